This design comes from an exercise in tuning for small area on the open sky130 flow, not from production work. In this exercise RTL edits were held to simulation tests only and were not proved equivalent to the original. Runs are listed by start time; runs that overlapped did not see each other's results, and the first one shown may already differ from the original design. The series may have gaps, and a smaller design here may also do less where the tests do not look. Power and IR drop assume default switching activity.

[flow/design.v]
package mips_pkg;
    localparam logic [5:0] OP_RTYPE = 6'b000000;
    localparam logic [5:0] OP_LW    = 6'b100011;
    localparam logic [5:0] OP_SW    = 6'b101011;
    localparam logic [5:0] OP_BEQ   = 6'b000100;
    localparam logic [5:0] OP_ADDI  = 6'b001000;
    localparam logic [5:0] OP_ANDI  = 6'b001100;
    localparam logic [5:0] OP_ORI   = 6'b001101;
    localparam logic [5:0] OP_SLTI  = 6'b001010;
    localparam logic [2:0] ALU_ADD   = 3'b000;
    localparam logic [2:0] ALU_SUB   = 3'b001;
    localparam logic [2:0] ALU_FUNCT = 3'b010;
    localparam logic [2:0] ALU_AND   = 3'b011;
    localparam logic [2:0] ALU_OR    = 3'b100;
    localparam logic [2:0] ALU_SLT   = 3'b101;
    typedef struct packed {
        logic       reg_write;
        logic       mem_to_reg;
        logic       mem_read;
        logic       mem_write;
        logic       branch;
        logic       alu_src;
        logic       reg_dest;
        logic [2:0] alu_op;
    } ctrl_t;
endpackage
module reg_file #(
    parameter int unsigned NUM_REGS = 32,
    parameter int unsigned DATA_W   = 32
) (
    input  logic              clk,
    input  logic              reset,
    input  logic [4:0]        ra1,
    input  logic [4:0]        ra2,
    input  logic              we,
    input  logic [4:0]        wa,
    input  logic [DATA_W-1:0] wd,
    output logic [DATA_W-1:0] rd1,
    output logic [DATA_W-1:0] rd2
);
    logic [NUM_REGS-1:0][DATA_W-1:0] regs_q;
    always_ff @(posedge clk) begin
        if (reset) begin
            for (int i = 0; i < int'(NUM_REGS); i++) begin
                regs_q[i] <= '0;
            end
        end else if (we && (wa != 5'd0)) begin
            regs_q[wa] <= wd;
        end
    end
    always_comb begin
        rd1 = (ra1 == 5'd0) ? '0 : regs_q[ra1];
        rd2 = (ra2 == 5'd0) ? '0 : regs_q[ra2];
    end
endmodule
module id_stage
#(
    parameter int unsigned NUM_REGS = 32,
    parameter int unsigned DATA_W   = 32
) (
    input  logic              clk,
    input  logic              reset,
    input  logic [31:0]       instr,
    input  logic [DATA_W-1:0] pc_4_in,
    input  logic              flush,
    input  logic              ex_mem_read,
    input  logic [4:0]        ex_rt,
    input  logic              wb_reg_write,
    input  logic [4:0]        wb_addr,
    input  logic [DATA_W-1:0] wb_data,
    output logic [DATA_W-1:0] pc_4,
    output logic [DATA_W-1:0] reg1,
    output logic [DATA_W-1:0] reg2,
    output logic [DATA_W-1:0] sign_extend,
    output logic [4:0]        rt,
    output logic [4:0]        rd,
    output logic              RegWrite,
    output logic              MemToReg,
    output logic              MemRead,
    output logic              MemWrite,
    output logic              Branch,
    output logic              ALUSrc,
    output logic              RegDest,
    output logic [2:0]        ALUOp,
    output logic              stall
);
    logic [5:0] opcode;
    logic [4:0] rs;
    logic       uses_rt;
    logic       bubble;
    mips_pkg::ctrl_t      dec;
    mips_pkg::ctrl_t      ctrl;
    assign opcode = instr[31:26];
    assign rs     = instr[25:21];
    assign rt     = instr[20:16];
    assign rd     = instr[15:11];
    assign pc_4   = pc_4_in;
    reg_file #(
        .NUM_REGS(NUM_REGS),
        .DATA_W  (DATA_W)
    ) u_reg_file (
        .clk  (clk),
        .reset(reset),
        .ra1  (rs),
        .ra2  (rt),
        .we   (wb_reg_write),
        .wa   (wb_addr),
        .wd   (wb_data),
        .rd1  (reg1),
        .rd2  (reg2)
    );
    always_comb begin
        dec = '0;
        case (opcode)
            mips_pkg::OP_RTYPE: begin
                dec.reg_write = 1'b1;
                dec.reg_dest  = 1'b1;
                dec.alu_op    = mips_pkg::ALU_FUNCT;
            end
            mips_pkg::OP_LW: begin
                dec.reg_write  = 1'b1;
                dec.mem_to_reg = 1'b1;
                dec.mem_read   = 1'b1;
                dec.alu_src    = 1'b1;
                dec.alu_op     = mips_pkg::ALU_ADD;
            end
            mips_pkg::OP_SW: begin
                dec.mem_write = 1'b1;
                dec.alu_src   = 1'b1;
                dec.alu_op    = mips_pkg::ALU_ADD;
            end
            mips_pkg::OP_BEQ: begin
                dec.branch = 1'b1;
                dec.alu_op = mips_pkg::ALU_SUB;
            end
            mips_pkg::OP_ADDI: begin
                dec.reg_write = 1'b1;
                dec.alu_src   = 1'b1;
                dec.alu_op    = mips_pkg::ALU_ADD;
            end
            mips_pkg::OP_ANDI: begin
                dec.reg_write = 1'b1;
                dec.alu_src   = 1'b1;
                dec.alu_op    = mips_pkg::ALU_AND;
            end
            mips_pkg::OP_ORI: begin
                dec.reg_write = 1'b1;
                dec.alu_src   = 1'b1;
                dec.alu_op    = mips_pkg::ALU_OR;
            end
            mips_pkg::OP_SLTI: begin
                dec.reg_write = 1'b1;
                dec.alu_src   = 1'b1;
                dec.alu_op    = mips_pkg::ALU_SLT;
            end
            default: ;
        endcase
    end
    always_comb begin
        if ((opcode == mips_pkg::OP_ANDI) || (opcode == mips_pkg::OP_ORI)) begin
            sign_extend = {{(DATA_W-16){1'b0}}, instr[15:0]};
        end else begin
            sign_extend = {{(DATA_W-16){instr[15]}}, instr[15:0]};
        end
    end
    assign uses_rt = (opcode == mips_pkg::OP_RTYPE) || (opcode == mips_pkg::OP_SW) || (opcode == mips_pkg::OP_BEQ);
    assign stall = ex_mem_read && (ex_rt != 5'd0)
                   && ((ex_rt == rs) || (uses_rt && (ex_rt == rt)))
                   && !flush && !reset;
    assign bubble = stall || flush || reset;
    assign ctrl   = bubble ? '0 : dec;
    assign RegWrite = ctrl.reg_write;
    assign MemToReg = ctrl.mem_to_reg;
    assign MemRead  = ctrl.mem_read;
    assign MemWrite = ctrl.mem_write;
    assign Branch   = ctrl.branch;
    assign ALUSrc   = ctrl.alu_src;
    assign RegDest  = ctrl.reg_dest;
    assign ALUOp    = ctrl.alu_op;
endmodule
[flow/run.sh]
#!/bin/bash
# synth_recipe.tcl (not shown) runs the flow's synth.tcl, then flattens the netlist and writes it again
# the make line also repeats each setting of config.mk as NAME=value (left out here)
make -C /OpenROAD-flow-scripts/flow DESIGN_CONFIG=/design/flow/config.mk WORK_HOME=/design/flow/orfs CLKGATE_MAP_FILE= SYNTH_SCRIPT=/design/flow/synth_recipe.tcl finish
[flow/config.mk]
export PLATFORM = sky130hd
export DESIGN_NAME = id_stage
export DESIGN_NICKNAME = id_stage
export VERILOG_FILES = /design/flow/design.v
export SDC_FILE = /design/flow/constraint.sdc
export NUM_CORES = 4
export LEC_CHECK = 0
export CAP_MARGIN = 20
export CORE_MARGIN = 2
export CORE_UTILIZATION = 40
export SLEW_MARGIN = 20
[flow/constraint.sdc]
create_clock -name core_clock -period 6.0 [get_ports {clk}]
set_input_delay 1.2000 -clock core_clock [delete_from_list [all_inputs] [get_ports {clk}]]
set_output_delay 1.2000 -clock core_clock [all_outputs]
set_load 0.01 [all_outputs]
==> impl_results.rst, run 1 <==
.. list-table::
   :header-rows: 1

   * - Metric
     - Value
   * - Result of the run
     - complete, no violations
   * - Count of port buffers added during placement
     - about 160
   * - Placeable core region
     - between 100000 and 150000 um2
   * - Count of nets left with antenna violations after detail routing
     - 0
   * - EDFF count, synth
     - 0
   * - Worst Min Path Start
     - u_reg_file.regs_q[464]
   * - Worst endpoint data arrival time
     - 4.30 ns
   * - Fill count
     - roughly 12000
   * - Commonest cells after routing, fill and taps aside
     - sky130_fd_sc_hd__nand2_1, sky130_fd_sc_hd__dfxtp_1, sky130_fd_sc_hd__a21oi_1
   * - Final critical-path share of the clock period
     - 0.916
   * - Cell Rows
     - 132
   * - Die extent in y
     - 366 um
   * - Final Core Density
     - 0.457
   * - Number of buffers added for setup after CTS
     - 0
   * - Leakage power
     - roughly 0.020 uW
   * - Sw Ratio
     - 0.258
   * - Registers with the highest flip-flop counts
     - u_reg_file.regs_q: 1024 flops
   * - Most common flop cell mapped by yosys
     - sky130_fd_sc_hd__dfxtp_1
   * - Clock network fraction of design power
     - 0.455
   * - Proportion of layout cells with a drive suffix above 1
     - 0.219
   * - Antenna violations before repair
     - 6
   * - YS warnings
     - 2
   * - Number of gates given a new drive strength after cts
     - 0
   * - Skew-Pair Late Insertion Delay
     - 0.70 ns
   * - Clock Tree Buf Depth
     - 3
   * - Multi-input gate area
     - ~29000 um2
   * - Simple-gate portion of the synthesized area
     - 0.119
   * - Setup crit end kind
     - output port
   * - Total global routing overflow
     - 0
   * - TritonCTS clock tree
     - built
   * - Synthesized flop and latch total
     - between 1000 and 1500
   * - Flop2flop setup slack
     - approximately 5.3 ns
   * - DRT iter0 DRCs
     - 5233
   * - Buffer cell driving the clock tree root
     - sky130_fd_sc_hd__clkbuf_16
   * - Combinational family with the most area after synthesis
     - multiplexers
   * - Global-route usage over all layers
     - 0.280
   * - Detail Placement HPWL
     - about 120000 um
   * - Post-synthesis adder-cell area fraction
     - 0.000477
   * - Synthesis-to-layout area growth
     - 13.3%
   * - Final layout net count
     - 5195
   * - Initial Util
     - 0.404
   * - Vias in the first global route
     - about 42000
   * - Flip-flop count of the largest register, all copies and words added
     - 1024
   * - Leading cell type in the layout, fill and taps excluded
     - sky130_fd_sc_hd__nand2_1
   * - Final setup violation count
     - 0
   * - Fmax
     - roughly 180 MHz
   * - Type of the worst setup path
     - primary input to output port
   * - Measured slew at the worst slew-check pin
     - roughly 1.1 ns
   * - Class of the worst hold path
     - flip-flop to flip-flop
   * - Logic pwr share
     - 0.102
   * - Number of cells on the worst hold path
     - 2
   * - Post-synthesis net count
     - 5313
   * - Max capacitance violation total
     - 0
   * - Vias
     - roughly 43000
   * - Last weighted congestion value of the routability-driven placer
     - roughly 0.96
   * - CP Data Required Time
     - around 4.8 ns
   * - Compound-gate portion of the synthesized area
     - 0.124
   * - Net Sw Power
     - approximately 4000 uW
   * - Hold violation count in the final report
     - 0
   * - Clock tree sinks
     - ~1000
   * - Residual DRC
     - 0
   * - Final std cells w/o fill
     - 6916
   * - Number of buffers created by CTS
     - about 110
   * - Clock input transition at the sequential cells of the worst setup and hold paths
     - roughly 0.06 ns
   * - Routed length per placed instance
     - 27.9 um
   * - Portion of total power attributed to sequential cells
     - 0.444
   * - Register area
     - 20500 um2
   * - Dpl cells
     - around 6700
   * - Worst-path fanout max
     - 48
   * - Worst setup SP type
     - primary input
   * - Final critical path time including I/O delays and setup
     - around 5.5 ns
   * - RR Endpoint
     - u_reg_file.regs_q[675]
   * - Multiplexer share of the synthesized area
     - 0.303
   * - Count of unique library cells instantiated by Yosys
     - 57
   * - Post-synthesis cell area
     - roughly 52000 um2
   * - Tot Pwr
     - 15600 uW
   * - First-pass GRT wire length
     - 283000 um
   * - Via count normalized by instance count
     - ~6.2
   * - Biggest register
     - u_reg_file.regs_q
   * - Endpoint of the worst hold-timing path
     - u_reg_file.regs_q[464]
   * - Post-synth ARST share
     - 0
   * - Syn_area_per_cell
     - around 10 um2
   * - Number of levels in the clock H-tree
     - 3
   * - Detailed-router iteration count before antenna repair
     - 6
   * - TNS Setup
     - 0 ns
   * - Worst flop-to-flop path startpoint
     - u_reg_file.regs_q[675]
   * - Power density over the cells
     - approximately 260 nW/um2
   * - Parity-gate share of the synthesized area counting xor and xnor cells
     - 0.00200
   * - Cell internal pwr
     - 11500 uW
   * - Die X
     - about 370 um
   * - Logic depth of the worst register-to-register path
     - 2
   * - Count of final max-slew check failures
     - 0
   * - Sequential-to-total area share from yosys stat
     - 0.391
   * - Floorplan die area
     - ~130000 um2
   * - Syn Inst Count
     - between 5000 and 6000
   * - Largest net degree at the start of global routing
     - roughly 190
   * - Number of I/O pins
     - 260
   * - Clock skew
     - 0 ns
   * - Setup repair after global routing missed its margin
     - false
   * - CTS Hold Bufs
     - 0
   * - Rel. slew slack
     - 0.254
   * - Peak supply drop
     - between 0.2 and 0.25 mV
   * - Final routed wirelength across all metal layers
     - between 150000 and 200000 um
worst max-delay path by stage:
| stage | from | end |
|---|---|---|
| after floorplan | instr[16] | stall |
| after CTS | instr[16] | reg2[13] |
| after detailed placement | instr[16] | reg2[13] |
| after global routing | instr[19] | stall |
| final | instr[16] | reg2[13] |
| after global placement | instr[22] | reg1[26] |
cells in the mapped netlist (3+ instances only):
cell type	n	area, um2
sky130_fd_sc_hd__a21oi_1	609	3050
sky130_fd_sc_hd__a221oi_1	19	166
sky130_fd_sc_hd__a22o_1	244	2140
sky130_fd_sc_hd__a22oi_1	45	338
sky130_fd_sc_hd__a31oi_1	46	288
sky130_fd_sc_hd__and2_0	7	43.8
sky130_fd_sc_hd__and2_1	33	206
sky130_fd_sc_hd__and3_1	9	56.3
sky130_fd_sc_hd__buf_1	35	131
sky130_fd_sc_hd__buf_2	197	986
sky130_fd_sc_hd__buf_4	97	728
sky130_fd_sc_hd__buf_6	18	203
sky130_fd_sc_hd__clkbuf_1	298	1120
sky130_fd_sc_hd__dfxtp_1	1024	20500
sky130_fd_sc_hd__inv_1	4	15.0
sky130_fd_sc_hd__mux2_2	109	1230
sky130_fd_sc_hd__mux2i_1	310	3100
sky130_fd_sc_hd__mux4_2	512	11500
sky130_fd_sc_hd__nand2_1	1094	4110
sky130_fd_sc_hd__nand2b_1	9	56.3
sky130_fd_sc_hd__nand3_1	18	90.1
sky130_fd_sc_hd__nor2_1	265	995
sky130_fd_sc_hd__nor2b_1	40	250
sky130_fd_sc_hd__nor3_1	16	80.1
sky130_fd_sc_hd__nor3_4	5	81.3
sky130_fd_sc_hd__nor3b_1	6	45.0
sky130_fd_sc_hd__nor4_1	9	56.3
sky130_fd_sc_hd__o21a_1	4	30.0
sky130_fd_sc_hd__o21ai_0	67	335
sky130_fd_sc_hd__or3_1	8	50.1
sky130_fd_sc_hd__xnor2_1	3	26.3
sky130_fd_sc_hd__xor2_1	9	78.8
per-layer routing:
| metal | track usage | share of wire | vias to the layer above |
|---|---|---|---|
| met5 | 0 | 0.000067 | - |
| met4 | 0.131 | 0.053 | 2 |
| met3 | 0.0627 | 0.10 | 494 |
| met2 | 0.437 | 0.45 | 2549 |
| met1 | 0.367 | 0.39 | 21589 |
| li1 | - | - | 18463 |
cell families after synthesis:
family | Yosys count
flops | 1024
xor+xnor | 12
fa+ha+maj | 2
simple gates | 1534
buf+inv | 649
mux | 931
compound gates | 1048
final cells by class:
| type | instances | share of cell area |
|---|---|---|
| Antenna cell | 3 | 0.000126 |
| Clock buffer | 157 | 0.0537 |
| Clock inverter | 41 | 0.00860 |
| Inverter | 4 | 0.000253 |
| Multi-Input combinational cell | 3527 | 0.488 |
| Sequential cell | 1024 | 0.345 |
| Tap cell | 1742 | 0.0367 |
| Timing Repair Buffer | 418 | 0.0669 |
metrics by stage:
| stage | hold slack [ns] | setup slack [ns] | area, um2 |
|---|---|---|---|
| after floorplan | 0.443 | 1.74 | 52400 |
| after global placement | 0.448 | 0.563 | 55600 |
| after detailed placement | 0.456 | 0.596 | 55600 |
| after CTS | 0.465 | 0.594 | 59300 |
| after global routing | 0.484 | 0.407 | 59400 |
| final | 0.463 | 0.502 | 59400 |
power by group through the flow:
stage	clock network, uW	logic (uW)	registers (uW)
finish	7070	1580	6900
floorplan	0	925	7030
detailed placement	0	1540	7050
global route	7380	1630	6900
CTS	7110	1550	6900
global placement	0	1540	7050
critical path, stage by stage:
cell	delay, ns
sky130_fd_sc_hd__buf_8	0.49
sky130_fd_sc_hd__buf_4	0.46
sky130_fd_sc_hd__mux4_2	0.57
sky130_fd_sc_hd__mux2_2	0.27
sky130_fd_sc_hd__o21ai_0	0.48
sky130_fd_sc_hd__a31oi_1	0.16
sky130_fd_sc_hd__clkdlybuf4s50_1	0.55
==> run 2: changes to the inputs <==
--- a/flow/design.v
+++ b/flow/design.v
@@ -24,6 +24,140 @@
         logic [2:0] alu_op;
     } ctrl_t;
 endpackage
+module rf_aoi222 (
+    input  logic a1, a2, b1, b2, c1, c2,
+    output logic y
+);
+    assign y = ~((a1 & a2) | (b1 & b2) | (c1 & c2));
+endmodule
+module rf_inv (
+    input  logic a,
+    output logic y
+);
+    assign y = ~a;
+endmodule
+module rf_nor2 (
+    input  logic a, b,
+    output logic y
+);
+    assign y = ~(a | b);
+endmodule
+module rf_nand2 (
+    input  logic a, b,
+    output logic y
+);
+    assign y = ~(a & b);
+endmodule
+module rf_nand3 (
+    input  logic a, b, c,
+    output logic y
+);
+    assign y = ~(a & b & c);
+endmodule
+module rf_nand4 (
+    input  logic a, b, c, d,
+    output logic y
+);
+    assign y = ~(a & b & c & d);
+endmodule
+module rf_a22o (
+    input  logic a1, a2, b1, b2,
+    output logic y
+);
+    assign y = (a1 & a2) | (b1 & b2);
+endmodule
+module rf_or3 (
+    input  logic a, b, c,
+    output logic y
+);
+    assign y = a | b | c;
+endmodule
+module rf_rdbit (
+    input  logic [31:1] d,
+    input  logic [31:1] s,
+    output logic        y
+);
+    logic [10:0] t;
+    logic [2:0]  g;
+    for (genvar k = 0; k < 10; k++) begin : g_aoi
+        rf_aoi222 u_aoi (
+            .a1(s[3*k+1]), .a2(d[3*k+1]),
+            .b1(s[3*k+2]), .b2(d[3*k+2]),
+            .c1(s[3*k+3]), .c2(d[3*k+3]),
+            .y (t[k])
+        );
+    end
+    rf_nand2 u_last (.a(s[31]), .b(d[31]), .y(t[10]));
+    rf_nand4 u_g0 (.a(t[0]), .b(t[1]), .c(t[2]), .d(t[3]), .y(g[0]));
+    rf_nand4 u_g1 (.a(t[4]), .b(t[5]), .c(t[6]), .d(t[7]), .y(g[1]));
+    rf_nand3 u_g2 (.a(t[8]), .b(t[9]), .c(t[10]), .y(g[2]));
+    rf_or3   u_or (.a(g[0]), .b(g[1]), .c(g[2]), .y(y));
+endmodule
+module rf_rdec (
+    input  logic [4:0]  a,
+    output logic [31:1] s
+);
+    logic [4:0] an;
+    logic [3:0] lo_n;
+    logic [7:0] hi_n;
+    for (genvar k = 0; k < 5; k++) begin : g_inv
+        rf_inv u_inv (.a(a[k]), .y(an[k]));
+    end
+    for (genvar k = 0; k < 4; k++) begin : g_lo
+        rf_nand2 u_lo (
+            .a(k[1] ? a[1] : an[1]),
+            .b(k[0] ? a[0] : an[0]),
+            .y(lo_n[k])
+        );
+    end
+    for (genvar k = 0; k < 8; k++) begin : g_hi
+        rf_nand3 u_hi (
+            .a(k[2] ? a[4] : an[4]),
+            .b(k[1] ? a[3] : an[3]),
+            .c(k[0] ? a[2] : an[2]),
+            .y(hi_n[k])
+        );
+    end
+    for (genvar i = 1; i < 32; i++) begin : g_sel
+        rf_nor2 u_sel (.a(hi_n[i/4]), .b(lo_n[i%4]), .y(s[i]));
+    end
+endmodule
+module rf_wdec (
+    input  logic        reset,
+    input  logic        we,
+    input  logic [4:0]  wa,
+    output logic [31:1] w,
+    output logic [31:1] h
+);
+    logic       en;
+    logic [4:0] an;
+    logic [3:0] lo_n;
+    logic [7:0] hi_n;
+    assign en = we & ~reset;
+    for (genvar k = 0; k < 5; k++) begin : g_inv
+        rf_inv u_inv (.a(wa[k]), .y(an[k]));
+    end
+    for (genvar k = 0; k < 4; k++) begin : g_lo
+        rf_nand2 u_lo (
+            .a(k[1] ? wa[1] : an[1]),
+            .b(k[0] ? wa[0] : an[0]),
+            .y(lo_n[k])
+        );
+    end
+    for (genvar k = 0; k < 8; k++) begin : g_hi
+        rf_nand4 u_hi (
+            .a(en),
+            .b(k[2] ? wa[4] : an[4]),
+            .c(k[1] ? wa[3] : an[3]),
+            .d(k[0] ? wa[2] : an[2]),
+            .y(hi_n[k])
+        );
+    end
+    for (genvar i = 1; i < 32; i++) begin : g_ctl
+        rf_nor2 u_w (.a(hi_n[i/4]), .b(lo_n[i%4]), .y(w[i]));
+        rf_nor2 u_h (.a(reset), .b(w[i]), .y(h[i]));
+    end
+endmodule
 module reg_file #(
     parameter int unsigned NUM_REGS = 32,
     parameter int unsigned DATA_W   = 32
@@ -38,19 +172,32 @@
     output logic [DATA_W-1:0] rd1,
     output logic [DATA_W-1:0] rd2
 );
-    logic [NUM_REGS-1:0][DATA_W-1:0] regs_q;
+    logic [31:1][DATA_W-1:0] regs_q;
+    logic [31:1][DATA_W-1:0] regs_d;
+    logic [31:1]             wsel, hold;
+    logic [31:1]             sel1, sel2;
+    rf_wdec u_wdec (.reset(reset), .we(we), .wa(wa), .w(wsel), .h(hold));
+    for (genvar i = 1; i < 32; i++) begin : g_reg
+        for (genvar b = 0; b < int'(DATA_W); b++) begin : g_bit
+            rf_a22o u_nx (
+                .a1(wsel[i]), .a2(wd[b]),
+                .b1(hold[i]), .b2(regs_q[i][b]),
+                .y (regs_d[i][b])
+            );
+        end
+    end
     always_ff @(posedge clk) begin
-        if (reset) begin
-            for (int i = 0; i < int'(NUM_REGS); i++) begin
-                regs_q[i] <= '0;
-            end
-        end else if (we && (wa != 5'd0)) begin
-            regs_q[wa] <= wd;
+        regs_q <= regs_d;
+    end
+    rf_rdec u_rdec1 (.a(ra1), .s(sel1));
+    rf_rdec u_rdec2 (.a(ra2), .s(sel2));
+    for (genvar b = 0; b < int'(DATA_W); b++) begin : g_bit
+        logic [31:1] col;
+        for (genvar i = 1; i < 32; i++) begin : g_col
+            assign col[i] = regs_q[i][b];
         end
-    end
-    always_comb begin
-        rd1 = (ra1 == 5'd0) ? '0 : regs_q[ra1];
-        rd2 = (ra2 == 5'd0) ? '0 : regs_q[ra2];
+        rf_rdbit u_rd1 (.d(col), .s(sel1), .y(rd1[b]));
+        rf_rdbit u_rd2 (.d(col), .s(sel2), .y(rd2[b]));
     end
 endmodule
 module id_stage
--- a/flow/config.mk
+++ b/flow/config.mk
@@ -5,7 +5,13 @@
 export SDC_FILE = /design/flow/constraint.sdc
 export NUM_CORES = 4
 export LEC_CHECK = 0
-export CAP_MARGIN = 20
+export CAP_MARGIN = 0
 export CORE_MARGIN = 2
 export CORE_UTILIZATION = 40
-export SLEW_MARGIN = 20
+export CTS_BUF_LIST = sky130_fd_sc_hd__clkbuf_16
+export CTS_CLUSTER_DIAMETER = 100
+export CTS_CLUSTER_SIZE = 24
+export SETUP_SLACK_MARGIN = 0.2
+export SLEW_MARGIN = 0
+export SYNTH_HIERARCHICAL = 1
+export SYNTH_MINIMUM_KEEP_SIZE = 0
==> run 2 against run 1 <==
Against the previous run: still clean on timing, DRC and antenna; die area decreased by 27%; synthesized cell count fell by 37%; cell count is 29% lower; non-clock buffer count fell by 60; cell area is 24% lower; via count fell by 10%; largest power group is now registers.
==> impl_results.rst, run 2 <==
.. list-table::
   :header-rows: 1

   * - Metric
     - Value
   * - Most common flop cell mapped by yosys
     - sky130_fd_sc_hd__dfxtp_1 (unchanged)
   * - Antenna violations before repair
     - 8 (was 6)
   * - Final layout net count
     - 3719 (was 5195)
   * - Skew-Pair Late Insertion Delay
     - 0.64 ns (was 0.70 ns)
   * - Largest net degree at the start of global routing
     - 34 (was 188)
   * - Final Core Density
     - 0.477 (was 0.457)
   * - Cell Rows
     - 113 (was 132)
   * - Class of the worst hold path
     - flip-flop to flip-flop (unchanged)
   * - EDFF count, synth
     - 0 (unchanged)
   * - TritonCTS clock tree
     - built (unchanged)
   * - Count of unique library cells instantiated by Yosys
     - 33 (was 57)
   * - Max Used Layer
     - met5 (unchanged)
   * - Clock input transition at the sequential cells of the worst setup and hold paths
     - 0.09 ns (was 0.06 ns)
   * - Detail Route met2 WL
     - 77800 um (was 87300 um)
   * - Synthesis-to-layout area growth
     - 18.1% (was 13.3%)
   * - Peak supply drop
     - 0.246 mV (was 0.229 mV)
   * - Post-synthesis net count
     - 3365 (was 5313)
   * - Registers with the highest flip-flop counts
     - u_reg_file.regs_q: 992 flops (was u_reg_file.regs_q: 1024 flops)
   * - Detail Placement HPWL
     - 106000 um (was 124000 um)
   * - Proportion of layout cells with a drive suffix above 1
     - 0.113 (was 0.219)
   * - Die X
     - 314 um (was 366 um)
   * - Final critical path time including I/O delays and setup
     - 5.93 ns (was 5.50 ns)
   * - Detailed-router iteration count before antenna repair
     - 15 (was 6)
   * - Fill count
     - 8691 (was 12067)
   * - Ranking of synthesized cells by instance count
     - sky130_fd_sc_hd__a22o_1, sky130_fd_sc_hd__dfxtp_1, sky130_fd_sc_hd__a222oi_1 (was sky130_fd_sc_hd__nand2_1, sky130_fd_sc_hd__dfxtp_1, sky130_fd_sc_hd__a21oi_1)
   * - Syn_area_per_cell
     - 11.8 um2 (was 10.1 um2)
   * - Commonest cells after routing, fill and taps aside
     - sky130_fd_sc_hd__a22o_1, sky130_fd_sc_hd__dfxtp_1, sky130_fd_sc_hd__a222oi_1 (was sky130_fd_sc_hd__nand2_1, sky130_fd_sc_hd__dfxtp_1, sky130_fd_sc_hd__a21oi_1)
   * - Worst-path fanout max
     - 32 (was 48)
   * - Number of buffers created by CTS
     - 47 (was 107)
   * - Via count normalized by instance count
     - 7.94 (was 6.23)
   * - Setup crit end kind
     - output port (unchanged)
   * - Synth area leader
     - sky130_fd_sc_hd__dfxtp_1 (unchanged)
   * - Area share of the largest cell type after synthesis
     - 0.517 (was 0.391)
   * - Count of final max-slew check failures
     - 0 (unchanged)
   * - Clock tree sinks
     - 992 (was 1024)
   * - CTS Hold Bufs
     - 0 (unchanged)
   * - Die extent in y
     - 314 um (was 366 um)
   * - M1 wire length
     - 70300 um (was 75900 um)
   * - Measured slew at the worst slew-check pin
     - 1.38 ns (was 1.12 ns)
   * - Buffer cell driving the clock tree root
     - sky130_fd_sc_hd__clkbuf_16 (unchanged)
   * - Fmax
     - 169 MHz (was 182 MHz)
   * - Vias in the first global route
     - 36051 (was 41826)
   * - Vias
     - 38717 (was 43097)
   * - CP Data Required Time
     - 4.80 ns (about the same)
   * - Hold violation count in the final report
     - 0 (unchanged)
   * - Last weighted congestion value of the routability-driven placer
     - 0.919 (was 0.960)
   * - Post-synth ARST share
     - 0 (unchanged)
   * - Setup repair after global routing missed its margin
     - true (was false)
   * - Residual DRC
     - 0 (unchanged)
   * - First-pass GRT wire length
     - 263000 um (was 283000 um)
   * - Post-synthesis cell area
     - 38400 um2 (was 52400 um2)
   * - Met3 WL
     - 29300 um (was 19300 um)
   * - Routed length per placed instance
     - 39.5 um (was 27.9 um)
   * - Floorplan die area
     - 98500 um2 (was 134000 um2)
   * - Flip-flop count of the largest register, all copies and words added
     - 992 (was 1024)
   * - Type of the worst setup path
     - primary input to output port (unchanged)
   * - Final critical-path share of the clock period
     - 0.989 (was 0.916)
   * - Leakage power
     - 0.0160 uW (was 0.0202 uW)
   * - Worst setup SP type
     - primary input (unchanged)
   * - Final setup violation count
     - 0 (unchanged)
   * - Final routed wirelength across all metal layers
     - 193000 um (about the same)
   * - Global-route usage over all layers
     - 0.362 (was 0.280)
   * - Number of levels in the clock H-tree
     - 2 (was 3)
   * - Placeable core region
     - 95000 um2 (was 130000 um2)
   * - Cell types with the largest area share after synthesis
     - sky130_fd_sc_hd__dfxtp_1, sky130_fd_sc_hd__a22o_1, sky130_fd_sc_hd__a222oi_1, sky130_fd_sc_hd__nand4_1, sky130_fd_sc_hd__buf_4 (was sky130_fd_sc_hd__dfxtp_1, sky130_fd_sc_hd__mux4_2, sky130_fd_sc_hd__nand2_1, sky130_fd_sc_hd__mux2i_1, sky130_fd_sc_hd__a21oi_1)
   * - Total global routing overflow
     - 0 (unchanged)
   * - Multi-input gate area
     - 19000 um2 (was 29000 um2)
   * - Number of I/O pins
     - 260 (unchanged)
   * - Synthesized flop and latch total
     - 992 (was 1024)
   * - Power density over the cells
     - 246 nW/um2 (was 262 nW/um2)
   * - Syn Inst Count
     - 3254 (was 5200)
   * - Max capacitance violation total
     - 0 (unchanged)
   * - Register area
     - 19900 um2 (was 20500 um2)
   * - Result of the run
     - complete, no violations (unchanged)
   * - Sequential-to-total area share from yosys stat
     - 0.517 (was 0.391)
   * - Worst endpoint data arrival time
     - 4.73 ns (was 4.30 ns)
   * - Rel. slew slack
     - 0.0756 (was 0.254)
   * - Count of port buffers added during placement
     - 161 (unchanged)
   * - DRT iter0 DRCs
     - 10387 (was 5233)
   * - TNS Setup
     - 0 ns (unchanged)
   * - Biggest register
     - u_reg_file.regs_q (unchanged)
   * - Clock skew
     - 0 ns (unchanged)
   * - Initial Util
     - 0.404 (about the same)
   * - Clock Tree Buf Depth
     - 3 (unchanged)
   * - Count of nets left with antenna violations after detail routing
     - 0 (unchanged)
   * - YS warnings
     - 8 (was 2)
-- run 2: changes by cell type in the layout (fill, tap and decap cells not counted), sizes merged, moves of 69 or more --
cell    delta
a222oi   +640
a22o     +748
mux2i    -309
buf       -69
nor2     -114
nand4    +136
nand2   -1016
mux4     -512
a21oi    -607
mux2     -109
clkbuf   -110
-- run 2: worst paths after layout --
path,slack (ns),cells after the start,end,start
max,0.07,7,reg1[13],instr[21]
min,0.51,1,u_reg_file.regs_q[902],u_reg_file.regs_q[902]
max reg2reg,5.36,1,u_reg_file.regs_q[730],u_reg_file.regs_q[730]
min reg2reg,0.51,1,u_reg_file.regs_q[902],u_reg_file.regs_q[902]
-- run 2: repair_timing --
item | 4_1_cts | 5_1_grt
gates cloned | 12 | 9
setup buffers | 0 | 3
endpoints found under the setup margin | 20 | 50
pin swaps | 10 | 14
resized for setup | 5 | 17
endpoints found under the hold margin | 0 | 0
-- run 2: Yosys stat by module (local to each module, per instance), excerpt --
module,cells,flip-flops and latches
rf_wdec,1,0
rf_inv,1,0
rf_nand2,1,0
rf_nand3,1,0
rf_nand4,1,0
rf_nor2,1,0
rf_aoi222,1,0
id_stage,134,0
rf_a22o,1,0
rf_or3,1,0
-- run 2: cell families after synthesis --
| logic type | count (synthesis) | share of synthesized area |
|---|---|---|
| AOI/OAI and AO/OA | 1643 | 0.395 |
| DFF | 992 | 0.517 |
| and+or+nand+nor | 516 | 0.0685 |
| buffers and inverters | 92 | 0.0162 |
| xor gates and xnor gates | 10 | 0.00228 |
| muxes | 1 | 0.000261 |
-- run 2: where the power goes --
part           internal (uW)  switching, uW
clock network           1420           2210
logic                    193            651
registers               6630           39.7
total                   8240           2900
-- run 2: area by class of cell --
cell class | count | share of cell area
diodes | 4 | 0.000221
clock buffers | 47 | 0.0260
clock inverters | 4 | 0.000718
inverters | 18 | 0.00149
multi-input cells | 2191 | 0.420
flip-flops and latches | 992 | 0.438
well taps | 1265 | 0.0349
repair buffers | 358 | 0.0783
-- run 2: critical path, cell delays in order --
cell and delay [ns]:
sky130_fd_sc_hd__clkdlybuf4s50_1 0.59, sky130_fd_sc_hd__nand2_1 0.42, sky130_fd_sc_hd__nor2_4 0.99, sky130_fd_sc_hd__a222oi_1 0.30
sky130_fd_sc_hd__nand4_1 0.27, sky130_fd_sc_hd__or3_1 0.31, sky130_fd_sc_hd__clkdlybuf4s50_1 0.60
-- run 2: stage by stage --
step / power, uW / instances / hold WS, ns / cell area, um2 / setup slack, ns
CTS: 11100 / 4863 / 0.505 / 45100 / 0.115
global placement: 7590 / 4800 / 0.472 / 43800 / 0.0545
detailed placement: 7590 / 4800 / 0.476 / 43800 / 0.0473
floorplan: 7080 / 3254 / 0.460 / 38400 / 1.83
finish: 11100 / 4879 / 0.505 / 45300 / 0.0675
global route: 11400 / 4876 / 0.515 / 45300 / 0.148
-- run 2: metal layers --
layer | track usage | vias up
met3 | 0.116 | 845
met2 | 0.514 | 3625
met1 | 0.467 | 18704
met4 | 0.248 | 6
met5 | 0.00242 | -
li1 | - | 15537
==> run 3: changes to the inputs <==
==> flow/flow/run.sh (new file) <==
#!/bin/bash
# Standard ORFS layout with two changes: ports are buffered with plain
# sky130_fd_sc_hd__buf_1 cells instead of the delay-cell default, and clock
# tree synthesis uses clkbuf_16 sink buffers over larger clusters, without
# dummy loads. make's full output goes to flow.log in the work folder; each
# ORFS step keeps its own log under orfs/logs/.
set -euo pipefail
export BUFFER_PORTS_ARGS="-buffer_cell sky130_fd_sc_hd__buf_1"
export CTS_ARGS="-sink_clustering_enable -repair_clock_nets -dont_use_dummy_load -buf_list {sky130_fd_sc_hd__clkbuf_16} -sink_clustering_size 24 -sink_clustering_max_diameter 100"
bash standard.sh finish > flow.log 2>&1
==> flow/standard.sh (new file) <==
#!/bin/bash
# synth_recipe.tcl (not shown) runs the flow's synth.tcl, then flattens the netlist and writes it again
# the make line also repeats each setting of config.mk as NAME=value (left out here)
make -C /OpenROAD-flow-scripts/flow DESIGN_CONFIG=/design/flow/config.mk WORK_HOME=/design/flow/orfs CLKGATE_MAP_FILE= SYNTH_SCRIPT=/design/flow/synth_recipe.tcl "${@:-finish}"
--- a/flow/config.mk
+++ b/flow/config.mk
@@ -8,10 +8,6 @@
 export CAP_MARGIN = 0
 export CORE_MARGIN = 2
 export CORE_UTILIZATION = 40
-export CTS_BUF_LIST = sky130_fd_sc_hd__clkbuf_16
-export CTS_CLUSTER_DIAMETER = 100
-export CTS_CLUSTER_SIZE = 24
-export SETUP_SLACK_MARGIN = 0.2
 export SLEW_MARGIN = 0
 export SYNTH_HIERARCHICAL = 1
 export SYNTH_MINIMUM_KEEP_SIZE = 0
removed: flow/run.sh
==> run 3 against run 2 <==
Against the previous run: synthesized cell count did not move; worst setup slack improved by 0.27 ns; combinational power down about 10%; largest cell class unchanged; die area unchanged; core utilization is 1.9 points lower; register-to-register slack got worse by 0.02 ns; critical path type unchanged; non-clock buffer count fell by 35; cell area is 3.9% lower.
==> impl_results.rst, run 3 <==
.. list-table::
   :header-rows: 1

   * - Metric
     - Value
   * - Result of the run
     - complete, no violations (unchanged)
   * - Clock Tree Buf Depth
     - 3 (unchanged)
   * - Setup repair after global routing missed its margin
     - false (was true)
   * - Measured slew at the worst slew-check pin
     - 1.39 ns (was 1.38 ns)
   * - Synthesized flop and latch total
     - 992 (unchanged)
   * - Cell Rows
     - 113 (unchanged)
   * - Skew-Pair Late Insertion Delay
     - 0.64 ns (about the same)
   * - Leakage power
     - 0.0153 uW (was 0.0160 uW)
   * - Last weighted congestion value of the routability-driven placer
     - 0.910 (was 0.919)
   * - Synth area leader
     - sky130_fd_sc_hd__dfxtp_1 (unchanged)
   * - Class of the worst hold path
     - flip-flop to flip-flop (unchanged)
   * - Vias in the first global route
     - 35456 (was 36051)
   * - DRT iter0 DRCs
     - 10164 (was 10387)
   * - Count of nets left with antenna violations after detail routing
     - 0 (unchanged)
   * - CTS Hold Bufs
     - 0 (unchanged)
   * - Number of buffers created by CTS
     - 47 (unchanged)
   * - Routed length per placed instance
     - 38.8 um (was 39.5 um)
   * - Post-synthesis net count
     - 3365 (unchanged)
   * - Clock tree sinks
     - 992 (unchanged)
   * - Final setup violation count
     - 0 (unchanged)
   * - Total global routing overflow
     - 0 (unchanged)
   * - TNS Setup
     - 0 ns (unchanged)
   * - Final routed wirelength across all metal layers
     - 187000 um (was 193000 um)
   * - Flip-flop count of the largest register, all copies and words added
     - 992 (unchanged)
   * - YS warnings
     - 8 (unchanged)
   * - Vias
     - 38459 (was 38717)
   * - Final critical path time including I/O delays and setup
     - 5.67 ns (was 5.93 ns)
   * - Peak supply drop
     - 0.188 mV (was 0.246 mV)
   * - Die X
     - 314 um (unchanged)
   * - Cell types with the largest area share after synthesis
     - sky130_fd_sc_hd__dfxtp_1, sky130_fd_sc_hd__a22o_1, sky130_fd_sc_hd__a222oi_1, sky130_fd_sc_hd__nand4_1, sky130_fd_sc_hd__buf_4 (unchanged)
   * - Number of buffers added for setup after CTS
     - 0 (unchanged)
   * - Final Core Density
     - 0.458 (was 0.477)
   * - Proportion of layout cells with a drive suffix above 1
     - 0.0980 (was 0.113)
   * - EDFF count, synth
     - 0 (unchanged)
   * - Placeable core region
     - 95000 um2 (unchanged)
   * - Floorplan die area
     - 98500 um2 (unchanged)
   * - Ranking of synthesized cells by instance count
     - sky130_fd_sc_hd__a22o_1, sky130_fd_sc_hd__dfxtp_1, sky130_fd_sc_hd__a222oi_1 (unchanged)
   * - Initial Util
     - 0.404 (unchanged)
   * - Die extent in y
     - 314 um (unchanged)
   * - Clock input transition at the sequential cells of the worst setup and hold paths
     - 0.06 ns (was 0.09 ns)
   * - Max capacitance violation total
     - 0 (unchanged)
   * - Rel. slew slack
     - 0.0706 (was 0.0756)
   * - Sequential-to-total area share from yosys stat
     - 0.517 (unchanged)
   * - Commonest cells after routing, fill and taps aside
     - sky130_fd_sc_hd__a22o_1, sky130_fd_sc_hd__dfxtp_1, sky130_fd_sc_hd__a222oi_1 (unchanged)
   * - Registers with the highest flip-flop counts
     - u_reg_file.regs_q: 992 flops (unchanged)
   * - Worst setup SP type
     - primary input (unchanged)
   * - Post-synth ARST share
     - 0 (unchanged)
   * - Buffer cell driving the clock tree root
     - sky130_fd_sc_hd__clkbuf_16 (unchanged)
   * - Count of port buffers added during placement
     - 161 (unchanged)
   * - Worst endpoint data arrival time
     - 4.47 ns (was 4.73 ns)
   * - Final layout net count
     - 3663 (was 3719)
   * - Fmax
     - 177 MHz (was 169 MHz)
   * - Setup crit end kind
     - output port (unchanged)
   * - Number of I/O pins
     - 260 (unchanged)
   * - Power density over the cells
     - 253 nW/um2 (was 246 nW/um2)
   * - Detail Placement HPWL
     - 108000 um (was 106000 um)
   * - Antenna violations before repair
     - 9 (was 8)
   * - Synthesis-to-layout area growth
     - 13.4% (was 18.1%)
   * - Final critical-path share of the clock period
     - 0.944 (was 0.989)
   * - Residual DRC
     - 0 (unchanged)
   * - Largest net degree at the start of global routing
     - 34 (unchanged)
   * - Post-synthesis cell area
     - 38400 um2 (unchanged)
   * - Most common flop cell mapped by yosys
     - sky130_fd_sc_hd__dfxtp_1 (unchanged)
   * - Syn Inst Count
     - 3254 (unchanged)
   * - First-pass GRT wire length
     - 261000 um (was 263000 um)
   * - Global-route usage over all layers
     - 0.358 (was 0.362)
   * - Count of final max-slew check failures
     - 0 (unchanged)
   * - Count of unique library cells instantiated by Yosys
     - 33 (unchanged)
   * - Via count normalized by instance count
     - 7.98 (was 7.94)
   * - TritonCTS clock tree
     - built (unchanged)
   * - Number of gates given a new drive strength after cts
     - 0 (was 5)
   * - Area share of the largest cell type after synthesis
     - 0.517 (unchanged)
   * - Detailed-router iteration count before antenna repair
     - 13 (was 15)
   * - Worst-path fanout max
     - 11 (was 32)
   * - Clock skew
     - 0 ns (unchanged)
   * - Biggest register
     - u_reg_file.regs_q (unchanged)
   * - Syn_area_per_cell
     - 11.8 um2 (unchanged)
   * - Hold violation count in the final report
     - 0 (unchanged)
   * - Type of the worst setup path
     - primary input to output port (unchanged)
   * - Number of levels in the clock H-tree
     - 2 (unchanged)
   * - CP Data Required Time
     - 4.80 ns (about the same)
run 3: worst paths after layout:
check | from | endpoint | slack, ns | cells past startpoint
min | u_reg_file.regs_q[834] | u_reg_file.regs_q[834] | 0.50 | 1
max | instr[18] | reg2[28] | 0.33 | 9
min reg2reg | u_reg_file.regs_q[834] | u_reg_file.regs_q[834] | 0.50 | 1
max reg2reg | u_reg_file.regs_q[10] | u_reg_file.regs_q[10] | 5.34 | 1
run 3: where the power goes:
part	switching, uW	internal (uW)
Sequential	40.5	6630
Combinational	623	133
Clock	2180	1410
run 3: modules after synthesis, one instance, submodules excluded, a selection:
module	cells inside	copies in the design	cell area, um2
rf_wdec	1	1	13.8
rf_aoi222	1	640	10.0
rf_or3	1	64	6.26
rf_nand4	1	136	6.26
rf_nand3	1	80	5.00
rf_nor2	1	124	3.75
rf_nand2	1	76	3.75
run 3: kinds of logic (layout without fill, tap and decap cells):
kind of cell              count (synthesis)  after routing  synth area share
DFF                                     992            992             0.517
other                                     0              3                 0
buffers and inverters                    92            388            0.0162
muxes                                     1              1          0.000261
and+or+nand+nor                         516            516            0.0685
xor gates and xnor gates                 10             10           0.00228
AOI/OAI and AO/OA                      1643           1643             0.395
run 3: final cells by class:
class                   instances  area [um2]
fillers                      8784       51500
flip-flops and latches        992       19900
multi-input cells            2170       18800
repair buffers                323        2020
well taps                    1265        1580
clock buffers                  47        1180
inverters                      18        67.6
diodes                          3        7.51
run 3: metal layers:
| metal | track usage | wire, um | part of all wire |
|---|---|---|---|
| met1 | 0.474 | 69900 | 0.37 |
| met5 | 0.0135 | 181 | 0.00097 |
| met3 | 0.113 | 28200 | 0.15 |
| met4 | 0.221 | 13400 | 0.072 |
| met2 | 0.503 | 75500 | 0.40 |
run 3: worst max-delay path, cell delays in order:
cell,delay (ns)
sky130_fd_sc_hd__buf_1,0.54
sky130_fd_sc_hd__inv_1,0.20
sky130_fd_sc_hd__nand3_1,0.32
sky130_fd_sc_hd__nor2_4,0.19
sky130_fd_sc_hd__buf_4,0.24
sky130_fd_sc_hd__a222oi_1,0.61
sky130_fd_sc_hd__nand4_1,0.50
sky130_fd_sc_hd__or3_1,0.51
sky130_fd_sc_hd__buf_1,0.14
run 3: stage by stage:
step | power, uW | area [um2] | setup WS [ns] | hold WS (ns) | std cells
finish | 11000 | 43500 | 0.334 | 0.500 | 4818
global route | 11200 | 43500 | 0.377 | 0.515 | 4815
CTS | 11000 | 43500 | 0.700 | 0.499 | 4815
detailed placement | 7530 | 42400 | 0.704 | 0.477 | 4768
global placement | 7530 | 42400 | 0.767 | 0.473 | 4768
floorplan | 7080 | 38400 | 1.83 | 0.460 | 3254
==> run 4: changes to the inputs <==
--- a/flow/design.v
+++ b/flow/design.v
@@ -95,7 +95,8 @@
 endmodule
 module rf_rdec (
     input  logic [4:0]  a,
-    output logic [31:1] s
+    output logic [31:1] s_lo,
+    output logic [31:1] s_hi
 );
     logic [4:0] an;
     logic [3:0] lo_n;
@@ -119,15 +120,18 @@
         );
     end
     for (genvar i = 1; i < 32; i++) begin : g_sel
-        rf_nor2 u_sel (.a(hi_n[i/4]), .b(lo_n[i%4]), .y(s[i]));
+        rf_nor2 u_sel_lo (.a(hi_n[i/4]), .b(lo_n[i%4]), .y(s_lo[i]));
+        rf_nor2 u_sel_hi (.a(hi_n[i/4]), .b(lo_n[i%4]), .y(s_hi[i]));
     end
 endmodule
 module rf_wdec (
     input  logic        reset,
     input  logic        we,
     input  logic [4:0]  wa,
-    output logic [31:1] w,
-    output logic [31:1] h
+    output logic [31:1] w_lo,
+    output logic [31:1] h_lo,
+    output logic [31:1] w_hi,
+    output logic [31:1] h_hi
 );
     logic       en;
     logic [4:0] an;
@@ -154,8 +158,10 @@
         );
     end
     for (genvar i = 1; i < 32; i++) begin : g_ctl
-        rf_nor2 u_w (.a(hi_n[i/4]), .b(lo_n[i%4]), .y(w[i]));
-        rf_nor2 u_h (.a(reset), .b(w[i]), .y(h[i]));
+        rf_nor2 u_w_lo (.a(hi_n[i/4]), .b(lo_n[i%4]), .y(w_lo[i]));
+        rf_nor2 u_h_lo (.a(reset), .b(w_lo[i]), .y(h_lo[i]));
+        rf_nor2 u_w_hi (.a(hi_n[i/4]), .b(lo_n[i%4]), .y(w_hi[i]));
+        rf_nor2 u_h_hi (.a(reset), .b(w_hi[i]), .y(h_hi[i]));
     end
 endmodule
 module reg_file #(
@@ -174,14 +180,17 @@
 );
     logic [31:1][DATA_W-1:0] regs_q;
     logic [31:1][DATA_W-1:0] regs_d;
-    logic [31:1]             wsel, hold;
-    logic [31:1]             sel1, sel2;
-    rf_wdec u_wdec (.reset(reset), .we(we), .wa(wa), .w(wsel), .h(hold));
+    logic [31:1]             w_lo, h_lo, w_hi, h_hi;
+    logic [31:1]             sel1_lo, sel1_hi, sel2_lo, sel2_hi;
+    rf_wdec u_wdec (
+        .reset(reset), .we(we), .wa(wa),
+        .w_lo(w_lo), .h_lo(h_lo), .w_hi(w_hi), .h_hi(h_hi)
+    );
     for (genvar i = 1; i < 32; i++) begin : g_reg
         for (genvar b = 0; b < int'(DATA_W); b++) begin : g_bit
             rf_a22o u_nx (
-                .a1(wsel[i]), .a2(wd[b]),
-                .b1(hold[i]), .b2(regs_q[i][b]),
+                .a1(b < 16 ? w_lo[i] : w_hi[i]), .a2(wd[b]),
+                .b1(b < 16 ? h_lo[i] : h_hi[i]), .b2(regs_q[i][b]),
                 .y (regs_d[i][b])
             );
         end
@@ -189,15 +198,15 @@
     always_ff @(posedge clk) begin
         regs_q <= regs_d;
     end
-    rf_rdec u_rdec1 (.a(ra1), .s(sel1));
-    rf_rdec u_rdec2 (.a(ra2), .s(sel2));
+    rf_rdec u_rdec1 (.a(ra1), .s_lo(sel1_lo), .s_hi(sel1_hi));
+    rf_rdec u_rdec2 (.a(ra2), .s_lo(sel2_lo), .s_hi(sel2_hi));
     for (genvar b = 0; b < int'(DATA_W); b++) begin : g_bit
         logic [31:1] col;
         for (genvar i = 1; i < 32; i++) begin : g_col
             assign col[i] = regs_q[i][b];
         end
-        rf_rdbit u_rd1 (.d(col), .s(sel1), .y(rd1[b]));
-        rf_rdbit u_rd2 (.d(col), .s(sel2), .y(rd2[b]));
+        rf_rdbit u_rd1 (.d(col), .s(b < 16 ? sel1_lo : sel1_hi), .y(rd1[b]));
+        rf_rdbit u_rd2 (.d(col), .s(b < 16 ? sel2_lo : sel2_hi), .y(rd2[b]));
     end
 endmodule
 module id_stage
==> flow/flow/run.sh (replaced) <==
#!/bin/bash
# Standard ORFS layout with a structured placement of the register file:
# - ports are buffered with plain sky130_fd_sc_hd__buf_1 cells instead of the
#   delay-cell default;
# - clock tree synthesis uses clkbuf_16 sink buffers over larger clusters,
#   without dummy loads.
# Each step's full output goes to its own log file in the work folder; each
# ORFS step also keeps its own log under orfs/logs/.
set -euo pipefail
export BUFFER_PORTS_ARGS="-buffer_cell sky130_fd_sc_hd__buf_1"
export CTS_ARGS="-sink_clustering_enable -repair_clock_nets -dont_use_dummy_load -buf_list {sky130_fd_sc_hd__clkbuf_16} -sink_clustering_size 24 -sink_clustering_max_diameter 100"
R=orfs/results/sky130hd/id_stage/base
bash standard.sh floorplan > flow_floorplan.log 2>&1
GRID_IN=$R/2_floorplan.odb GRID_OUT=$R/2_floorplan.odb GRID_CW=22 GRID_MID=40 \
  GRID_LIB=$FLOW_HOME/platforms/sky130hd/lib/sky130_fd_sc_hd__tt_025C_1v80.lib \
  openroad -no_init -exit flow/grid.tcl > grid.log 2>&1
bash standard.sh do-3_1_place_gp_skip_io do-3_2_place_iop do-3_3_place_gp > flow_place_gp.log 2>&1
GRID_IN=$R/3_3_place_gp.odb GRID_OUT=$R/3_3_place_gp.odb \
  openroad -no_init -exit flow/unfix.tcl > unfix.log 2>&1
bash standard.sh do-3_4_place_resized do-3_5_place_dp do-3_place do-3_place.sdc > flow_place_dp.log 2>&1
bash standard.sh finish > flow_finish.log 2>&1
==> flow/flow/grid.tcl (new file) <==
# Structured placement of the register file: bit b is a column, register i a
# pair of rows. Each column holds, per register, the flip-flop and its next-state
# AND-OR cell, and the read-port AOI cells of each group of three registers;
# the read combine cells of the bit sit close to the cells they collect. The cells placed here
# are set FIXED so that global placement puts the rest of the logic around them.
# usage: openroad -exit grid.tcl  (env GRID_IN, GRID_OUT, GRID_CW: column width in
# sites, GRID_MID: gap in sites between bits 15 and 16, GRID_LIB: liberty file)
# The grid is centred in the core; the gap in its middle and the strips on its
# sides are left to global placement for the decoders and the rest.
read_db $::env(GRID_IN)
# Without timing-driven global placement, the standard flow leaves synthesis's
# buffers in place; remove them here as timing-driven placement would.
if {[info exists ::env(GRID_LIB)]} {
  read_liberty $::env(GRID_LIB)
  remove_buffers
}
set block [ord::get_db_block]
set core [$block getCoreArea]
set rows [$block getRows]
set site [[lindex $rows 0] getSite]
set sw [$site getWidth]
set rh [$site getHeight]
set cx0 [$core xMin]
set cy0 [$core yMin]
set nsites [expr {([$core xMax] - $cx0) / $sw}]
set nrows [llength $rows]
set cw $::env(GRID_CW)
set mid [expr {[info exists ::env(GRID_MID)] ? $::env(GRID_MID) : 0}]
set strip [expr {[info exists ::env(GRID_MID)] ? ($nsites - 32 * $cw - $mid) / 2 : $nsites - 32 * $cw - 4}]
set arows 62
set r0 [expr {($nrows - $arows) / 2}]
puts "GRID sites $nsites rows $nrows strip $strip cw $cw r0 $r0"
if {$strip + 32 * $cw + $mid > $nsites} { error "grid does not fit" }

proc out_net {inst} {
  foreach it [$inst getITerms] {
    if {[$it isOutputSignal]} { return [$it getNet] }
  }
  return NULL
}
proc sinks {net} {
  set r {}
  foreach it [$net getITerms] {
    if {[$it isInputSignal]} { lappend r [$it getInst] }
  }
  return $r
}
proc driver {net} {
  foreach it [$net getITerms] {
    if {[$it isOutputSignal]} { return [$it getInst] }
  }
  return NULL
}
proc place {inst col row off} {
  global cx0 cy0 sw rh strip cw r0 mid
  set x [expr {$cx0 + ($strip + $col * $cw + ($col >= 16 ? $mid : 0) + $off) * $sw}]
  set y [expr {$cy0 + ($r0 + $row) * $rh}]
  set orient [expr {(($r0 + $row) % 2) ? "MX" : "R0"}]
  $inst setOrient $orient
  $inst setLocation $x $y
  $inst setPlacementStatus FIRM
}
# Port (1 or 2) and bit that a read cell finally drives, through the combine cells.
proc read_port {inst} {
  set cur $inst
  for {set d 0} {$d < 4} {incr d} {
    set n [out_net $cur]
    if {$n eq "NULL"} { return {} }
    foreach bt [$n getBTerms] {
      if {[regexp {^reg([12])\[(\d+)\]$} [$bt getName] -> p b]} { return [list $p $b] }
    }
    set s [sinks $n]
    if {[llength $s] != 1} { return {} }
    set cur [lindex $s 0]
  }
  return {}
}

set placed 0
for {set i 1} {$i < 32} {incr i} {
  set j [expr {$i - 1}]
  for {set b 0} {$b < 32} {incr b} {
    set idx [expr {$j * 32 + $b}]
    set f [$block findInst [format {u_reg_file.regs_q\[%d\]$_DFF_P_} $idx]]
    if {$f eq "NULL"} { error "no flop $idx" }
    set dnet [[$f findITerm D] getNet]
    set m [driver $dnet]
    set qnet [[$f findITerm Q] getNet]
    if {$i < 31} {
      place $f $b [expr {2 * $j}] 0
      place $m $b [expr {2 * $j + 1}] 0
    } else {
      place $f $b 60 0
      place $m $b 61 0
    }
    incr placed 2
    set k [expr {$j / 3}]
    foreach s [sinks $qnet] {
      if {$s eq $m} { continue }
      if {[$s getPlacementStatus] eq "FIRM"} { continue }
      set pb [read_port $s]
      if {$pb eq {}} { continue }
      lassign $pb p bb
      if {$bb != $b} { error "bit mismatch" }
      if {$i < 31} {
        place $s $b [expr {6 * $k + 1 + 2 * ($p - 1)}] 8
      } else {
        place $s $b 61 [expr {8 + 4 * ($p - 1)}]
      }
      incr placed
    }
  }
}
# Combine cells, placed near the read cells they collect: the NANDs in free
# slots of the flip-flop rows, the final OR in the rows that hold only an
# AND-OR cell.
proc row_of {inst} {
  global cy0 rh r0
  return [expr {([lindex [$inst getLocation] 1] - $cy0) / $rh - $r0}]
}
proc in_drivers {inst} {
  set r {}
  foreach it [$inst getITerms] {
    if {[$it isInputSignal] && [$it getNet] ne "NULL"} {
      set d [driver [$it getNet]]
      if {$d ne "NULL"} { lappend r $d }
    }
  }
  return $r
}
proc free_row {col target cand} {
  global busy
  set best -1
  foreach r $cand {
    if {[info exists busy($col,$r)]} { continue }
    if {$best < 0 || abs($r - $target) < abs($best - $target)} { set best $r }
  }
  set busy($col,$best) 1
  return $best
}
set even_rows {}
for {set r 0} {$r < 62} {incr r 2} { lappend even_rows $r }
set or_rows {}
for {set r 5} {$r < 60} {incr r 6} { lappend or_rows $r }
set ors {}
foreach inst [$block getInsts] {
  if {[$inst getPlacementStatus] eq "FIRM"} { continue }
  set mt [[$inst getMaster] getName]
  if {![regexp {nand4|nand3|or3} $mt]} { continue }
  set pb [read_port $inst]
  if {$pb eq {}} { continue }
  lassign $pb p b
  if {[string match *or3* $mt]} { lappend ors [list $inst $b]; continue }
  set sum 0.0; set n 0
  foreach d [in_drivers $inst] {
    if {[$d getPlacementStatus] eq "FIRM"} { set sum [expr {$sum + [row_of $d]}]; incr n }
  }
  if {$n == 0} { error "combine cell without placed inputs" }
  set r [free_row $b [expr {$sum / $n}] $even_rows]
  place $inst $b $r 16
  incr placed
}
foreach ob $ors {
  lassign $ob inst b
  set sum 0.0; set n 0
  foreach d [in_drivers $inst] {
    if {[$d getPlacementStatus] eq "FIRM"} { set sum [expr {$sum + [row_of $d]}]; incr n }
  }
  if {$n == 0} { error "or cell without placed inputs" }
  set r [free_row $b [expr {$sum / $n}] $or_rows]
  place $inst $b $r 8
  incr placed
}
puts "GRID placed $placed"
write_db $::env(GRID_OUT)
==> flow/flow/unfix.tcl (new file) <==
# Releases the cells that flow/grid.tcl fixed, so that resizing and detailed
# placement may touch them. Tap cells stay fixed.
read_db $::env(GRID_IN)
set n 0
foreach inst [[ord::get_db_block] getInsts] {
  if {[$inst getPlacementStatus] eq "FIRM" && ![string match *TAP* [$inst getName]] && ![string match PHY* [$inst getName]]} { $inst setPlacementStatus PLACED; incr n }
}
puts "UNFIX $n"
write_db $::env(GRID_OUT)
==> flow/config.mk (replaced) <==
export PLATFORM = sky130hd
export DESIGN_NAME = id_stage
export DESIGN_NICKNAME = id_stage
export VERILOG_FILES = /design/flow/design.v
export SDC_FILE = /design/flow/constraint.sdc
export NUM_CORES = 4
export LEC_CHECK = 0
export CAP_MARGIN = 20
export CORE_MARGIN = 2
export CORE_UTILIZATION = 30
export GPL_TIMING_DRIVEN = 0
export SETUP_SLACK_MARGIN = 0.3
export SLEW_MARGIN = 20
export SYNTH_HIERARCHICAL = 1
export SYNTH_MINIMUM_KEEP_SIZE = 0
==> run 4 against run 3 <==
Against the previous run: largest cell class unchanged; critical path depth shrank 1; power is 3.1% lower; clock power shrank 5%; fmax shrank 2.6%; critical endpoint is now reg2[30]; sequential share of layout area up 0.23 points; still clean; critical path type unchanged; worst setup slack lost 0.15 ns; core utilization shrank 12 points; sequential power about the same; clock-buffer cell count unchanged; clock skew is the same.
==> impl_results.rst, run 4 <==
.. list-table::
   :header-rows: 1

   * - Metric
     - Value
   * - Final Core Density
     - 0.336 (was 0.458)
   * - Worst-path fanout max
     - 16 (was 11)
   * - Hold slack
     - 0.501 ns (was 0.500 ns)
   * - Routed length per placed instance
     - 24.5 um (was 38.8 um)
   * - Biggest register
     - u_reg_file.regs_q (unchanged)
   * - Initial Util
     - 0.301 (was 0.404)
   * - Number of I/O pins
     - 260 (unchanged)
   * - Final critical-path share of the clock period
     - 0.970 (was 0.944)
   * - Last weighted congestion value of the routability-driven placer
     - 0.904 (was 0.910)
   * - Max capacitance violation total
     - 0 (unchanged)
   * - Area share of the largest cell type after synthesis
     - 0.511 (was 0.517)
   * - Post-synth ARST share
     - 0 (unchanged)
   * - Number of buffers and inverters on the critical path
     - 3 (was 4)
   * - Vias
     - 36165 (was 38459)
   * - Peak supply drop
     - 0.228 mV (was 0.188 mV)
   * - Residual DRC
     - 0 (unchanged)
   * - Largest net degree at the start of global routing
     - 33 (was 34)
   * - Vias in the first global route
     - 29425 (was 35456)
   * - Power density over the cells
     - 246 nW/um2 (was 253 nW/um2)
   * - Buffer cell driving the clock tree root
     - sky130_fd_sc_hd__clkbuf_16 (unchanged)
   * - Class of the worst hold path
     - flip-flop to flip-flop (unchanged)
   * - Syn Inst Count
     - 3378 (was 3254)
   * - Total global routing overflow
     - 0 (unchanged)
   * - Fill count
     - 13173 (was 8784)
   * - Compound-gate portion of the synthesized area
     - 0.391 (was 0.395)
   * - Synth area leader
     - sky130_fd_sc_hd__dfxtp_1 (unchanged)
   * - Delay of the slowest cell on the worst path
     - 0.91 ns (was 0.61 ns)
   * - Rel. slew slack
     - 0.152 (was 0.0706)
   * - Post-synthesis net count
     - 3489 (was 3365)
   * - Flop2flop setup slack
     - 5.36 ns (was 5.34 ns)
   * - Worst endpoint data arrival time
     - 4.62 ns (was 4.47 ns)
   * - Leakage power
     - 0.0148 uW (was 0.0153 uW)
   * - CP max-delay cell
     - sky130_fd_sc_hd__nand2_1 (was sky130_fd_sc_hd__a222oi_1)
   * - Registers with the highest flip-flop counts
     - u_reg_file.regs_q: 992 flops (unchanged)
   * - CTS Hold Bufs
     - 0 (unchanged)
   * - TNS Setup
     - 0 ns (unchanged)
   * - Measured slew at the worst slew-check pin
     - 1.27 ns (was 1.39 ns)
   * - Type of the worst setup path
     - primary input to output port (unchanged)
   * - Most common flop cell mapped by yosys
     - sky130_fd_sc_hd__dfxtp_1 (unchanged)
   * - Number of levels in the clock H-tree
     - 2 (unchanged)
   * - Floorplan die area
     - 132000 um2 (was 98500 um2)
   * - Clock tree sinks
     - 992 (unchanged)
   * - Number of cells on the worst hold path
     - 1 (unchanged)
   * - Number of buffers created by CTS
     - 47 (unchanged)
   * - Most used cell along the critical path
     - sky130_fd_sc_hd__buf_1 (unchanged)
   * - Count of unique library cells instantiated by Yosys
     - 33 (unchanged)
   * - Setup slack at placement
     - 0.383 ns (was 0.704 ns)
   * - RR Endpoint
     - u_reg_file.regs_q[639] (was u_reg_file.regs_q[10])
   * - Final instance area
     - 43300 um2 (was 43500 um2)
   * - YS warnings
     - 8 (unchanged)
   * - Top Family by Delay on Critical Path
     - simple AND/OR/NAND/NOR gates (unchanged)
   * - First-pass GRT wire length
     - 190000 um (was 261000 um)
   * - Worst Min Path Start
     - u_reg_file.regs_q[978] (was u_reg_file.regs_q[834])
   * - Parity-gate share of the synthesized area counting xor and xnor cells
     - 0.00225 (was 0.00228)
   * - EDFF count, synth
     - 0 (unchanged)
   * - Result of the run
     - complete, no violations (unchanged)
   * - Count of nets left with antenna violations after detail routing
     - 0 (unchanged)
   * - Post-synthesis adder-cell area fraction
     - 0 (unchanged)
   * - Setup repair after global routing missed its margin
     - true (was false)
   * - Sequential-to-total area share from yosys stat
     - 0.511 (was 0.517)
   * - Final setup violation count
     - 0 (unchanged)
   * - Fmax
     - 172 MHz (was 177 MHz)
   * - Setup crit end kind
     - output port (unchanged)
   * - Antenna violations before repair
     - 27 (was 9)
   * - Worst flop-to-flop path startpoint
     - u_reg_file.regs_q[639] (was u_reg_file.regs_q[10])
   * - Syn_area_per_cell
     - 11.5 um2 (was 11.8 um2)
   * - Proportion of layout cells with a drive suffix above 1
     - 0.0963 (was 0.0980)
   * - CP Data Required Time
     - 4.80 ns (about the same)
   * - Worst setup SP type
     - primary input (unchanged)
   * - Ranking of synthesized cells by instance count
     - sky130_fd_sc_hd__a22o_1, sky130_fd_sc_hd__dfxtp_1, sky130_fd_sc_hd__a222oi_1 (unchanged)
   * - Multiplexer share of the synthesized area
     - 0.000258 (was 0.000261)
   * - Final critical path time including I/O delays and setup
     - 5.82 ns (was 5.67 ns)
   * - Detailed-router iteration count before antenna repair
     - 13 (unchanged)
   * - Number of buffers added for setup after CTS
     - 0 (unchanged)
   * - Clock Tree Buf Depth
     - 3 (unchanged)
   * - Simple-gate portion of the synthesized area
     - 0.0797 (was 0.0685)
   * - DRT iter0 DRCs
     - 9665 (was 10164)
   * - Number of gates given a new drive strength after cts
     - 0 (unchanged)
   * - Cell Rows
     - 132 (was 113)
   * - Skew-Pair Late Insertion Delay
     - 0.58 ns (was 0.64 ns)
   * - Flip-flop count of the largest register, all copies and words added
     - 992 (unchanged)
   * - Clock skew
     - 0 ns (unchanged)
   * - TritonCTS clock tree
     - built (unchanged)
   * - Synthesized flop and latch total
     - 992 (unchanged)
   * - Placeable core region
     - 129000 um2 (was 95000 um2)
   * - Slack of the critical path
     - 0.181 ns (was 0.334 ns)
   * - Count of final max-slew check failures
     - 0 (unchanged)
   * - Commonest cells after routing, fill and taps aside
     - sky130_fd_sc_hd__a22o_1, sky130_fd_sc_hd__dfxtp_1, sky130_fd_sc_hd__a222oi_1 (unchanged)
   * - Global-route usage over all layers
     - 0.179 (was 0.358)
   * - Final routed wirelength across all metal layers
     - 130000 um (was 187000 um)
   * - Logic depth of the worst register-to-register path
     - 1 (unchanged)
   * - Worst-path cell chain
     - buf_1 > inv_1 > nand2_1 > nor2_2 > a222oi_1 > nand4_1 > or3_1 > buf_1 (was buf_1 > inv_1 > nand3_1 > nor2_4 > buf_4 > a222oi_1 > nand4_1 > or3_1 > buf_1)
   * - Clock input transition at the sequential cells of the worst setup and hold paths
     - 0.09 ns (was 0.06 ns)
   * - Via count normalized by instance count
     - 6.82 (was 7.98)
   * - Die X
     - 364 um (was 314 um)
   * - Endpoint of the worst hold-timing path
     - u_reg_file.regs_q[978] (was u_reg_file.regs_q[834])
   * - Combinational family with the most area after synthesis
     - compound AO/OA/AOI/OAI gates (unchanged)
   * - Detail Placement HPWL
     - 101000 um (was 108000 um)
   * - Count of port buffers added during placement
     - 161 (unchanged)
   * - Post-synthesis cell area
     - 38900 um2 (was 38400 um2)
   * - Cell area reported after detailed placement
     - 41700 um2 (was 42400 um2)
   * - Die extent in y
     - 364 um (was 314 um)
   * - Synthesis-to-layout area growth
     - 11.5% (was 13.4%)
   * - Cell types with the largest area share after synthesis
     - sky130_fd_sc_hd__dfxtp_1, sky130_fd_sc_hd__a22o_1, sky130_fd_sc_hd__a222oi_1, sky130_fd_sc_hd__nor2_1, sky130_fd_sc_hd__nand4_1 (was sky130_fd_sc_hd__dfxtp_1, sky130_fd_sc_hd__a22o_1, sky130_fd_sc_hd__a222oi_1, sky130_fd_sc_hd__nand4_1, sky130_fd_sc_hd__buf_4)
   * - Final layout net count
     - 3665 (was 3663)
   * - Hold violation count in the final report
     - 0 (unchanged)
run 4: changes by cell type in the layout (fill, tap and decap cells not counted), sizes merged:
| cell | change |
|---|---|
| clkbuf | -7 |
| diode | +2 |
| nor2 | +124 |
| buf | -115 |
run 4: metrics by stage:
stage | power [uW] | cells
after floorplan | 7090 | 3378
after global placement | 7310 | 5207
after detailed placement | 7350 | 5246
after CTS | 10600 | 5293
after global routing | 11000 | 5294
final | 10700 | 5299
run 4: cells by family after synthesis:
family,Yosys count
AND/OR/NAND/NOR,640
multiplexers,1
buffers and inverters,92
XOR/XNOR,10
AO/OA/AOI/OAI,1643
flip-flops,992
run 4: how the worst max path moves through the flow:
stage                    from                     end  slack, ns  cells after the start
global route        instr[16]                reg2[30]       0.29                      8
detailed placement  instr[21]                reg1[16]       0.38                      7
finish              instr[16]                reg2[30]       0.18                      8
CTS                 instr[21]                reg1[16]       0.38                      7
floorplan           instr[22]                 reg1[0]       2.14                      6
global placement        reset  u_reg_file.regs_q[896]       0.07                      6
run 4: Yosys stat by module (local to each module, per instance), excerpt:
module,cell area [um2],times used,cells inside
rf_nand3,5.00,80,1
rf_a22o,8.76,992,1
id_stage,960,1,134
rf_or3,6.26,64,1
rf_wdec,13.8,1,1
rf_aoi222,10.0,640,1
rf_inv,3.75,15,1
rf_nand2,3.75,76,1
rf_nor2,3.75,248,1
rf_nand4,6.26,136,1
run 4: routing by layer:
metal | vias to the layer above | part of all wire | global-route usage
li1 | 15550 | - | -
met1 | 17441 | 0.42 | 0.264
met2 | 2870 | 0.37 | 0.234
met3 | 264 | 0.18 | 0.0713
met4 | 40 | 0.030 | 0.0533
met5 | - | 0.0023 | 0.00472
run 4: area by class of cell:
class / count / area (um2) / share of cell area
clock buffers: 47 / 1180 / 0.0271
diodes: 5 / 12.5 / 0.000289
inverters: 18 / 67.6 / 0.00156
multi-input cells: 2294 / 19000 / 0.438
flip-flops and latches: 992 / 19900 / 0.458
repair buffers: 201 / 1050 / 0.0242
well taps: 1742 / 2180 / 0.0503
run 4: where the power goes:
group	internal, uW	leakage [uW]	total [uW]	switching (uW)
Combinational	115	0.00622	593	477
Clock	1400	0.000579	3420	2020
Sequential	6630	0.00800	6670	38.0
==> run 5: changes to the inputs <==
--- a/flow/flow/run.sh
+++ b/flow/flow/run.sh
@@ -8,7 +8,7 @@
 # ORFS step also keeps its own log under orfs/logs/.
 set -euo pipefail
 export BUFFER_PORTS_ARGS="-buffer_cell sky130_fd_sc_hd__buf_1"
-export CTS_ARGS="-sink_clustering_enable -repair_clock_nets -dont_use_dummy_load -buf_list {sky130_fd_sc_hd__clkbuf_16} -sink_clustering_size 24 -sink_clustering_max_diameter 100"
+export CTS_ARGS="-sink_clustering_enable -repair_clock_nets -dont_use_dummy_load -buf_list {sky130_fd_sc_hd__clkbuf_16} -sink_clustering_size 28 -sink_clustering_max_diameter 100"
 R=orfs/results/sky130hd/id_stage/base
 bash standard.sh floorplan > flow_floorplan.log 2>&1
 GRID_IN=$R/2_floorplan.odb GRID_OUT=$R/2_floorplan.odb GRID_CW=22 GRID_MID=40 \
==> run 5 against run 4 <==
Against the previous run: sequential power hardly changed; synthesized cell count stayed put; first-iteration DRC count is 0.63% higher; die area stayed put; fmax is 0.25% higher; register-to-register slack hardly changed; critical path depth stayed put; cell count hardly changed.
==> impl_results.rst, run 5 <==
.. list-table::
   :header-rows: 1

   * - Metric
     - Value
   * - Slack of the critical path
     - 0.195 ns (was 0.181 ns)
   * - Worst setup SP type
     - primary input (unchanged)
   * - Clock skew
     - 0 ns (unchanged)
   * - Clock input transition at the sequential cells of the worst setup and hold paths
     - 0.06 ns (was 0.09 ns)
   * - Worst Min Path Start
     - u_reg_file.regs_q[128] (was u_reg_file.regs_q[978])
   * - Final setup violation count
     - 0 (unchanged)
   * - Number of buffers added for setup after CTS
     - 0 (unchanged)
   * - Count of port buffers added during placement
     - 161 (unchanged)
   * - Post-synthesis cell area
     - 38900 um2 (unchanged)
   * - Clock tree sinks
     - 992 (unchanged)
   * - Die X
     - 364 um (unchanged)
   * - Setup repair after global routing missed its margin
     - true (unchanged)
   * - YS warnings
     - 8 (unchanged)
   * - Initial Util
     - 0.301 (unchanged)
   * - CP Data Required Time
     - 4.80 ns (about the same)
   * - Commonest cells after routing, fill and taps aside
     - sky130_fd_sc_hd__a22o_1, sky130_fd_sc_hd__dfxtp_1, sky130_fd_sc_hd__a222oi_1 (unchanged)
   * - Biggest register
     - u_reg_file.regs_q (unchanged)
   * - Worst flop-to-flop path startpoint
     - u_reg_file.regs_q[642] (was u_reg_file.regs_q[639])
   * - Hold violation count in the final report
     - 0 (unchanged)
   * - Registers with the highest flip-flop counts
     - u_reg_file.regs_q: 992 flops (unchanged)
   * - Proportion of layout cells with a drive suffix above 1
     - 0.0948 (was 0.0963)
   * - Hold slack
     - 0.501 ns (about the same)
   * - Max capacitance violation total
     - 0 (unchanged)
   * - Detailed-router iteration count before antenna repair
     - 10 (was 13)
   * - First-pass GRT wire length
     - 190000 um (about the same)
   * - Sequential-to-total area share from yosys stat
     - 0.511 (unchanged)
   * - Count of unique library cells instantiated by Yosys
     - 33 (unchanged)
   * - Final critical path time including I/O delays and setup
     - 5.80 ns (was 5.82 ns)
   * - Cell types with the largest area share after synthesis
     - sky130_fd_sc_hd__dfxtp_1, sky130_fd_sc_hd__a22o_1, sky130_fd_sc_hd__a222oi_1, sky130_fd_sc_hd__nor2_1, sky130_fd_sc_hd__nand4_1 (unchanged)
   * - Last weighted congestion value of the routability-driven placer
     - 0.904 (unchanged)
   * - TritonCTS clock tree
     - built (unchanged)
   * - Measured slew at the worst slew-check pin
     - 1.23 ns (was 1.27 ns)
   * - Setup crit end kind
     - output port (unchanged)
   * - Post-synth ARST share
     - 0 (unchanged)
   * - Cell Rows
     - 132 (unchanged)
   * - Number of I/O pins
     - 260 (unchanged)
   * - Most common flop cell mapped by yosys
     - sky130_fd_sc_hd__dfxtp_1 (unchanged)
   * - Worst-path fanout max
     - 16 (unchanged)
   * - Global-route usage over all layers
     - 0.179 (about the same)
   * - Clock Tree Buf Depth
     - 3 (unchanged)
   * - Area share of the largest cell type after synthesis
     - 0.511 (unchanged)
   * - DRT iter0 DRCs
     - 9726 (was 9665)
   * - Residual DRC
     - 0 (unchanged)
   * - Ranking of synthesized cells by instance count
     - sky130_fd_sc_hd__a22o_1, sky130_fd_sc_hd__dfxtp_1, sky130_fd_sc_hd__a222oi_1 (unchanged)
   * - Detail Placement HPWL
     - 101000 um (unchanged)
   * - Fmax
     - 172 MHz (about the same)
   * - Synthesized flop and latch total
     - 992 (unchanged)
   * - Leakage power
     - 0.0147 uW (was 0.0148 uW)
   * - Buffer cell driving the clock tree root
     - sky130_fd_sc_hd__clkbuf_16 (unchanged)
   * - Number of buffers created by CTS
     - 41 (was 47)
   * - Delay of the slowest cell on the worst path
     - 0.85 ns (was 0.91 ns)
   * - Via count normalized by instance count
     - 6.82 (about the same)
   * - Vias
     - 36120 (was 36165)
   * - Final instance area
     - 43200 um2 (was 43300 um2)
   * - Number of levels in the clock H-tree
     - 2 (unchanged)
   * - Peak supply drop
     - 0.220 mV (was 0.228 mV)
   * - Count of final max-slew check failures
     - 0 (unchanged)
   * - Largest net degree at the start of global routing
     - 33 (unchanged)
   * - Worst endpoint data arrival time
     - 4.60 ns (was 4.62 ns)
   * - Number of buffers and inverters on the critical path
     - 3 (unchanged)
   * - Syn_area_per_cell
     - 11.5 um2 (unchanged)
   * - Class of the worst hold path
     - flip-flop to flip-flop (unchanged)
   * - EDFF count, synth
     - 0 (unchanged)
   * - TNS Setup
     - 0 ns (unchanged)
   * - Floorplan die area
     - 132000 um2 (unchanged)
   * - Die extent in y
     - 364 um (unchanged)
   * - Antenna violations before repair
     - 28 (was 27)
   * - Result of the run
     - complete, no violations (unchanged)
   * - Flip-flop count of the largest register, all copies and words added
     - 992 (unchanged)
   * - Count of nets left with antenna violations after detail routing
     - 0 (unchanged)
   * - Skew-Pair Late Insertion Delay
     - 0.59 ns (was 0.58 ns)
   * - Final layout net count
     - 3659 (was 3665)
   * - Flop2flop setup slack
     - 5.36 ns (about the same)
   * - CP max-delay cell
     - sky130_fd_sc_hd__nand2_1 (unchanged)
   * - Type of the worst setup path
     - primary input to output port (unchanged)
   * - Power density over the cells
     - 242 nW/um2 (was 246 nW/um2)
   * - Critical Path Source
     - instr[17] (was instr[16])
   * - Routed length per placed instance
     - 24.5 um (about the same)
   * - CTS Hold Bufs
     - 0 (unchanged)
   * - Post-synthesis net count
     - 3489 (unchanged)
   * - Final critical-path share of the clock period
     - 0.967 (was 0.970)
   * - Total global routing overflow
     - 0 (unchanged)
   * - Syn Inst Count
     - 3378 (unchanged)
   * - Placeable core region
     - 129000 um2 (unchanged)
   * - Most used cell along the critical path
     - sky130_fd_sc_hd__buf_1 (unchanged)
   * - Cell area reported after detailed placement
     - 41700 um2 (unchanged)
   * - Fill count
     - 13192 (was 13173)
   * - Synthesis-to-layout area growth
     - 11.2% (was 11.5%)
   * - Register area
     - 19900 um2 (unchanged)
   * - Final routed wirelength across all metal layers
     - 130000 um (about the same)
   * - Vias in the first global route
     - 29517 (was 29425)
   * - Multi-input gate area
     - 19000 um2 (unchanged)
   * - Setup slack at placement
     - 0.383 ns (unchanged)
   * - Rel. slew slack
     - 0.175 (was 0.152)
   * - Worst-path cell chain
     - buf_1 > inv_1 > nand2_1 > nor2_2 > a222oi_1 > nand4_1 > or3_1 > buf_1 (unchanged)
   * - Synth area leader
     - sky130_fd_sc_hd__dfxtp_1 (unchanged)
   * - Top Family by Delay on Critical Path
     - simple AND/OR/NAND/NOR gates (unchanged)
==> run 5: final cells by class <==
class                      instances  area share
inverter                          18     0.00156
multi-input combinational       2294       0.440
clock buffer                      41      0.0238
antenna                            8    0.000464
tap                             1742      0.0505
timing repair buffer             201      0.0243
sequential                       992       0.460
==> run 5: timing repair <==
item	4_1_cts	5_1_grt
endpoints found under the setup margin	0	29
endpoints found under the hold margin	0	0
resized for setup	0	2
==> run 5: metal layers <==
layer,vias up,part of all wire,wire length (um),GRT usage
met2,2850,0.37,48300,0.233
met4,32,0.034,4470,0.0563
li1,15552,-,-,-
met1,17393,0.42,54200,0.262
met5,-,0.0019,247,0.00472
met3,293,0.17,22700,0.0734
==> run 5: report_power, final <==
group | switching [uW] | total [uW] | internal [uW]
clock | 1970 | 3200 | 1240
sequential | 38.0 | 6670 | 6630
combinational | 478 | 594 | 115
==> run 5: cells by family after synthesis <==
| kind of cell | Yosys count | share of synthesized area |
|---|---|---|
| compound gates | 1643 | 0.391 |
| xor+xnor | 10 | 0.00225 |
| buf+inv | 92 | 0.0160 |
| flops | 992 | 0.511 |
| mux | 1 | 0.000258 |
| simple gates | 640 | 0.0797 |
==> run 5: modules after synthesis, one instance, submodules excluded, excerpt <==
module | flip-flops and latches | cells inside | cell area, um2
id_stage | 0 | 134 | 960
rf_wdec | 0 | 1 | 13.8
rf_aoi222 | 0 | 1 | 10.0
rf_a22o | 0 | 1 | 8.76
rf_nand4 | 0 | 1 | 6.26
rf_or3 | 0 | 1 | 6.26
rf_nand3 | 0 | 1 | 5.00
rf_inv | 0 | 1 | 3.75
rf_nand2 | 0 | 1 | 3.75
rf_nor2 | 0 | 1 | 3.75
==> run 5: worst paths after layout <==
path,to,depth (start not counted)
hold / removal,u_reg_file.regs_q[128],1
hold reg to reg,u_reg_file.regs_q[128],1
setup / recovery,reg2[30],8
setup reg to reg,u_reg_file.regs_q[642],1
==> run 5: stage by stage <==
stage | std cells | utilization | power (uW)
2_1_floorplan | 3378 | - | 7090
3_3_place_gp | 5207 | 0.318 | 7310
3_5_place_dp | 5246 | 0.323 | 7350
4_1_cts | 5287 | 0.331 | 10400
5_1_grt | 5288 | 0.335 | 10800
6_report | 5296 | 0.335 | 10500

## afterwards: timing with drivers on the ports
How much do the figures lean on ideal ports? The routed layouts below were timed once more, with nothing changed but the port constraints. Step 1 sets driving cells, clkbuf_16 on the clock port and buf_2 on the other inputs (assumed; they add their load-dependent delay and slew). Step 2 times the ports against the registers' clock, not the clock port: input delays grow and output delays shrink by t, the midpoint of the rising clock arrivals with the driver on. Three values: ideal ports, drivers, drivers and shift; two values: the first two.
run	shift t [ns]	setup WS [ns]	slew at the worst register clock pin (ns)	worst data-port slew with drivers (ns)
run 1	0.775	0.502 / 0.452 / 0.452	0.07 / 0.07	0.18
run 2	0.712	0.068 / -0.035 / -0.035	0.10 / 0.10	0.16
run 3	0.704	0.334 / 0.307 / 0.307	0.10 / 0.10	0.15
run 4	0.669	0.181 / 0.157 / 0.157	0.10 / 0.10	0.23
run 5	0.649	0.195 / 0.172 / 0.172	0.11 / 0.11	0.22
With both steps, setup timing fails in run 2, where it was met with ideal ports. The setup slack of run 2, which loses most, moves by -0.103 ns with the drivers and by -0.103 ns with both steps.
